This design comes from an exercise in tuning for small area, a short achievable clock period and few clock cycles per item on the open sky130 flow, not from production work. The RTL was checked by simulation tests, not by an equivalence proof against the original design. The runs stand in the order in which they began. Some may have run side by side, so a run need not build on the results above it, and the first need not be the original design. Not every run is shown, and edits may drop behaviour that the tests do not exercise.

===== design/flow/run.sh =====
#!/bin/bash
# synth_recipe.tcl (not shown) runs the flow's synth.tcl, then flattens the netlist and writes it again
# the make line also repeats each setting of config.mk as NAME=value (left out here)
make -C /OpenROAD-flow-scripts/flow DESIGN_CONFIG=/design/flow/config.mk WORK_HOME=/design/flow/orfs CLKGATE_MAP_FILE= SYNTH_SCRIPT=/design/flow/synth_recipe.tcl finish

===== design/flow/config.mk =====
export PLATFORM = sky130hd
export DESIGN_NAME = ternary_min_heap_queue
export DESIGN_NICKNAME = ternary_min_heap_queue
export VERILOG_FILES = /design/flow/design.v
export SDC_FILE = /design/flow/constraint.sdc
export NUM_CORES = 4
export LEC_CHECK = 0
export CAP_MARGIN = 20
export CORE_MARGIN = 2
export CORE_UTILIZATION = 40
export SLEW_MARGIN = 20

===== design/flow/constraint.sdc =====
create_clock -name core_clock -period 7.5 [get_ports {clk}]
set_input_delay 1.5000 -clock core_clock [delete_from_list [all_inputs] [get_ports {clk}]]
set_output_delay 1.5000 -clock core_clock [all_outputs]
set_load 0.01 [all_outputs]

===== design/flow/design.v =====
`timescale 1ns / 1ps
package tmhq_pkg;
  localparam int PRIO_BITS   = 32;
  localparam int IO_TAG_BITS = 16;
  localparam int COUNT_BITS  = 7;
  localparam logic ACT_INSERT = 1'b0;
  localparam logic ACT_REMOVE = 1'b1;
  typedef enum logic [1:0] {
    ST_INSERTED = 2'd0,
    ST_REMOVED  = 2'd1,
    ST_EMPTY    = 2'd2,
    ST_FULL     = 2'd3
  } status_t;
  typedef enum logic [3:0] {
    S_IDLE,
    S_DISPATCH,
    S_RM_ROOT,
    S_RM_LAST,
    S_UP_LEVEL,
    S_UP_CMP,
    S_DN_LEVEL,
    S_DN_SCAN,
    S_DN_DEC,
    S_FINISH
  } state_t;
endpackage
`timescale 1ns / 1ps
import tmhq_pkg::*;
module ternary_min_heap_queue #(
  parameter int CAPACITY = 64,
  parameter int TAG_BITS = 16
) (
  input  logic        clk,
  input  logic        rst,
  input  logic        s_tvalid,
  output logic        s_tready,
  input  logic [47:0] s_tdata,    
  input  logic [0:0]  s_tuser,    
  output logic        m_tvalid,
  input  logic        m_tready,
  output logic [55:0] m_tdata,    
  output logic [1:0]  m_tuser     
);
  localparam int AW = (CAPACITY > 1) ? $clog2(CAPACITY) : 1;   
  localparam int CW = $clog2(CAPACITY + 1);                     
  localparam int XW = AW + 2;                                   
  localparam int EW = PRIO_BITS + TAG_BITS;                     
  localparam int RS = AW + 1;
  localparam int unsigned RECIP = ((1 << RS) + 2) / 3;
  localparam int PW = AW + RS;
  tmhq_pkg::state_t state;
  tmhq_pkg::state_t state_next;
  logic                act;
  logic [EW-1:0]       cur;
  logic [EW-1:0]       best;
  logic [AW-1:0]       best_addr;
  logic [AW-1:0]       pos;
  logic [AW-1:0]       par_addr;
  logic [AW-1:0]       kaddr;
  logic [1:0]          kidx;
  logic [CW-1:0]       count;
  tmhq_pkg::status_t   res_status;
  logic [PRIO_BITS-1:0]   res_prio;
  logic [IO_TAG_BITS-1:0] res_tag;
  logic [EW-1:0] mem [CAPACITY];
  logic [EW-1:0] rdata;
  logic          rd_en;
  logic [AW-1:0] rd_addr;
  logic          wr_en;
  logic [AW-1:0] wr_addr;
  logic [EW-1:0] wr_data;
  logic [PRIO_BITS-1:0] cmp_a;
  logic [PRIO_BITS-1:0] cmp_b;
  logic                 cmp_less;
  logic [PW-1:0] par_prod;
  logic [AW-1:0] parent;
  logic [XW-1:0] first_x;
  logic          first_ok;
  logic [XW-1:0] next_k;
  logic          next_ok;
  logic          out_free;
  assign s_tready = (state == S_IDLE);
  assign out_free = !m_tvalid || m_tready;
  assign par_prod = PW'(pos - AW'(1)) * PW'(RECIP);
  assign parent   = par_prod[PW-1:RS];
  assign first_x  = (XW'(pos) << 1) + XW'(pos) + XW'(1);
  assign first_ok = first_x < XW'(count);
  assign next_k   = XW'(kaddr) + XW'(1);
  assign next_ok  = (kidx != 2'd2) && (next_k < XW'(count));
  assign cmp_less = $signed(cmp_a) < $signed(cmp_b);
  always_ff @(posedge clk) begin
    if (wr_en) begin
      mem[wr_addr] <= wr_data;
    end
    if (rd_en) begin
      rdata <= mem[rd_addr];
    end
  end
  always_comb begin
    state_next = state;
    case (state)
      S_IDLE: begin
        if (s_tvalid) state_next = S_DISPATCH;
      end
      S_DISPATCH: begin
        if (act == ACT_INSERT) begin
          state_next = (count >= CW'(CAPACITY)) ? S_FINISH : S_UP_LEVEL;
        end else begin
          state_next = (count == '0) ? S_FINISH : S_RM_ROOT;
        end
      end
      S_RM_ROOT: begin
        state_next = (count == CW'(1)) ? S_FINISH : S_RM_LAST;
      end
      S_RM_LAST:  state_next = S_DN_LEVEL;
      S_UP_LEVEL: state_next = (pos == '0) ? S_FINISH : S_UP_CMP;
      S_UP_CMP:   state_next = cmp_less ? S_UP_LEVEL : S_FINISH;
      S_DN_LEVEL: state_next = first_ok ? S_DN_SCAN : S_FINISH;
      S_DN_SCAN:  state_next = next_ok ? S_DN_SCAN : S_DN_DEC;
      S_DN_DEC:   state_next = cmp_less ? S_DN_LEVEL : S_FINISH;
      S_FINISH: begin
        if (out_free) state_next = S_IDLE;
      end
      default:    state_next = S_IDLE;
    endcase
  end
  always_comb begin
    rd_en   = 1'b0;
    rd_addr = '0;
    wr_en   = 1'b0;
    wr_addr = pos;
    wr_data = cur;
    cmp_a   = cur[PRIO_BITS-1:0];
    cmp_b   = rdata[PRIO_BITS-1:0];
    case (state)
      S_DISPATCH: begin
        if (act == ACT_REMOVE && count != '0) rd_en = 1'b1;
      end
      S_RM_ROOT: begin
        if (count != CW'(1)) begin
          rd_en   = 1'b1;
          rd_addr = AW'(count - CW'(1));
        end
      end
      S_UP_LEVEL: begin
        if (pos != '0) begin
          rd_en   = 1'b1;
          rd_addr = parent;
        end else begin
          wr_en = 1'b1;
        end
      end
      S_UP_CMP: begin
        wr_en   = 1'b1;
        wr_data = cmp_less ? rdata : cur;
      end
      S_DN_LEVEL: begin
        if (first_ok) begin
          rd_en   = 1'b1;
          rd_addr = first_x[AW-1:0];
        end else begin
          wr_en = 1'b1;
        end
      end
      S_DN_SCAN: begin
        cmp_a = rdata[PRIO_BITS-1:0];
        cmp_b = best[PRIO_BITS-1:0];
        if (next_ok) begin
          rd_en   = 1'b1;
          rd_addr = next_k[AW-1:0];
        end
      end
      S_DN_DEC: begin
        cmp_a   = best[PRIO_BITS-1:0];
        cmp_b   = cur[PRIO_BITS-1:0];
        wr_en   = 1'b1;
        wr_data = cmp_less ? best : cur;
      end
      default: begin
      end
    endcase
  end
  always_ff @(posedge clk) begin
    if (rst) begin
      state <= S_IDLE;
    end else begin
      state <= state_next;
    end
  end
  always_ff @(posedge clk) begin
    if (rst) begin
      count    <= '0;
      m_tvalid <= 1'b0;
    end else begin
      if (state == S_FINISH && out_free) begin
        m_tvalid <= 1'b1;
      end else if (m_tready) begin
        m_tvalid <= 1'b0;
      end
      case (state)
        S_DISPATCH: begin
          if (act == ACT_INSERT && count < CW'(CAPACITY)) count <= count + CW'(1);
        end
        S_RM_ROOT: count <= count - CW'(1);
        default: begin
        end
      endcase
    end
  end
  always_ff @(posedge clk) begin
    case (state)
      S_IDLE: begin
        if (s_tvalid) begin
          act      <= s_tuser[0];
          cur      <= {TAG_BITS'(s_tdata[47:32]), s_tdata[31:0]};
          res_prio <= '0;
          res_tag  <= '0;
        end
      end
      S_DISPATCH: begin
        if (act == ACT_INSERT) begin
          if (count >= CW'(CAPACITY)) begin
            res_status <= ST_FULL;
          end else begin
            res_status <= ST_INSERTED;
            pos        <= AW'(count);
          end
        end else begin
          res_status <= (count == '0) ? ST_EMPTY : ST_REMOVED;
        end
      end
      S_RM_ROOT: begin
        res_prio <= rdata[PRIO_BITS-1:0];
        res_tag  <= IO_TAG_BITS'(rdata[EW-1:PRIO_BITS]);
      end
      S_RM_LAST: begin
        cur <= rdata;
        pos <= '0;
      end
      S_UP_LEVEL: par_addr <= parent;
      S_UP_CMP: begin
        if (cmp_less) pos <= par_addr;
      end
      S_DN_LEVEL: begin
        kaddr <= first_x[AW-1:0];
        kidx  <= 2'd0;
      end
      S_DN_SCAN: begin
        if (kidx == 2'd0 || cmp_less) begin
          best      <= rdata;
          best_addr <= kaddr;
        end
        if (next_ok) begin
          kaddr <= next_k[AW-1:0];
          kidx  <= kidx + 2'd1;
        end
      end
      S_DN_DEC: begin
        if (cmp_less) pos <= best_addr;
      end
      S_FINISH: begin
        if (out_free) begin
          m_tdata <= {1'b0, COUNT_BITS'(count), res_tag, res_prio};
          m_tuser <= res_status;
        end
      end
      default: begin
      end
    endcase
  end
endmodule

==> summary.md, run 1 <==
| Metric | Value |
|---|---|
| Outcome | no timing/DRC/antenna violations |
| Element type at the critical path start | register |
| Mapped Cells | 9322 |
| Final nets | 9749 |
| Sum Neg Setup Slack | 0 ns |
| RSZ-0062 raised after global routing | false |
| Vias in the first global route | 79700 |
| Post-synth top area cell | edfxtp_1 |
| Placed instance count | 13600 |
| Synth area leaders | edfxtp_1 75%, nand2_1 5.6%, mux2i_1 2.8%, a32oi_1 2.1%, nand3_1 2.0% |
| Vias per cell | 5.93 |
| Total clock sinks | about 3400 |
| Synthesized area per cell | between 10 and 15 µm² |
| CTS Hold Bufs | 0 |
| Seq cells post-synth | ~3400 |
| Layout cell share with drive strength beyond 1 | 0.108 |
| Synth warn | 1 |
| Post-synth EDFFs | 3350 |
| Pin count of the biggest net entering global routing | ~120 |
| Core area | 333000 µm² |
| Most common cell after layout, fill and taps aside | edfxtp_1 |
| DRT antenna net count | 0 |
| Critical path capture point type | register |
| # setup viols final | 0 |
| Gr usage total | 0.246 |
| GRT overflow | 0 |
| Final RePlAce weighted congestion | ~0.87 |
| First-pass detailed-route iteration total | 6 |
| Yosys top cell area share | 0.754 |
| Final non-filler cell total | around 14000 |
| Post-Syn Area | 133000 µm² |
| # fillers | 28300 |
| Syn_nets | 9479 |
| Netlist cell types | 90 |
| Fmax | 137 MHz |
| Rel. slew slack | 0.201 |
| Max capacitance violation total | 0 |
| Ys async rst share | 0 |
| Slew Limit Fails | 0 |
| Fin crit share | 0.977 |
| Die width | 582 µm |
| DR iter-0 viols | 11600 |
| Initial core utilization | 0.401 |
| Hold Path Class | register to register |
| Vias | 84500 |
| CP Class | register to register |
| Most frequent cells in the layout | 3350 x edfxtp_1, 1975 x nand2_1, 578 x nor2_1 |
| Final hold viol count | 0 |
| Clock latency (worst-skew pair) | around 0.92 ns |
| Ys flop type | edfxtp_1 |
| Row Count | between 200 and 250 |
| Htree depth | 5 |
| Avg WL per Cell | 29.9 µm |
| PortBufs | 111 |
| Actual slew at the worst max-slew pin | 1.20 ns |
| Clk buf depth | 4 |
| Util after Layout | 0.461 |
| Die area | 338000 µm² |
| Io pins | 113 |
| Final Skew | 0.0707 ns |
| Crit Path Max Fanout | 18 |
| Register area share after synthesis | 0.756 |
| Clk slew on worst S/H paths | 0.06 ns |
| Total wire length | about 430 mm |
| CTS tree | done |
| CTS buffer count | roughly 340 |
| Crit path DAT | 7.95 ns |
| Initial antenna violation count | 19 |
| Die height | around 580 µm |
| Global-route wire length before repair | 600 mm |
| Final Critical Period | between 7 and 8 ns |
| CTS root buf | clkbuf_16 |
| DR DRC count | 0 |
| Hold_ws | 0.405 ns |
| HPWL after detailed placement | between 200 and 250 mm |
| P&R area growth vs syn | 15.0% |
| WP data required | approximately 8 ns |
-- logic make-up after synthesis --
logic type,after synthesis,synth area share
and+or+nand+nor,3667,0.119
DFF,3362,0.756
AOI/OAI and AO/OA,1118,0.0591
buffers and inverters,628,0.0224
muxes,416,0.0316
adders and majority gates,104,0.0103
xor gates and xnor gates,26,0.00171
other,1,0.0000281
-- layout make-up --
type	instances	area, µm²	share of cell area
Sequential cell	3362	101000	0.657
Multi-Input combinational cell	5332	30800	0.201
Clock buffer	418	8920	0.0581
Timing Repair Buffer	504	5630	0.0367
Tap cell	4387	5490	0.0358
Clock inverter	191	1570	0.0102
Inverter	53	199	0.00130
Antenna cell	10	25.0	0.000163
-- final timing paths --
kind                             startpoint    endpoint  slack (ns)  cells after the start
worst max register to register       pos[1]   rdata[34]        0.17                     24
worst max-delay path                 pos[1]   rdata[34]        0.17                     24
worst min register to register  res_prio[5]  m_tdata[5]        0.40                      0
worst min-delay path            res_prio[5]  m_tdata[5]        0.40                      0
-- worst max-delay path, cell delays in order, from the launching register on --
cell and delay (ns):
edfxtp_1 0.48, inv_1 0.19, ha_1 0.22, and2b_2 0.22
o22ai_1 0.12, or2_1 0.35, ha_1 0.33, ha_1 0.28
inv_1 0.05, fa_1 0.48, inv_1 0.06, fa_1 0.47
ha_1 0.38, nand2_1 0.11, a21o_1 0.21, a2111oi_0 0.57
buf_4 0.23, a2111o_1 0.17, o211a_4 0.53, buf_12 0.27
a32oi_1 0.12, o211ai_1 0.16, o22ai_1 0.21, a211oi_1 0.65
nand4_1 0.17
-- stage by stage --
stage	cell area (µm²)	setup slack, ns
finish	153000	0.174
CTS	153000	0.452
global placement	143000	0.410
detailed placement	143000	0.471
global route	153000	0.0429
floorplan	133000	0.928
-- timing repair --
action | 4_1_cts | 5_1_grt
setup buffers | 0 | 0
hold endpoints to repair | 0 | 0
endpoints found under the setup margin | 0 | 1
gates resized for setup | 0 | 1
-- metal layers --
layer / vias to the layer above / part of all wire / GRT usage / wire [µm]
met5: - / 0.000016 / 0 / 7
met4: 2 / 0.035 / 0.0818 / 15000
met3: 817 / 0.11 / 0.0504 / 45200
met2: 4588 / 0.46 / 0.390 / 198000
met1: 43300 / 0.39 / 0.338 / 168000
li1: 35800 / - / - / -
-- synth_stat cells (12+ instances only) --
cell,n
edfxtp_1,3350
nand2_1,1978
nor2_1,643
nand3_1,542
mux2i_1,368
o21ai_0,323
nand4_1,319
a32oi_1,314
buf_2,245
clkbuf_1,228
a31oi_1,137
ha_1,94
a22oi_1,83
buf_4,61
a21oi_1,59
and2_1,53
inv_1,52
mux2_2,48
a211oi_1,42
a22o_1,33
and4_1,28
a32o_1,27
buf_1,27
xnor2_1,19
o21ai_1,16
a21o_1,15
nand4b_1,15
and3_1,12
dfxtp_1,12
-- state kept, by name, summed over array words and instances, names as in the netlist, 4 cells and up --
signal / flops
res_tag: 16
m_tdata: 55
rdata: 48
res_prio: 32
state: 4
cur: 48
pos: 6
count: 7
mem: 3072
best: 48
par_addr: 6
best_addr: 6
kaddr: 6
Testbench counts, summed over its fixed seeds: cycles 232,444, items 16,000.
Power of run 1 is not shown: the default activity estimate is doubtful for this run.
==> run 2, diff against run 1 <==
==> design/flow/design.v (replaced) <==
`timescale 1ns / 1ps
package tmhq_pkg;
  localparam int PRIO_BITS   = 32;
  localparam int IO_TAG_BITS = 16;
  localparam int COUNT_BITS  = 7;
  localparam logic ACT_INSERT = 1'b0;
  localparam logic ACT_REMOVE = 1'b1;
  typedef enum logic [1:0] {
    ST_INSERTED = 2'd0,
    ST_REMOVED  = 2'd1,
    ST_EMPTY    = 2'd2,
    ST_FULL     = 2'd3
  } status_t;
  typedef enum logic [3:0] {
    S_IDLE,
    S_DISPATCH,
    S_RM_ROOT,
    S_RM_LAST,
    S_UP_LEVEL,
    S_UP_CMP,
    S_DN_LEVEL,
    S_DN_SCAN,
    S_DN_DEC,
    S_FINISH
  } state_t;
endpackage
`timescale 1ns / 1ps
import tmhq_pkg::*;
module ternary_min_heap_queue #(
  parameter int CAPACITY = 64,
  parameter int TAG_BITS = 16
) (
  input  logic        clk,
  input  logic        rst,
  input  logic        s_tvalid,
  output logic        s_tready,
  input  logic [47:0] s_tdata,    
  input  logic [0:0]  s_tuser,    
  output logic        m_tvalid,
  input  logic        m_tready,
  output logic [55:0] m_tdata,    
  output logic [1:0]  m_tuser     
);
  localparam int N  = CAPACITY;
  localparam int EW = PRIO_BITS + IO_TAG_BITS;           
  localparam int RW = 2 + COUNT_BITS + EW;               
  logic          r_v;
  logic          r_act;
  logic [EW-1:0] r_x;
  logic          a_v;
  logic          a_act;
  logic [EW-1:0] a_x;
  logic [N-1:0]  a_lt;
  logic [EW-1:0]         v [N];
  logic [N-1:0]          valid;
  logic [COUNT_BITS-1:0] count;
  logic          m_v;
  logic          s_v;
  logic [RW-1:0] m_q;
  logic [RW-1:0] s_q;
  logic          full;
  logic          empty;
  logic          b_fire;
  logic          ins_eff;
  logic          rem_eff;
  logic          a_take;
  logic          pop;
  logic [RW-1:0] res;
  assign full    = valid[N-1];
  assign empty   = !valid[0];
  assign b_fire  = a_v && !(m_v && s_v);
  assign ins_eff = b_fire && (a_act == ACT_INSERT) && !full;
  assign rem_eff = b_fire && (a_act == ACT_REMOVE) && !empty;
  assign a_take  = !a_v || b_fire;
  assign s_tready = !r_v || a_take;
  assign pop     = m_v && m_tready;
  logic [N-1:0] lt_raw;
  logic [N-1:0] lt_cor;
  logic         lt_new;
  assign lt_new = $signed(r_x[PRIO_BITS-1:0]) < $signed(a_x[PRIO_BITS-1:0]);
  for (genvar i = 0; i < N; i++) begin : g_cmp
    assign lt_raw[i] = !valid[i] || ($signed(r_x[PRIO_BITS-1:0]) < $signed(v[i][PRIO_BITS-1:0]));
    if (i == 0) begin : g_first
      assign lt_cor[i] = ins_eff ? (a_lt[i] ? lt_new : lt_raw[i])
                       : rem_eff ? lt_raw[i+1] : lt_raw[i];
    end else if (i == N - 1) begin : g_last
      assign lt_cor[i] = ins_eff ? (a_lt[i] ? (a_lt[i-1] ? lt_raw[i-1] : lt_new) : lt_raw[i])
                       : rem_eff ? 1'b1 : lt_raw[i];
    end else begin : g_mid
      assign lt_cor[i] = ins_eff ? (a_lt[i] ? (a_lt[i-1] ? lt_raw[i-1] : lt_new) : lt_raw[i])
                       : rem_eff ? lt_raw[i+1] : lt_raw[i];
    end
  end
  for (genvar i = 0; i < N; i++) begin : g_slot
    always_ff @(posedge clk) begin
      if (ins_eff && a_lt[i]) begin
        if (i > 0 && a_lt[(i > 0) ? i - 1 : 0]) v[i] <= v[(i > 0) ? i - 1 : 0];
        else v[i] <= a_x;
      end else if (rem_eff && i < N - 1) begin
        v[i] <= v[(i < N - 1) ? i + 1 : i];
      end
    end
  end
  always_comb begin
    res = '0;
    if (a_act == ACT_INSERT) begin
      res[RW-1:RW-2] = full ? ST_FULL : ST_INSERTED;
      res[EW+:COUNT_BITS] = full ? count : count + COUNT_BITS'(1);
    end else if (empty) begin
      res[RW-1:RW-2] = ST_EMPTY;
    end else begin
      res[RW-1:RW-2] = ST_REMOVED;
      res[EW+:COUNT_BITS] = count - COUNT_BITS'(1);
      res[EW-1:0] = v[0];
    end
  end
  always_ff @(posedge clk) begin
    if (rst) begin
      r_v   <= 1'b0;
      a_v   <= 1'b0;
      m_v   <= 1'b0;
      s_v   <= 1'b0;
      valid <= '0;
      count <= '0;
    end else begin
      if (s_tready) r_v <= s_tvalid;
      if (a_take) a_v <= r_v;
      if (ins_eff) begin
        valid <= {valid[N-2:0], 1'b1};
        count <= count + COUNT_BITS'(1);
      end else if (rem_eff) begin
        valid <= {1'b0, valid[N-1:1]};
        count <= count - COUNT_BITS'(1);
      end
      if (!m_v || pop) begin
        m_v <= s_v || b_fire;
        s_v <= 1'b0;
      end else if (b_fire) begin
        s_v <= 1'b1;
      end
    end
  end
  always_ff @(posedge clk) begin
    if (s_tready) begin
      r_act <= s_tuser[0];
      r_x   <= s_tdata;
    end
    if (a_take) begin
      a_act <= r_act;
      a_x   <= r_x;
      a_lt  <= lt_cor;
    end
    if (!m_v || pop) begin
      m_q <= s_v ? s_q : res;
    end
    if (b_fire) begin
      s_q <= res;
    end
  end
  assign m_tvalid = m_v;
  assign m_tdata  = {1'b0, m_q[EW+:COUNT_BITS], m_q[EW-1:0]};
  assign m_tuser  = m_q[RW-1:RW-2];
endmodule
==> summary.md, run 2 <==
| Metric | Value |
|---|---|
| Outcome | no timing/DRC/antenna violations |
| Mapped Cells | 22100 |
| Buf/Inv on CP | 4 |
| Top cell by count, worst path | buf_4 |
| CTS root buf | clkbuf_16 |
| Die width | 747 µm |
| Register area share after synthesis | 0.463 |
| WP data required | around 8.3 ns |
| Yosys top cell area share | 0.456 |
| GRT overflow | 0 |
| PortBufs | 111 |
| CP cell instances | buf_4 > and2_4 > nand2_4 > buf_4 > buf_4 > nand2b_2 > buf_4 > nor2_1 > a31oi_1 > o211ai_1 |
| HPWL after detailed placement | 542 mm |
| Seq cells post-synth | 3423 |
| Avg WL per Cell | 26.7 µm |
| Slowest-stage cell, CP | nand2_4 |
| Die height | 747 µm |
| Htree depth | 5 |
| Final hold viol count | 0 |
| Most frequent cells in the layout | 3394 x a21oi_1, 3348 x edfxtp_1, 3128 x nor2_1 |
| CP Class | register to register |
| Top-count cell post-synth | a21oi_1 |
| Io pins | roughly 110 |
| Ys async rst share | 0 |
| P&R area growth vs syn | 9.62% |
| Initial core utilization | 0.402 |
| Sum Neg Setup Slack | 0 ns |
| Critical path capture point type | register |
| CP top delay family | simple AND/OR/NAND/NOR gates |
| Vias | 173000 |
| Netlist cell types | 84 |
| # fillers | 52300 |
| Post-synth EDFFs | 3348 |
| Die area | 557000 µm² |
| Slew Limit Fails | 0 |
| Post-CTS Resized | 0 |
| Vias per cell | roughly 6 |
| Hold Path Class | register to register |
| Gr usage total | 0.267 |
| Ys flop type | edfxtp_1 |
| Clk slew on worst S/H paths | 0.06 ns |
| Sequential cell area | 102000 µm² |
| Element type at the critical path start | register |
| Core area | roughly 550000 µm² |
| DR iter-0 viols | 21100 |
| Vias in the first global route | 166000 |
| CTS buffer count | 400 |
| Synth area leaders | edfxtp_1 46%, mux2i_1 14%, ha_1 11%, a21oi_1 7.7%, nor2_1 5.3% |
| Post-synth top area cell | edfxtp_1 |
| Max capacitance violation total | 0 |
| Rel. slew slack | 0.165 |
| Final Critical Period | 5.21 ns |
| Global-route wire length before repair | roughly 1100 mm |
| Row Count | between 200 and 300 |
| DRT antenna net count | 0 |
| Actual slew at the worst max-slew pin | around 1.2 ns |
| Fmax | 192 MHz |
| Pin count of the biggest net entering global routing | 99 |
| Peak per-stage delay on the critical path | 0.87 ns |
| Most common cell after layout, fill and taps aside | a21oi_1 |
| Initial antenna violation count | 37 |
| Final nets | 23500 |
| Largest register by flop count | v |
| Total clock sinks | 3423 |
| Post-Syn Area | 221000 µm² |
| DR DRC count | 0 |
| Max reg flops | 3072 |
| Postcts setup bufs | 0 |
| CTS Hold Bufs | 0 |
| Crit path DAT | 5.96 ns |
| CTS tree | done |
| Synth warn | 2 |
| Clock latency (worst-skew pair) | 1.05 ns |
| Layout cell share with drive strength beyond 1 | 0.0543 |
| Synthesized area per cell | 10.0 µm² |
| First-pass detailed-route iteration total | 7 |
| Area of the multi-input gates | ~110000 µm² |
| RSZ-0062 raised after global routing | false |
| # setup viols final | 0 |
| Fin crit share | 0.695 |
| Final Skew | approximately 0.065 ns |
| Crit Path Max Fanout | 66 |
| Clk buf depth | 4 |
| Synth top cells by count | 3394 x a21oi_1, 3348 x edfxtp_1, 3130 x nor2_1 |
| Final RePlAce weighted congestion | 0.926 |
| Total wire length | ~780 mm |
| Syn_nets | 24100 |
| Biggest regs | v x3072, a_lt x64, valid x64 |
[run 2: layer usage]
metal  up-vias  global-route usage  routed length [µm]
met5         -                   0                 125
met3      1434              0.0466               73400
met4        20              0.0941               30900
li1      77900                   -                   -
met2      8202               0.410              339000
met1     85900               0.378              333000
[run 2: cell families (layout without fill, tap and decap cells)]
family,count (synthesis),count (layout),synth area share
AOI/OAI and AO/OA,5098,5098,0.129
and+or+nand+nor,4817,4817,0.0916
buffers and inverters,3601,3320,0.0615
DFF,3423,3423,0.463
muxes,3081,3081,0.140
adders and majority gates,2017,2017,0.114
xor gates and xnor gates,21,21,0.000834
other,1,14,0.0000170
[run 2: worst register-to-register path: stages (launching register included)]
cell	delay [ns]
dfxtp_1	0.84
buf_4	0.27
and2_4	0.72
nand2_4	1.09
buf_4	0.66
buf_4	0.33
nand2b_2	0.07
buf_4	0.55
nor2_1	0.12
a31oi_1	0.18
o211ai_1	0.11
[run 2: path summary, 6_finish.rpt]
kind,from,to,slack (ns),cells after the start
min reg2reg,r_x[39],a_x[39],0.42,0
max reg2reg,valid[0],a_lt[39],2.29,10
min,r_x[39],a_x[39],0.42,0
max,valid[0],a_lt[39],2.29,10
[run 2: final cells by class]
type	instances	area share
Multi-Input combinational cell	15000	0.436
Sequential cell	3423	0.422
Clock buffer	516	0.0443
Tap cell	7261	0.0376
Inverter	2090	0.0325
Timing Repair Buffer	504	0.0184
Clock inverter	210	0.00938
Antenna cell	13	0.000135
[run 2: metrics by stage]
stage	instance area (µm²)	hold slack [ns]	instances	util	setup WS [ns]
2_1_floorplan	221000	0.400	22100	-	2.01
3_3_place_gp	229000	0.406	28300	0.417	2.63
3_5_place_dp	229000	0.405	28300	0.417	2.50
4_1_cts	242000	0.418	29000	0.440	2.48
5_1_grt	242000	0.424	29000	0.440	2.23
6_report	242000	0.418	29100	0.441	2.29
Testbench counts for the RTL of run 2, summed over its fixed seeds: cycles 16,024, items 16,000.
Power of run 2 is not shown: the default activity estimate is doubtful for this run.
==> run 3, diff against run 2 <==
==> design/flow/design.v (replaced) <==
`timescale 1ns / 1ps
package tmhq_pkg;
  localparam int PRIO_BITS   = 32;
  localparam int IO_TAG_BITS = 16;
  localparam int COUNT_BITS  = 7;
  localparam logic ACT_INSERT = 1'b0;
  localparam logic ACT_REMOVE = 1'b1;
  typedef enum logic [1:0] {
    ST_INSERTED = 2'd0,
    ST_REMOVED  = 2'd1,
    ST_EMPTY    = 2'd2,
    ST_FULL     = 2'd3
  } status_t;
  typedef enum logic [3:0] {
    S_IDLE,
    S_DISPATCH,
    S_RM_ROOT,
    S_RM_LAST,
    S_UP_LEVEL,
    S_UP_CMP,
    S_DN_LEVEL,
    S_DN_SCAN,
    S_DN_DEC,
    S_FINISH
  } state_t;
endpackage
`timescale 1ns / 1ps
import tmhq_pkg::*;
module ternary_min_heap_queue #(
  parameter int CAPACITY = 64,
  parameter int TAG_BITS = 16
) (
  input  logic        clk,
  input  logic        rst,
  input  logic        s_tvalid,
  output logic        s_tready,
  input  logic [47:0] s_tdata,    
  input  logic [0:0]  s_tuser,    
  output logic        m_tvalid,
  input  logic        m_tready,
  output logic [55:0] m_tdata,    
  output logic [1:0]  m_tuser     
);
  localparam int N  = CAPACITY;
  localparam int PB = PRIO_BITS;
  localparam int EW = PRIO_BITS + IO_TAG_BITS;           
  localparam int RW = 2 + COUNT_BITS + EW;               
  function automatic logic lt_s(input logic [PB-1:0] a, input logic [PB-1:0] b);
    logic [PB-1:0] ua;
    logic [PB-1:0] ub;
    logic [PB-1:0] g;
    logic [PB-1:0] p;
    ua = {~a[PB-1], a[PB-2:0]};
    ub = {~b[PB-1], b[PB-2:0]};
    g  = ~ua & ub;
    p  = ~ua | ub;
    for (int w = 1; w < PB; w = w * 2) begin
      for (int k = 0; k + w < PB; k = k + 2 * w) begin
        g[k + 2*w - 1] = g[k + 2*w - 1] | (p[k + 2*w - 1] & g[k + w - 1]);
        p[k + 2*w - 1] = p[k + 2*w - 1] & p[k + w - 1];
      end
    end
    lt_s = g[PB-1];
  endfunction
  logic          r_v;
  logic          r_act;
  logic [EW-1:0] r_x;
  logic          a_v;
  logic          a_act;
  logic [EW-1:0] a_x;
  logic [N-1:0]  a_lt;
  logic          go;         
  logic          ins_f;      
  logic          rem_f;      
  logic [N-1:0]  sel_x;
  logic [N-1:0]  sel_l;
  logic [N-1:0]  sel_r;
  logic          rdy;        
  logic [EW-1:0]         v [N];
  logic [N-1:0]          valid;
  logic [COUNT_BITS-1:0] count;
  logic          m_v;
  logic          s_v;
  logic [RW-1:0] m_q;
  logic [RW-1:0] s_q;
  logic          full;
  logic          empty;
  logic          a_take;
  logic          pop;
  logic [RW-1:0] res;
  assign full     = valid[N-1];
  assign empty    = !valid[0];
  assign a_take   = !a_v || go;
  assign pop      = m_v && m_tready;
  assign s_tready = rdy;
  logic          r_v_n;
  logic          a_v_n;
  logic          a_act_n;
  logic [N-1:0]  valid_n;
  logic          m_v_n;
  logic          s_v_n;
  logic          go_n;
  logic          ins_n;
  logic          rem_n;
  assign r_v_n   = rdy ? s_tvalid : r_v;
  assign a_v_n   = a_take ? r_v : a_v;
  assign a_act_n = a_take ? r_act : a_act;
  assign valid_n = ins_f ? {valid[N-2:0], 1'b1} : rem_f ? {1'b0, valid[N-1:1]} : valid;
  assign m_v_n   = (!m_v || pop) ? (s_v || go) : m_v;
  assign s_v_n   = (!m_v || pop) ? 1'b0 : (s_v || go);
  assign go_n    = a_v_n && !(m_v_n && s_v_n);
  assign ins_n   = go_n && (a_act_n == ACT_INSERT) && !valid_n[N-1];
  assign rem_n   = go_n && (a_act_n == ACT_REMOVE) && valid_n[0];
  logic [N-1:0] cmp_raw;
  logic [N-1:0] lt_cor;
  logic [N-1:0] lt_n;
  logic         cmp_new;
  assign cmp_new = lt_s(r_x[PB-1:0], a_x[PB-1:0]);
  for (genvar i = 0; i < N; i++) begin : g_cmp
    logic c_l;
    logic c_r;
    assign cmp_raw[i] = lt_s(r_x[PB-1:0], v[i][PB-1:0]);
    if (i == 0) begin : g_l0
      assign c_l = 1'b0;
    end else begin : g_ln
      assign c_l = cmp_raw[i-1];
    end
    if (i == N - 1) begin : g_rl
      assign c_r = 1'b0;
    end else begin : g_rn
      assign c_r = cmp_raw[i+1];
    end
    assign lt_cor[i] = !valid_n[i] ||
                       ((sel_l[i] && c_l) || (sel_x[i] && cmp_new) || (sel_r[i] && c_r) ||
                        (!sel_l[i] && !sel_x[i] && !sel_r[i] && cmp_raw[i]));
  end
  assign lt_n = a_take ? lt_cor : a_lt;
  for (genvar i = 0; i < N; i++) begin : g_slot
    logic [EW-1:0] left;
    logic [EW-1:0] right;
    logic          sel_h;
    if (i == 0) begin : g_l0
      assign left = '0;
    end else begin : g_ln
      assign left = v[i-1];
    end
    if (i == N - 1) begin : g_rl
      assign right = '0;
    end else begin : g_rn
      assign right = v[i+1];
    end
    assign sel_h = !(sel_l[i] || sel_x[i] || sel_r[i]);
    always_ff @(posedge clk) begin
      v[i] <= ({EW{sel_h}} & v[i]) | ({EW{sel_x[i]}} & a_x) |
              ({EW{sel_l[i]}} & left) | ({EW{sel_r[i]}} & right);
    end
  end
  logic [N-1:0] sel_x_n;
  logic [N-1:0] sel_l_n;
  logic [N-1:0] sel_r_n;
  for (genvar i = 0; i < N; i++) begin : g_sel
    if (i == 0) begin : g_l0
      assign sel_x_n[i] = ins_n && lt_n[i];
      assign sel_l_n[i] = 1'b0;
    end else begin : g_ln
      assign sel_x_n[i] = ins_n && lt_n[i] && !lt_n[i-1];
      assign sel_l_n[i] = ins_n && lt_n[i] && lt_n[i-1];
    end
    if (i == N - 1) begin : g_rl
      assign sel_r_n[i] = 1'b0;
    end else begin : g_rn
      assign sel_r_n[i] = rem_n && valid_n[i+1];
    end
  end
  always_comb begin
    res = '0;
    if (a_act == ACT_INSERT) begin
      res[RW-1:RW-2] = full ? ST_FULL : ST_INSERTED;
      res[EW+:COUNT_BITS] = full ? count : count + COUNT_BITS'(1);
    end else if (empty) begin
      res[RW-1:RW-2] = ST_EMPTY;
    end else begin
      res[RW-1:RW-2] = ST_REMOVED;
      res[EW+:COUNT_BITS] = count - COUNT_BITS'(1);
      res[EW-1:0] = v[0];
    end
  end
  always_ff @(posedge clk) begin
    if (rst) begin
      r_v   <= 1'b0;
      a_v   <= 1'b0;
      m_v   <= 1'b0;
      s_v   <= 1'b0;
      go    <= 1'b0;
      ins_f <= 1'b0;
      rem_f <= 1'b0;
      sel_x <= '0;
      sel_l <= '0;
      sel_r <= '0;
      rdy   <= 1'b0;
      valid <= '0;
      count <= '0;
    end else begin
      r_v   <= r_v_n;
      a_v   <= a_v_n;
      m_v   <= m_v_n;
      s_v   <= s_v_n;
      go    <= go_n;
      ins_f <= ins_n;
      rem_f <= rem_n;
      sel_x <= sel_x_n;
      sel_l <= sel_l_n;
      sel_r <= sel_r_n;
      rdy   <= !r_v_n || !a_v_n || go_n;
      valid <= valid_n;
      if (ins_f) count <= count + COUNT_BITS'(1);
      else if (rem_f) count <= count - COUNT_BITS'(1);
    end
  end
  always_ff @(posedge clk) begin
    if (rdy) begin
      r_act <= s_tuser[0];
      r_x   <= s_tdata;
    end
    if (a_take) begin
      a_x <= r_x;
    end
    a_act <= a_act_n;
    a_lt  <= lt_n;
    if (!m_v || pop) begin
      m_q <= s_v ? s_q : res;
    end
    if (go) begin
      s_q <= res;
    end
  end
  assign m_tvalid = m_v;
  assign m_tdata  = {1'b0, m_q[EW+:COUNT_BITS], m_q[EW-1:0]};
  assign m_tuser  = m_q[RW-1:RW-2];
endmodule
==> summary.md, run 3 <==
| Metric | Value |
|---|---|
| P&R area growth vs syn | 10.6% |
| Clk buf depth | 4 |
| Reg2reg setup slack | approximately 2.4 ns |
| CTS Hold Bufs | 0 |
| Register area share after synthesis | 0.426 |
| DR iter-0 viols | 48000 |
| Fin crit share | 0.680 |
| Avg WL per Cell | 33.9 µm |
| PortBufs | between 100 and 150 |
| # fillers | about 42000 |
| Netlist cell types | 108 |
| Worst r2r dst | sel_l[13] |
| CTS tree | done |
| DR DRC count | 0 |
| Syn_nets | 21100 |
| Mapped Cells | 21100 |
| Gr usage total | 0.376 |
| Clk slew on worst S/H paths | 0.06 ns |
| Slowest-stage cell, CP | or2_4 |
| Initial core utilization | 0.402 |
| Outcome | no timing/DRC/antenna violations |
| Worst hold endpoint | a_x[38] |
| Post-Syn Area | 175000 µm² |
| Rel. slew slack | 0.116 |
| GRT overflow | 0 |
| Total clock sinks | approximately 3600 |
| Crit path DAT | just over 6 ns |
| Post-synth EDFFs | 211 |
| Io pins | 113 |
| Postcts setup bufs | 0 |
| CP Class | register to register |
| Reg2reg start | r_x[1] |
| Initial antenna violation count | 53 |
| Clock latency (worst-skew pair) | 1.12 ns |
| Final nets | between 20000 and 25000 |
| Synth warn | 2 |
| Hold Startpoint | r_x[38] |
| Slew Limit Fails | 0 |
| Final hold viol count | 0 |
| Most common cell after layout, fill and taps aside | nand2_1 |
| Synth area leaders | dfxtp_1 39%, a222oi_1 19%, nand2_1 14%, clkbuf_1 3.8%, edfxtp_1 3.6% |
| Most frequent cells in the layout | 6320 x nand2_1, 3372 x dfxtp_1, 3275 x a222oi_1 |
| Seq cells post-synth | 3617 |
| Vias | 187000 |
| Vias per cell | approximately 7.2 |
| Global-route wire length before repair | 1250 mm |
| Largest register by flop count | v |
| Actual slew at the worst max-slew pin | 1.33 ns |
| WHS Path Cells | 0 |
| Ys flop type | dfxtp_1 |
| Util after Layout | 0.445 |
| Peak per-stage delay on the critical path | 0.82 ns |
| HPWL after detailed placement | 581 mm |
| RSZ-0062 raised after global routing | false |
| Die area | 442000 µm² |
| Critical path capture point type | register |
| Vias in the first global route | 170000 |
| Post-synth top area cell | dfxtp_1 |
| First-pass detailed-route iteration total | 17 |
| CTS buffer count | around 410 |
| Final Skew | 0.0793 ns |
| Row Count | 242 |
| Sum Neg Setup Slack | 0 ns |
| Yosys top cell area share | 0.390 |
| Post-CTS Resized | 0 |
| Synthesized area per cell | 8.28 µm² |
| CTS root buf | clkbuf_16 |
| # setup viols final | 0 |
| Htree depth | 5 |
| Worst Reg-to-Reg Cells | 10 |
| Core area | between 400000 and 500000 µm² |
| Final RePlAce weighted congestion | 0.998 |
| Element type at the critical path start | register |
| Die height | 665 µm |
| Top-count cell post-synth | nand2_1 |
| Layout cell share with drive strength beyond 1 | 0.0774 |
| Hold Path Class | register to register |
| Crit Path Max Fanout | 36 |
| Max reg flops | 3072 |
| Fmax | between 150 and 200 MHz |
| CP cell instances | inv_4 > o21ai_0 > a221oi_1 > o2111ai_1 > a211oi_4 > or2_4 > buf_4 > a222oi_1 > a31oi_2 > nor4b_1 |
| Final Critical Period | 5.10 ns |
| Max capacitance violation total | 0 |
| WP data required | 8.49 ns |
| DRT antenna net count | 0 |
| Hold_ws | 0.415 ns |
| Ys async rst share | 0 |
| Synth top cells by count | 6323 x nand2_1, 3406 x dfxtp_1, 3275 x a222oi_1 |
| Total wire length | just under 900 mm |
| Pin count of the biggest net entering global routing | 86 |
| Die width | 665 µm |
[run 3: changes by cell type after synthesis, sizes merged, moves of 2696 or more]
cell and change:
mux2i -2946, dfxtp +3331, nand2 +5532, a21oi -2696, a222oi +3275, edfxtp -3137
[run 3: layout make-up]
class                   instances  area [µm²]  area share
multi-input cells           14500       89100       0.461
flip-flops and latches       3617       74600       0.386
clock buffers                 614       12100      0.0624
well taps                    5734        7170      0.0371
repair buffers                688        5630      0.0291
inverters                     791        3080      0.0159
clock inverters               129        1640     0.00848
diodes                         42         105    0.000544
[run 3: logic make-up after synthesis]
family | count (synthesis) | synth area share
adders and majority gates | 151 | 0.00870
and+or+nand+nor | 7937 | 0.186
other | 1 | 0.0000215
muxes | 112 | 0.00675
DFF | 3617 | 0.426
buffers and inverters | 2998 | 0.0667
AOI/OAI and AO/OA | 6268 | 0.305
xor gates and xnor gates | 8 | 0.000401
[run 3: metal layers]
metal	vias up	routed length, µm	track usage
met1	89800	324000	0.483
met5	-	306	0.000977
met4	40	64000	0.244
li1	78500	-	-
met2	15300	364000	0.543
met3	3152	131000	0.117
[run 3: metrics by stage]
stage	cell area [µm²]	setup WS, ns	std cells
6_report	193000	2.40	26100
5_1_grt	193000	2.38	26100
4_1_cts	193000	2.61	26000
3_5_place_dp	179000	2.62	25300
3_3_place_gp	179000	2.70	25300
2_1_floorplan	175000	2.78	21100
[run 3: how the worst max path moves through the flow]
stage	from	end	slack, ns	cells after the start
floorplan	go	sel_l[13]	2.78	7
CTS	r_x[1]	sel_l[13]	2.61	10
finish	r_x[1]	sel_l[13]	2.40	10
global route	a_x[30]	sel_l[13]	2.38	11
detailed placement	r_x[1]	sel_l[13]	2.62	10
global placement	r_x[5]	sel_x[17]	2.70	12
[run 3: worst max-delay path, delay by kind of cell (launching register included)]
kind | cells | cell delay, ns
buf+inv | 2 | 0.98
compound gates | 6 | 2.43
flops | 1 | 0.48
simple gates | 2 | 1.09
Testbench counts for the RTL of run 3, summed over its fixed seeds: cycles 16,032, items 16,000.
Power of run 3 is not shown: the default activity estimate is doubtful for this run.
==> run 4, diff against run 3 <==
--- a/design/flow/design.v
+++ b/design/flow/design.v
@@ -62,9 +62,6 @@
     end
     lt_s = g[PB-1];
   endfunction
-  logic          r_v;
-  logic          r_act;
-  logic [EW-1:0] r_x;
   logic          a_v;
   logic          a_act;
   logic [EW-1:0] a_x;
@@ -72,7 +69,7 @@
   logic          go;         
   logic          ins_f;      
   logic          rem_f;      
-  logic [N-1:0]  sel_x;
+  logic [N-1:0]  sel_x;      
   logic [N-1:0]  sel_l;
   logic [N-1:0]  sel_r;
   logic          rdy;        
@@ -90,10 +87,9 @@
   logic [RW-1:0] res;
   assign full     = valid[N-1];
   assign empty    = !valid[0];
-  assign a_take   = !a_v || go;
+  assign a_take   = rdy;        
   assign pop      = m_v && m_tready;
   assign s_tready = rdy;
-  logic          r_v_n;
   logic          a_v_n;
   logic          a_act_n;
   logic [N-1:0]  valid_n;
@@ -102,9 +98,8 @@
   logic          go_n;
   logic          ins_n;
   logic          rem_n;
-  assign r_v_n   = rdy ? s_tvalid : r_v;
-  assign a_v_n   = a_take ? r_v : a_v;
-  assign a_act_n = a_take ? r_act : a_act;
+  assign a_v_n   = a_take ? s_tvalid : a_v;
+  assign a_act_n = a_take ? s_tuser[0] : a_act;
   assign valid_n = ins_f ? {valid[N-2:0], 1'b1} : rem_f ? {1'b0, valid[N-1:1]} : valid;
   assign m_v_n   = (!m_v || pop) ? (s_v || go) : m_v;
   assign s_v_n   = (!m_v || pop) ? 1'b0 : (s_v || go);
@@ -115,11 +110,11 @@
   logic [N-1:0] lt_cor;
   logic [N-1:0] lt_n;
   logic         cmp_new;
-  assign cmp_new = lt_s(r_x[PB-1:0], a_x[PB-1:0]);
+  assign cmp_new = lt_s(s_tdata[PB-1:0], a_x[PB-1:0]);
   for (genvar i = 0; i < N; i++) begin : g_cmp
     logic c_l;
     logic c_r;
-    assign cmp_raw[i] = lt_s(r_x[PB-1:0], v[i][PB-1:0]);
+    assign cmp_raw[i] = lt_s(s_tdata[PB-1:0], v[i][PB-1:0]);
     if (i == 0) begin : g_l0
       assign c_l = 1'b0;
     end else begin : g_ln
@@ -155,21 +150,18 @@
               ({EW{sel_l[i]}} & left) | ({EW{sel_r[i]}} & right);
     end
   end
-  logic [N-1:0] sel_x_n;
-  logic [N-1:0] sel_l_n;
-  logic [N-1:0] sel_r_n;
   for (genvar i = 0; i < N; i++) begin : g_sel
     if (i == 0) begin : g_l0
-      assign sel_x_n[i] = ins_n && lt_n[i];
-      assign sel_l_n[i] = 1'b0;
+      assign sel_x[i] = ins_f && a_lt[i];
+      assign sel_l[i] = 1'b0;
     end else begin : g_ln
-      assign sel_x_n[i] = ins_n && lt_n[i] && !lt_n[i-1];
-      assign sel_l_n[i] = ins_n && lt_n[i] && lt_n[i-1];
+      assign sel_x[i] = ins_f && a_lt[i] && !a_lt[i-1];
+      assign sel_l[i] = ins_f && a_lt[i] && a_lt[i-1];
     end
     if (i == N - 1) begin : g_rl
-      assign sel_r_n[i] = 1'b0;
+      assign sel_r[i] = 1'b0;
     end else begin : g_rn
-      assign sel_r_n[i] = rem_n && valid_n[i+1];
+      assign sel_r[i] = rem_f && valid[i+1];
     end
   end
   always_comb begin
@@ -187,52 +179,36 @@
   end
   always_ff @(posedge clk) begin
     if (rst) begin
-      r_v   <= 1'b0;
       a_v   <= 1'b0;
       m_v   <= 1'b0;
       s_v   <= 1'b0;
       go    <= 1'b0;
       ins_f <= 1'b0;
       rem_f <= 1'b0;
-      sel_x <= '0;
-      sel_l <= '0;
-      sel_r <= '0;
       rdy   <= 1'b0;
       valid <= '0;
       count <= '0;
     end else begin
-      r_v   <= r_v_n;
       a_v   <= a_v_n;
       m_v   <= m_v_n;
       s_v   <= s_v_n;
       go    <= go_n;
       ins_f <= ins_n;
       rem_f <= rem_n;
-      sel_x <= sel_x_n;
-      sel_l <= sel_l_n;
-      sel_r <= sel_r_n;
-      rdy   <= !r_v_n || !a_v_n || go_n;
+      rdy   <= !a_v_n || go_n;
       valid <= valid_n;
       if (ins_f) count <= count + COUNT_BITS'(1);
       else if (rem_f) count <= count - COUNT_BITS'(1);
     end
   end
+  logic m_ld;
+  assign m_ld = !m_v || pop;
   always_ff @(posedge clk) begin
-    if (rdy) begin
-      r_act <= s_tuser[0];
-      r_x   <= s_tdata;
-    end
-    if (a_take) begin
-      a_x <= r_x;
-    end
+    a_x   <= ({EW{a_take}} & s_tdata) | ({EW{!a_take}} & a_x);
     a_act <= a_act_n;
     a_lt  <= lt_n;
-    if (!m_v || pop) begin
-      m_q <= s_v ? s_q : res;
-    end
-    if (go) begin
-      s_q <= res;
-    end
+    m_q   <= ({RW{m_ld && s_v}} & s_q) | ({RW{m_ld && !s_v}} & res) | ({RW{!m_ld}} & m_q);
+    s_q   <= ({RW{go}} & res) | ({RW{!go}} & s_q);
   end
   assign m_tvalid = m_v;
   assign m_tdata  = {1'b0, m_q[EW+:COUNT_BITS], m_q[EW-1:0]};
--- a/design/flow/config.mk
+++ b/design/flow/config.mk
@@ -6,6 +6,9 @@
 export NUM_CORES = 4
 export LEC_CHECK = 0
 export CAP_MARGIN = 20
+export CELL_PAD_IN_SITES_DETAIL_PLACEMENT = 1
 export CORE_MARGIN = 2
 export CORE_UTILIZATION = 40
+export PLACE_DENSITY = 0.45
+export SETUP_SLACK_MARGIN = 4.2
 export SLEW_MARGIN = 20
==> summary.md, run 4 <==
| Metric | Value |
|---|---|
| Seq cells post-synth | 3377 |
| M1 WL | 422 mm |
| Post-Syn Area | 172000 µm² |
| Synth top cells by count | 6103 x a22oi_1, 3517 x nand2_1, 3208 x dfxtp_1 |
| Max capacitance violation total | 0 |
| PortBufs | between 100 and 150 |
| Vias per cell | between 7 and 8 |
| Final Skew | around 0.058 ns |
| Row Count | 240 |
| CP top delay family | compound AO/OA/AOI/OAI gates |
| Pin count of the biggest net entering global routing | 71 |
| Final non-filler cell total | between 20000 and 30000 |
| Final Critical Period | roughly 3.7 ns |
| HPWL after detailed placement | 709 mm |
| Syn_nets | 20900 |
| Fin crit share | 0.487 |
| Layout cell share with drive strength beyond 1 | 0.106 |
| Post-synth top area cell | dfxtp_1 |
| Reg2reg setup slack | 3.99 ns |
| Actual slew at the worst max-slew pin | 1.35 ns |
| Most common cell after layout, fill and taps aside | a22oi_1 |
| Sequential cell area | 69300 µm² |
| Die area | 435000 µm² |
| Avg WL per Cell | 43.7 µm |
| Clk slew on worst S/H paths | 0.07 ns |
| Register area share after synthesis | 0.403 |
| Final nets | between 15000 and 20000 |
| CP cell instances | buf_4 > inv_8 > buf_12 > o22ai_1 > o21bai_1 > nor3_1 > o31ai_2 > a31oi_1 > or3_4 > a221o_1 > a221o_1 |
| Hold_ws | 0.446 ns |
| Mapped Cells | 20900 |
| Crit Path Max Fanout | 44 |
| Global-route wire length before repair | 1540 mm |
| Biggest regs | v x3072, a_lt x64, valid x64 |
| Synthesized area per cell | 8.24 µm² |
| Total clock sinks | 3377 |
| Die width | approximately 660 µm |
| Crit path DAT | roughly 4.5 ns |
| Hold Path Class | register to register |
| Fmax | 274 MHz |
| Ys async rst share | 0 |
| Final hold viol count | 0 |
| Top cell by count, worst path | a221o_1 |
| # fillers | between 40000 and 50000 |
| Ys flop type | dfxtp_1 |
| Buf/Inv on CP | 3 |
| Most frequent cells in the layout | 6095 x a22oi_1, 3510 x nand2_1, 3194 x dfxtp_1 |
| Synth warn | 2 |
| Fin area | 199000 µm² |
| Top-count cell post-synth | a22oi_1 |
| GRT overflow | 0 |
| Top sig layer | met5 |
| Gr usage total | 0.494 |
| WP data required | 8.31 ns |
| CP Class | input pin to register |
| P&R area growth vs syn | 15.5% |
| Critical path capture point type | register |
| Htree depth | 5 |
| Die height | 660 µm |
| Yosys top cell area share | 0.374 |
| Outcome | no timing/DRC/antenna violations |
| Peak per-stage delay on the critical path | roughly 0.44 ns |
| RSZ-0062 raised after global routing | true |
| Met3 wire len | between 150 and 200 mm |
| Element type at the critical path start | input pin |
| Routed wl met2 | around 450 mm |
| CTS root buf | clkbuf_16 |
| Synth area leaders | dfxtp_1 37%, a22oi_1 27%, nand2_1 7.7%, clkbuf_1 4.1%, a21oi_1 3.0% |
| Rel. slew slack | 0.103 |
| DR iter-0 viols | 34800 |
| Placed instance count | ~25000 |
| Largest register by flop count | v |
| Clk buf depth | 4 |
| Sum Neg Setup Slack | 0 ns |
| Vias | 199000 |
| Vias in the first global route | 185000 |
| Slowest-stage cell, CP | or3_4 |
| DR DRC count | 0 |
| CTS tree | done |
| Clock latency (worst-skew pair) | 1.08 ns |
| Initial antenna violation count | ~120 |
| Final RePlAce weighted congestion | slightly above 1 |
| Core area | 428000 µm² |
| Netlist cell types | 93 |
| Max reg flops | 3072 |
| Placement Cell Area | 178000 µm² |
| Post-synth EDFFs | approximately 170 |
| DRT antenna net count | 0 |
| CTS buffer count | 405 |
| Initial core utilization | 0.402 |
| Area of the multi-input gates | 94000 µm² |
| # setup viols final | 0 |
| Io pins | roughly 110 |
| First-pass detailed-route iteration total | 14 |
| Total wire length | 1140 mm |
| Slew Limit Fails | 0 |
-- run 4: cell count changes after synthesis, moves of 71 or more --
cell      before   now
a21oi_1      698  1039
o22ai_1      224   390
a22o_1       160    89
nand2b_1     356   213
a222oi_1    3275   201
a22oi_1      309  6103
nor3_1       190    90
maj3_1       146   242
o221ai_1     115   193
dfxtp_1     3406  3208
o21ai_0      531   359
nand2_1     6323  3517
clkbuf_1    1763  1884
-- run 4: tightest hold or removal path: cells and delay by family (launching register included) --
kind | cells | cell delay, ns
flops | 1 | 0.32
compound gates | 1 | 0.05
simple gates | 1 | 0.04
-- run 4: area by class of cell --
cell class              instances  share of cell area
multi-input cells           14500               0.473
repair buffers                925              0.0541
inverters                     737              0.0165
well taps                    5687              0.0358
clock inverters               113             0.00617
flip-flops and latches       3377               0.349
repair inverters               24             0.00120
clock buffers                 634              0.0619
diodes                        130             0.00164
-- run 4: cell families after synthesis --
logic type / synth area share
xor+xnor: 0.000306
compound gates: 0.389
mux: 0.00623
buf+inv: 0.0678
other cells: 0.0000218
simple gates: 0.118
fa+ha+maj: 0.0148
flops: 0.403
-- run 4: worst paths after layout --
check	start	end	depth (start not counted)
worst max-delay path	s_tdata[23]	a_lt[31]	11
worst min-delay path	m_q[35]	m_q[35]	2
worst max register to register	register	a_lt[31]	10
worst min register to register	m_q[35]	m_q[35]	2
-- run 4: layer usage --
metal  GRT usage  vias up
met5      0.0112        -
met4       0.389       48
met3       0.194     4530
met2       0.678    16400
met1       0.609    99900
li1            -    77800
-- run 4: per-stage QoR --
stage | setup slack (ns) | utilization
final | 3.84 | 0.464
after global routing | 3.96 | 0.464
after CTS | 4.09 | 0.459
after detailed placement | 1.57 | 0.415
after global placement | 1.70 | 0.415
after floorplan | 3.73 | -
-- run 4: repair_timing --
item                                   4_1_cts  5_1_grt
gates cloned                                57       18
pin swaps                                   41       74
setup endpoints to repair                  663      105
endpoints found under the hold margin        0        0
hold buffers                                 0        0
gates resized for setup                    580      185
setup buffers                              161       67
Testbench counts for the RTL of run 4, summed over its fixed seeds: cycles 16,024, items 16,000.
Power of run 4 is not shown: the default activity estimate is doubtful for this run.
==> run 5, diff against run 4 <==
--- a/design/flow/design.v
+++ b/design/flow/design.v
@@ -65,7 +65,7 @@
   logic          a_v;
   logic          a_act;
   logic [EW-1:0] a_x;
-  logic [N-1:0]  a_lt;
+  logic [N-1:0]  a_lt;       
   logic          go;         
   logic          ins_f;      
   logic          rem_f;      
@@ -87,7 +87,7 @@
   logic [RW-1:0] res;
   assign full     = valid[N-1];
   assign empty    = !valid[0];
-  assign a_take   = rdy;        
+  assign a_take   = !a_v || go;
   assign pop      = m_v && m_tready;
   assign s_tready = rdy;
   logic          a_v_n;
@@ -107,29 +107,37 @@
   assign ins_n   = go_n && (a_act_n == ACT_INSERT) && !valid_n[N-1];
   assign rem_n   = go_n && (a_act_n == ACT_REMOVE) && valid_n[0];
   logic [N-1:0] cmp_raw;
-  logic [N-1:0] lt_cor;
-  logic [N-1:0] lt_n;
   logic         cmp_new;
+  logic [N-1:0] c_raw;       
+  logic         c_new;
+  logic [N-1:0] p_lt;        
+  logic         p_ins;
+  logic         p_rem;
   assign cmp_new = lt_s(s_tdata[PB-1:0], a_x[PB-1:0]);
   for (genvar i = 0; i < N; i++) begin : g_cmp
     logic c_l;
     logic c_r;
+    logic psl;
+    logic psx;
     assign cmp_raw[i] = lt_s(s_tdata[PB-1:0], v[i][PB-1:0]);
     if (i == 0) begin : g_l0
       assign c_l = 1'b0;
+      assign psl = 1'b0;
+      assign psx = p_ins && p_lt[i];
     end else begin : g_ln
-      assign c_l = cmp_raw[i-1];
+      assign c_l = c_raw[i-1];
+      assign psl = p_ins && p_lt[i] && p_lt[i-1];
+      assign psx = p_ins && p_lt[i] && !p_lt[i-1];
     end
     if (i == N - 1) begin : g_rl
-      assign c_r = 1'b0;
+      assign c_r = 1'b1;
     end else begin : g_rn
-      assign c_r = cmp_raw[i+1];
-    end
-    assign lt_cor[i] = !valid_n[i] ||
-                       ((sel_l[i] && c_l) || (sel_x[i] && cmp_new) || (sel_r[i] && c_r) ||
-                        (!sel_l[i] && !sel_x[i] && !sel_r[i] && cmp_raw[i]));
-  end
-  assign lt_n = a_take ? lt_cor : a_lt;
+      assign c_r = c_raw[i+1];
+    end
+    assign a_lt[i] = !valid[i] ||
+                     ((psl && c_l) || (psx && c_new) || (p_rem && c_r) ||
+                      (!psl && !psx && !p_rem && c_raw[i]));
+  end
   for (genvar i = 0; i < N; i++) begin : g_slot
     logic [EW-1:0] left;
     logic [EW-1:0] right;
@@ -185,7 +193,7 @@
       go    <= 1'b0;
       ins_f <= 1'b0;
       rem_f <= 1'b0;
-      rdy   <= 1'b0;
+      rdy   <= 1'b1;
       valid <= '0;
       count <= '0;
     end else begin
@@ -206,7 +214,13 @@
   always_ff @(posedge clk) begin
     a_x   <= ({EW{a_take}} & s_tdata) | ({EW{!a_take}} & a_x);
     a_act <= a_act_n;
-    a_lt  <= lt_n;
+    if (a_take) begin
+      c_raw <= cmp_raw;
+      c_new <= cmp_new;
+      p_lt  <= a_lt;
+      p_ins <= ins_f;
+      p_rem <= rem_f;
+    end
     m_q   <= ({RW{m_ld && s_v}} & s_q) | ({RW{m_ld && !s_v}} & res) | ({RW{!m_ld}} & m_q);
     s_q   <= ({RW{go}} & res) | ({RW{!go}} & s_q);
   end
--- a/design/flow/config.mk
+++ b/design/flow/config.mk
@@ -10,5 +10,5 @@
 export CORE_MARGIN = 2
 export CORE_UTILIZATION = 40
 export PLACE_DENSITY = 0.45
-export SETUP_SLACK_MARGIN = 4.2
+export SETUP_SLACK_MARGIN = 4.5
 export SLEW_MARGIN = 20
==> summary.md, run 5 <==
| Metric | Value |
|---|---|
| Synth warn | 2 |
| Sum Neg Setup Slack | 0 ns |
| Ys flop type | dfxtp_1 |
| Mapped Cells | 21800 |
| Post-Syn Area | 181000 µm² |
| Sequential cell area | 71400 µm² |
| Layout cell share with drive strength beyond 1 | 0.0986 |
| P&R area growth vs syn | 13.9% |
| Gr usage total | 0.424 |
| Seq cells post-synth | 3444 |
| Vias per cell | 7.17 |
| HPWL after detailed placement | 664 mm |
| Final nets | 20800 |
| CTS buffer count | 418 |
| Clk slew on worst S/H paths | 0.06 ns |
| Xor and xnor area share after synthesis | 0.000386 |
| Placed instance count | 26100 |
| CTS tree | done |
| Die area | ~460000 µm² |
| Pin count of the biggest net entering global routing | between 90 and 100 |
| Buf/Inv on CP | 1 |
| GRT overflow | 0 |
| Netlist cell types | just over 80 |
| Total wire length | 1050 mm |
| Initial core utilization | 0.401 |
| CP Class | register to output pin |
| Fmax | 320 MHz |
| Syn_nets | 21800 |
| Outcome | no timing/DRC/antenna violations |
| Slowest-stage cell, CP | dfxtp_4 |
| Row Count | 247 |
| Ys async rst share | 0 |
| Most common cell after layout, fill and taps aside | nand2_1 |
| Final non-filler cell total | approximately 27000 |
| Register area share after synthesis | 0.393 |
| First-pass detailed-route iteration total | 13 |
| Vias | 195000 |
| Largest family of logic cells by synthesized area | compound AO/OA/AOI/OAI gates |
| Post-synth top area cell | dfxtp_1 |
| Area of the multi-input gates | around 100000 µm² |
| # fillers | ~52000 |
| Fin crit share | 0.417 |
| Placement Cell Area | 186000 µm² |
| Crit path DAT | around 1.6 ns |
| Core area | 452000 µm² |
| Total clock sinks | 3444 |
| Peak per-stage delay on the critical path | 0.43 ns |
| Post-synthesis simple-gate area fraction | 0.118 |
| Max reg flops | 3072 |
| Most frequent cells in the layout | 3674 x nand2_1, 3520 x a22oi_1, 3144 x dfxtp_1 |
| DRT antenna net count | 0 |
| Avg WL per Cell | 38.8 µm |
| # setup viols final | 0 |
| CP cell instances | buf_6 |
| Top-count cell post-synth | nand2_1 |
| Clk buf depth | 4 |
| Post-synth EDFFs | around 240 |
| Yosys top cell area share | 0.354 |
| Vias in the first global route | approximately 190k |
| Largest register by flop count | v |
| CP top delay family | flip-flops |
| Initial antenna violation count | 86 |
| Mux share of post-synthesis cell area | 0.0593 |
| WP data required | 6.00 ns |
| Die height | 677 µm |
| Critical path capture point type | output pin |
| Actual slew at the worst max-slew pin | 1.19 ns |
| DR DRC count | 0 |
| Element type at the critical path start | register |
| Htree depth | 5 |
| CTS Hold Bufs | 0 |
| Die width | between 600 and 700 µm |
| Global-route wire length before repair | 1440 mm |
| Final Critical Period | 3.13 ns |
| Synth top cells by count | 3696 x nand2_1, 3537 x a22oi_1, 3208 x dfxtp_1 |
| Fin area | ~210000 µm² |
| Rel. slew slack | 0.207 |
| Slew Limit Fails | 0 |
| Compound-gate portion of the synthesized area | 0.350 |
| Max capacitance violation total | 0 |
| Synth area leaders | dfxtp_1 35%, a22oi_1 15%, nand2_1 7.6%, mux2i_1 5.8%, a21oi_1 4.4% |
| Final RePlAce weighted congestion | about 0.92 |
| Final Skew | 0.0535 ns |
| RSZ-0062 raised after global routing | true |
| Adder-cell share of the synthesized area | 0.0113 |
| Io pins | 113 |
| Clock latency (worst-skew pair) | 1.08 ns |
| CTS root buf | clkbuf_16 |
| DR iter-0 viols | roughly 26000 |
| Hold Path Class | register to register |
| Synthesized area per cell | 8.33 µm² |
| PortBufs | 111 |
| Final hold viol count | 0 |
| Crit Path Max Fanout | 2 |
[run 5: cell count changes after synthesis, moves of 110 or more]
cell / delta
buf_4: +111
a22oi_1: -2566
o221ai_1: +224
a221o_1: +735
o21ai_0: +947
inv_1: -205
nand2_1: +179
buf_2: +348
mux2i_1: +946
buf_1: -110
a21oi_1: +538
clkbuf_1: -311
[run 5: stage by stage]
stage / utilization / hold WS [ns] / setup WS [ns]
after global routing: 0.457 / 0.479 / 4.38
after global placement: 0.411 / 0.436 / 2.38
after CTS: 0.450 / 0.456 / 4.35
after floorplan: - / 0.425 / 4.23
final: 0.457 / 0.453 / 4.37
after detailed placement: 0.411 / 0.442 / 2.21
[run 5: repair_timing]
action,4_1_cts,5_1_grt
setup endpoints to repair,3177,1779
pin swaps,48,83
gates cloned,46,44
resized for setup,877,271
setup buffers,67,78
[run 5: layout make-up]
cell class / count / area share
clock buffer: 662 / 0.0607
timing repair inverter: 20 / 0.000957
clock inverter: 111 / 0.00687
timing repair buffer: 857 / 0.0501
inverter: 555 / 0.0123
sequential: 3444 / 0.346
multi-input combinational: 15400 / 0.486
antenna: 64 / 0.000775
tap: 5976 / 0.0362
[run 5: kinds of logic after synthesis]
family                   after synthesis
buffers and inverters               2917
other                                  1
adder cells (fa/ha/maj)              203
XOR/XNOR                               8
AO/OA/AOI/OAI                       9025
flip-flops                          3444
multiplexers                        1072
AND/OR/NAND/NOR                     5114
[run 5: worst paths after layout]
| check | from | to | slack, ns | cells past startpoint |
|---|---|---|---|---|
| max | m_q[7] | m_tdata[7] | 4.37 | 1 |
| min reg2reg | v[63][42] | v[63][42] | 0.45 | 2 |
| min | v[63][42] | v[63][42] | 0.45 | 2 |
| max reg2reg | p_rem | v[2][31] | 4.49 | 10 |
[run 5: metal layers]
layer,vias up,global-route usage,part of all wire
li1,80400,-,-
met3,3336,0.0975,0.10
met4,30,0.277,0.078
met2,11600,0.647,0.43
met5,-,0,0.00019
met1,99200,0.537,0.39
Testbench counts for the RTL of run 5, summed over its fixed seeds: cycles 16,016, items 16,000.
Power of run 5 is not shown: the default activity estimate is doubtful for this run.
==> run 6, diff against run 5 <==
--- a/design/flow/config.mk
+++ b/design/flow/config.mk
@@ -8,7 +8,7 @@
 export CAP_MARGIN = 20
 export CELL_PAD_IN_SITES_DETAIL_PLACEMENT = 1
 export CORE_MARGIN = 2
-export CORE_UTILIZATION = 40
-export PLACE_DENSITY = 0.45
-export SETUP_SLACK_MARGIN = 4.5
+export CORE_UTILIZATION = 45
+export PLACE_DENSITY = 0.5
+export SETUP_SLACK_MARGIN = 4.8
 export SLEW_MARGIN = 20
==> summary.md, run 6 <==
| Metric | Value |
|---|---|
| Outcome | no timing/DRC/antenna violations |
| Post-synth EDFFs | 236 |
| DRT antenna net count | 0 |
| Crit path DAT | 1.61 ns |
| PortBufs | 111 |
| Io pins | 113 |
| GRT overflow | 0 |
| Mapped Cells | 21800 |
| Seq cells post-synth | around 3400 |
| Layout cell share with drive strength beyond 1 | 0.140 |
| Sum Neg Setup Slack | 0 ns |
| Yosys top cell area share | 0.354 |
| Vias | between 200k and 250k |
| Clk slew on worst S/H paths | 0.06 ns |
| Clk buf depth | 4 |
| DR iter-0 viols | 33600 |
| CTS tree | done |
| Critical path capture point type | output pin |
| Most common cell after layout, fill and taps aside | nand2_1 |
| Reg2reg setup slack | 4.55 ns |
| Vias per cell | 7.69 |
| # setup viols final | 0 |
| Netlist cell types | just over 80 |
| Total wire length | 1120 mm |
| Gr usage total | 0.487 |
| Register area share after synthesis | 0.393 |
| Final nets | ~21000 |
| WP data required | 6.00 ns |
| Ys flop type | dfxtp_1 |
| Row Count | 233 |
| P&R area growth vs syn | 20.0% |
| Synthesized area per cell | 8.33 µm² |
| Max capacitance violation total | 0 |
| Final Critical Period | slightly above 3 ns |
| Vias in the first global route | 192000 |
| CTS Hold Bufs | 0 |
| Core area | 402000 µm² |
| Pin count of the biggest net entering global routing | slightly below 100 |
| Peak per-stage delay on the critical path | 0.40 ns |
| Hold Path Class | register to register |
| CTS buffer count | 401 |
| Global-route wire length before repair | 1460 mm |
| Actual slew at the worst max-slew pin | 1.24 ns |
| Synth area leaders | dfxtp_1 35%, a22oi_1 15%, nand2_1 7.6%, mux2i_1 5.8%, a21oi_1 4.4% |
| Element type at the critical path start | register |
| Top-count cell post-synth | nand2_1 |
| Avg WL per Cell | 41.5 µm |
| Slew Limit Fails | 0 |
| Most frequent cells in the layout | 3633 x nand2_1, 3354 x a22oi_1, 3145 x dfxtp_1 |
| Final RePlAce weighted congestion | ~0.96 |
| Clock latency (worst-skew pair) | 1.10 ns |
| Final hold viol count | 0 |
| Fmax | 321 MHz |
| Syn_nets | between 20000 and 25000 |
| Post-synth top area cell | dfxtp_1 |
| Synth top cells by count | 3696 x nand2_1, 3537 x a22oi_1, 3208 x dfxtp_1 |
| Total clock sinks | 3444 |
| CP top delay family | flip-flops |
| Synth warn | 2 |
| Htree depth | 5 |
| Buf/Inv on CP | 1 |
| DR DRC count | 0 |
| Slowest-stage cell, CP | dfxtp_4 |
| RSZ-0062 raised after global routing | true |
| Rel. slew slack | 0.171 |
| Initial core utilization | 0.451 |
| Die height | 639 µm |
| # fillers | 45200 |
| Max reg flops | 3072 |
| Die width | 639 µm |
| Crit Path Max Fanout | 2 |
| First-pass detailed-route iteration total | 13 |
| Largest register by flop count | v |
| Die area | 408000 µm² |
| Initial antenna violation count | about 130 |
| CP cell instances | buf_6 |
| Fin crit share | 0.415 |
| Post-Syn Area | 181000 µm² |
| CTS root buf | clkbuf_16 |
| HPWL after detailed placement | 638 mm |
| CP Class | register to output pin |
| Ys async rst share | 0 |
| Final Skew | 0.0705 ns |
[run 6: through the flow]
step	std cells	worst slack, ns	hold WS [ns]	cell area [µm²]	utilization
2_1_floorplan	21800	4.23	0.425	182000	-
3_3_place_gp	25300	1.63	0.434	185000	0.459
3_5_place_dp	25300	1.65	0.441	185000	0.459
4_1_cts	26400	4.40	0.458	207000	0.515
5_1_grt	26900	4.40	0.477	217000	0.541
6_report	26900	4.39	0.455	218000	0.541
[run 6: kinds of logic (layout without fill, tap and decap cells)]
| logic type | count (synthesis) | after routing | share of synthesized area |
|---|---|---|---|
| fa+ha+maj | 203 | 203 | 0.0113 |
| simple gates | 5114 | 5124 | 0.118 |
| buf+inv | 2917 | 2664 | 0.0678 |
| flops | 3444 | 3444 | 0.393 |
| compound gates | 9025 | 9031 | 0.350 |
| mux | 1072 | 1072 | 0.0593 |
| other cells | 1 | 109 | 0.0000207 |
| xor+xnor | 8 | 8 | 0.000386 |
[run 6: timing repair]
| item | CTS | global route |
|---|---|---|
| resized for setup | 1381 | 978 |
| setup endpoints to repair | 3235 | 2605 |
| pin swaps | 162 | 420 |
| setup buffers | 201 | 296 |
| cloned | 106 | 160 |
[run 6: path summary, 6_finish.rpt]
path,to,depth (start not counted),start
max,m_tdata[5],1,m_q[5]
min,m_q[46],2,m_q[46]
max reg2reg,v[41][38],7,rem_f
min reg2reg,m_q[46],2,m_q[46]
[run 6: metal layers]
| layer | track usage | vias up | wire, µm | part of all wire |
|---|---|---|---|---|
| li1 | - | 81400 | - | - |
| met1 | 0.596 | 103000 | 397000 | 0.36 |
| met2 | 0.702 | 16900 | 452000 | 0.40 |
| met3 | 0.152 | 5468 | 153000 | 0.14 |
| met4 | 0.396 | 58 | 115000 | 0.10 |
| met5 | 0 | - | 1260 | 0.0011 |
[run 6: final cells by class]
| type | count | area, µm² | share of cell area |
|---|---|---|---|
| Sequential cell | 3444 | 71400 | 0.328 |
| Timing Repair Buffer | 1340 | 19600 | 0.0899 |
| Multi-Input combinational cell | 15400 | 103000 | 0.473 |
| Antenna cell | 108 | 270 | 0.00124 |
| Clock inverter | 128 | 1520 | 0.00699 |
| Timing Repair inverter | 29 | 355 | 0.00163 |
| Inverter | 555 | 2760 | 0.0127 |
| Tap cell | 5287 | 6620 | 0.0304 |
| Clock buffer | 612 | 12100 | 0.0557 |
Power of run 6 is not shown: the default activity estimate is doubtful for this run.
==> run 7, diff against run 6 <==
--- a/design/flow/config.mk
+++ b/design/flow/config.mk
@@ -8,7 +8,9 @@
 export CAP_MARGIN = 20
 export CELL_PAD_IN_SITES_DETAIL_PLACEMENT = 1
 export CORE_MARGIN = 2
-export CORE_UTILIZATION = 45
-export PLACE_DENSITY = 0.5
-export SETUP_SLACK_MARGIN = 4.8
+export CORE_UTILIZATION = 40
+export CTS_CLUSTER_DIAMETER = 60
+export CTS_CLUSTER_SIZE = 18
+export PLACE_DENSITY = 0.45
+export SETUP_SLACK_MARGIN = 4.5
 export SLEW_MARGIN = 20
==> summary.md, run 7 <==
| Metric | Value |
|---|---|
| Largest register by flop count | v |
| CP top delay family | simple AND/OR/NAND/NOR gates |
| Final Critical Period | 3.14 ns |
| Die area | around 460000 µm² |
| Post-Syn Area | 181000 µm² |
| Sum Neg Setup Slack | 0 ns |
| Fin crit share | 0.419 |
| Crit Path Max Fanout | 19 |
| WP data required | 8.52 ns |
| Vias in the first global route | 188000 |
| Max reg flops | 3072 |
| Synth warn | 2 |
| Initial antenna violation count | 83 |
| Vias per cell | 7.16 |
| Io pins | about 110 |
| DR DRC count | 0 |
| M1 WL | 409 mm |
| Rel. slew slack | 0.122 |
| Core area | 452000 µm² |
| CTS buffer count | between 400 and 500 |
| Netlist cell types | 83 |
| Vias | 195000 |
| Hold Path Class | register to register |
| First-pass detailed-route iteration total | 13 |
| Top-count cell post-synth | nand2_1 |
| Synthesized area per cell | 8.33 µm² |
| Worst r2r dst | v[49][31] |
| Clk buf depth | 4 |
| Element type at the critical path start | register |
| Synth top cells by count | 3696 x nand2_1, 3537 x a22oi_1, 3208 x dfxtp_1 |
| Actual slew at the worst max-slew pin | 1.32 ns |
| DR iter-0 viols | 25300 |
| Layout cell share with drive strength beyond 1 | 0.107 |
| Ys async rst share | 0 |
| Placed instance count | 26100 |
| Gr usage total | 0.424 |
| Post-synth top area cell | dfxtp_1 |
| Avg WL per Cell | 38.8 µm |
| PortBufs | 111 |
| Mapped Cells | 21800 |
| Syn_nets | 21800 |
| Register area share after synthesis | 0.393 |
| Htree depth | 5 |
| Outcome | no timing/DRC/antenna violations |
| Post-synth EDFFs | around 240 |
| Max capacitance violation total | 0 |
| CTS tree | done |
| Reg2reg setup slack | 4.36 ns |
| Die width | a little under 700 µm |
| Global-route wire length before repair | 1440 mm |
| WHS Path Cells | 2 |
| Final RePlAce weighted congestion | 0.922 |
| Critical path capture point type | register |
| # setup viols final | 0 |
| Routed wl met2 | 453 mm |
| CP cell instances | bufinv_16 > buf_12 > nand3_1 > and4_4 > inv_2 > and3_2 > a22oi_1 > nand2_1 |
| DRT antenna net count | 0 |
| Total wire length | approximately 1100 mm |
| Total clock sinks | around 3400 |
| Seq cells post-synth | 3444 |
| Worst hold endpoint | v[63][32] |
| Synth area leaders | dfxtp_1 35%, a22oi_1 15%, nand2_1 7.6%, mux2i_1 5.8%, a21oi_1 4.4% |
| GRT overflow | 0 |
| Pin count of the biggest net entering global routing | 97 |
| Buf/Inv on CP | 3 |
| CTS root buf | clkbuf_16 |
| Peak per-stage delay on the critical path | 0.66 ns |
| HPWL after detailed placement | ~660 mm |
| Final nets | 20800 |
| Final Skew | 0.0679 ns |
| Util after Layout | 0.461 |
| Met3 wire len | 108 mm |
| Row Count | 247 |
| Clk slew on worst S/H paths | 0.06 ns |
| Most frequent cells in the layout | 3674 x nand2_1, 3518 x a22oi_1, 3144 x dfxtp_1 |
| Ys flop type | dfxtp_1 |
| Slowest-stage cell, CP | and3_2 |
| Yosys top cell area share | 0.354 |
| RSZ-0062 raised after global routing | true |
| Final non-filler cell total | 27200 |
| Hold Startpoint | v[63][32] |
| Clock latency (worst-skew pair) | 1.09 ns |
| CTS Hold Bufs | 0 |
| Initial core utilization | 0.401 |
| Reg2reg start | p_rem |
| Most common cell after layout, fill and taps aside | nand2_1 |
| Final hold viol count | 0 |
| Fmax | approximately 320 MHz |
| Worst Reg-to-Reg Cells | 8 |
| Crit path DAT | 4.16 ns |
| Top sig layer | met5 |
| Die height | roughly 680 µm |
| Slew Limit Fails | 0 |
| P&R area growth vs syn | 14.9% |
| CP Class | register to register |
==> run 7: cells by family (layout without fill, tap and decap cells) <==
logic type               count (synthesis)  after routing  share of synthesized area
other                                    1             53                  0.0000207
adder cells (fa/ha/maj)                203            203                     0.0113
AND/OR/NAND/NOR                       5114           5122                      0.118
AO/OA/AOI/OAI                         9025           9031                      0.350
multiplexers                          1072           1072                     0.0593
XOR/XNOR                                 8              8                   0.000386
buffers and inverters                 2917           2261                     0.0678
flip-flops                            3444           3444                      0.393
==> run 7: repair_timing <==
item,in CTS,in global routing
pin swaps,45,94
gates resized for setup,867,292
endpoints found under the setup margin,3164,1590
setup buffers,53,89
cloned,48,39
==> run 7: worst register-to-register path: stages, from the launching register on <==
cell and delay, ns:
edfxtp_1 0.47, bufinv_16 0.31, buf_12 0.25, nand3_1 0.36
and4_4 0.34, inv_2 0.33, and3_2 0.67, a22oi_1 0.22
nand2_1 0.12
==> run 7: routing by layer <==
metal / up-vias / track usage
met5: - / 0
met4: 42 / 0.268
met3: 3237 / 0.0964
met2: 11500 / 0.651
met1: 99400 / 0.538
li1: 80400 / -
==> run 7: final cells by class <==
| type | instances | area, µm² |
|---|---|---|
| well taps | 5976 | 7480 |
| flip-flops and latches | 3444 | 71400 |
| diodes | 52 | 130 |
| clock inverters | 327 | 3790 |
| multi-input cells | 15400 | 101000 |
| repair buffers | 853 | 10400 |
| inverters | 555 | 2590 |
| fillers | 51700 | 244000 |
| repair inverters | 17 | 179 |
| clock buffers | 509 | 11900 |
==> run 7: worst max-delay path by stage <==
stage	start	to	slack, ns	cells past startpoint
after detailed placement	s_tdata[17]	c_raw[15]	2.21	10
final	p_rem	v[49][31]	4.36	8
after global placement	s_tdata[17]	c_raw[18]	2.38	10
after CTS	m_q[7]	m_tdata[7]	4.36	1
after floorplan	s_tdata[0]	c_raw[20]	4.23	8
after global routing	s_tdata[13]	c_raw[50]	4.38	10
==> run 7: through the flow <==
step / area (µm²) / hold slack [ns] / worst slack (ns)
global route: 208000 / 0.481 / 4.38
finish: 208000 / 0.453 / 4.36
global placement: 186000 / 0.436 / 2.38
detailed placement: 186000 / 0.442 / 2.21
CTS: 205000 / 0.457 / 4.36
floorplan: 182000 / 0.425 / 4.23
Power of run 7 is not shown: the default activity estimate is doubtful for this run.
==> run 8, diff against run 7 <==
--- a/design/flow/config.mk
+++ b/design/flow/config.mk
@@ -9,8 +9,6 @@
 export CELL_PAD_IN_SITES_DETAIL_PLACEMENT = 1
 export CORE_MARGIN = 2
 export CORE_UTILIZATION = 40
-export CTS_CLUSTER_DIAMETER = 60
-export CTS_CLUSTER_SIZE = 18
 export PLACE_DENSITY = 0.45
-export SETUP_SLACK_MARGIN = 4.5
+export SETUP_SLACK_MARGIN = 4.65
 export SLEW_MARGIN = 20
==> summary.md, run 8 <==
| Metric | Value |
|---|---|
| Outcome | no timing/DRC/antenna violations |
| CTS buffer count | 416 |
| Initial core utilization | 0.401 |
| First-pass detailed-route iteration total | 10 |
| Initial antenna violation count | 88 |
| Netlist cell types | 83 |
| Ys flop type | dfxtp_1 |
| Mapped Cells | roughly 22000 |
| Pin count of the biggest net entering global routing | between 90 and 100 |
| Synth warn | 2 |
| Vias in the first global route | about 190k |
| Crit path DAT | 4.08 ns |
| Core area | about 450000 µm² |
| Largest register by flop count | v |
| Max capacitance violation total | 0 |
| Global-route wire length before repair | 1470 mm |
| Hold Path Class | register to register |
| Max reg flops | slightly above 3000 |
| Post-Syn Area | 181000 µm² |
| Final Skew | around 0.039 ns |
| DR DRC count | 0 |
| Seq cells post-synth | 3444 |
| Total clock sinks | 3444 |
| Synth area leaders | dfxtp_1 35%, a22oi_1 15%, nand2_1 7.6%, mux2i_1 5.8%, a21oi_1 4.4% |
| Die height | a little under 700 µm |
| Final nets | approximately 21000 |
| PortBufs | about 110 |
| Element type at the critical path start | input pin |
| Synth top cells by count | 3696 x nand2_1, 3537 x a22oi_1, 3208 x dfxtp_1 |
| RSZ-0062 raised after global routing | true |
| Vias | 197000 |
| Critical path capture point type | register |
| Most frequent cells in the layout | 3674 x nand2_1, 3517 x a22oi_1, 3144 x dfxtp_1 |
| Crit Path Max Fanout | 34 |
| Io pins | 113 |
| Yosys top cell area share | 0.354 |
| Rel. slew slack | 0.176 |
| Total wire length | 1090 mm |
| # setup viols final | 0 |
| DRT antenna net count | 0 |
| WP data required | 8.27 ns |
| CTS tree | done |
| Layout cell share with drive strength beyond 1 | 0.111 |
| Final RePlAce weighted congestion | 0.919 |
| Clock latency (worst-skew pair) | 1.05 ns |
| Die area | 459000 µm² |
| Ys async rst share | 0 |
| Post-synth top area cell | dfxtp_1 |
| Syn_nets | 21800 |
| Sum Neg Setup Slack | 0 ns |
| HPWL after detailed placement | between 600 and 700 mm |
| Fin crit share | 0.441 |
| Slew Limit Fails | 0 |
| Actual slew at the worst max-slew pin | between 1 and 1.5 ns |
| Most common cell after layout, fill and taps aside | nand2_1 |
| Synthesized area per cell | between 8 and 9 µm² |
| Final hold viol count | 0 |
| Register area share after synthesis | 0.393 |
| CP Class | input pin to register |
| Gr usage total | 0.438 |
| DR iter-0 viols | between 20000 and 30000 |
| Clk buf depth | 4 |
| GRT overflow | 0 |
| Vias per cell | 7.22 |
| Htree depth | 5 |
| CTS root buf | clkbuf_16 |
| P&R area growth vs syn | 16.3% |
| Die width | 677 µm |
| Clk slew on worst S/H paths | 0.06 ns |
| Top-count cell post-synth | nand2_1 |
| Avg WL per Cell | between 40 and 50 µm |
| Row Count | 247 |
| Fmax | 302 MHz |
| Post-synth EDFFs | 236 |
| Final Critical Period | between 3 and 4 ns |
==> run 8: cell counts after synthesis <==
Identical to the previous run, type by type.
==> run 8: repair_timing <==
item	in CTS	in global routing
hold buffers	0	0
setup buffers	125	139
gates resized for setup	1140	458
cloned	97	61
endpoints found under the setup margin	3315	2129
pin swaps	87	212
==> run 8: through the flow <==
step / cells / setup WS [ns] / hold WS (ns) / util / cell area (µm²)
2_1_floorplan: 21800 / 4.23 / 0.425 / - / 182000
3_3_place_gp: 26000 / 1.81 / 0.434 / 0.411 / 186000
3_5_place_dp: 26000 / 1.81 / 0.443 / 0.411 / 186000
4_1_cts: 27000 / 4.29 / 0.457 / 0.456 / 206000
5_1_grt: 27200 / 4.30 / 0.475 / 0.466 / 211000
6_report: 27300 / 4.19 / 0.452 / 0.467 / 211000
==> run 8: worst max-delay path, cell delays in order <==
cell and delay, ns:
buf_12 0.36, inv_8 0.29, buf_6 0.33, a21oi_1 0.19
o32ai_1 0.12, a21oi_2 0.26, o221ai_1 0.25, nor4b_2 0.40
o221ai_1 0.19
==> run 8: cell type report <==
type,instances,area (µm²)
well taps,5976,7480
flip-flops and latches,3444,71400
repair inverters,24,243
clock inverters,130,1500
fillers,51500,241000
multi-input cells,15400,101000
diodes,55,138
repair buffers,991,13600
clock buffers,647,12600
inverters,555,2650
==> run 8: path summary, 6_finish.rpt <==
path / start / endpoint / slack, ns / cells after the start
min reg2reg: v[63][33] / v[63][33] / 0.45 / 2
max reg2reg: rem_f / v[30][31] / 4.59 / 7
min: v[63][33] / v[63][33] / 0.45 / 2
max: s_tdata[15] / c_raw[56] / 4.19 / 9
==> run 8: cells by family after synthesis <==
kind of cell	synth area share
flip-flops	0.393
adder cells (fa/ha/maj)	0.0113
multiplexers	0.0593
buffers and inverters	0.0678
XOR/XNOR	0.000386
AND/OR/NAND/NOR	0.118
other	0.0000207
AO/OA/AOI/OAI	0.350
==> run 8: routing by layer <==
metal  vias up  routed length, µm  track usage
li1      80700                  -            -
met2     12300             460000        0.650
met4        26              94100        0.310
met1    100000             417000        0.548
met3      3616             123000        0.121
met5         -                293            0
Power of run 8 is not shown: the default activity estimate is doubtful for this run.

## separate check: timing with driven ports
Ports are ideal in the flow. The routed layouts listed here were re-timed in OpenROAD. Step 1 (the two cells are an assumption about what drives the block):
set clk [get_ports {clk}]
set_driving_cell -lib_cell sky130_fd_sc_hd__clkbuf_16 $clk
set_driving_cell -lib_cell sky130_fd_sc_hd__buf_2 [delete_from_list [all_inputs] $clk]
Step 2 also shifts input and output timing later by t, the mid clock arrival at the registers, as if the neighbouring blocks saw the same clock. Slacks: no drivers / after step 1 / after step 2; pairs: no drivers / after step 1.
run | shift t [ns] | slack for setup (ns) | latest minus earliest clock arrival (ns) | worst register clock-pin slew, ns | pins driven straight from the clock port
run 1 | 0.992 | 0.174 / 0.174 / 0.174 | 0.072 / 0.071 | 0.07 / 0.07 | 1
run 2 | 1.155 | 2.287 / 2.287 / 2.287 | 0.070 / 0.071 | 0.07 / 0.07 | 1
run 3 | 1.174 | 2.401 / 2.401 / 2.401 | 0.089 / 0.090 | 0.07 / 0.07 | 1
run 4 | 1.182 | 3.845 / 3.700 / 2.518 | 0.064 / 0.064 | 0.07 / 0.07 | 1
run 5 | 1.187 | 4.374 / 4.165 / 2.978 | 0.057 / 0.057 | 0.07 / 0.07 | 1
run 6 | 1.206 | 4.387 / 4.250 / 3.104 | 0.076 / 0.075 | 0.07 / 0.07 | 1
run 7 | 1.201 | 4.358 / 4.088 / 2.887 | 0.073 / 0.072 | 0.08 / 0.08 | 1
run 8 | 1.176 | 4.190 / 4.098 / 2.922 | 0.050 / 0.050 | 0.07 / 0.07 | 1
After both steps every run listed still meets setup and hold. For run 7, which loses most, drivers alone change the setup slack by -0.270 ns; drivers and shift together by -1.471 ns.
